What follows belongs to an exercise in optimizing a design on an open flow for small area; a production flow would make more cautious choices.
At most, simulation tests tie the RTL to the original design; equivalence was not proved.
Runs are listed by start time; runs that overlapped did not see each other's results, and the first one shown may already differ from the original design.
Some runs may be left out. An edit can pass the tests and still lose a function that they never use.
For run 2, only the layout was checked, not whether the RTL still works.
Power is estimated from default activity; no workload was simulated.

$ cat flow/design.v
`default_nettype none
package rv_pkg;
  typedef logic [31:0] instr;     
  typedef logic [4:0]  reg_idx;
  typedef logic [31:0] gpreg;     
  typedef enum logic [3:0] {
    INSTR_LOAD,
    INSTR_MISC_MEM,
    INSTR_OP_IMM,
    INSTR_AUIPC,
    INSTR_STORE,
    INSTR_OP,
    INSTR_LUI,
    INSTR_BRANCH,
    INSTR_JALR,
    INSTR_JAL,
    INSTR_SYSTEM,
    INSTR_INVAL
  } instr_op;
  typedef enum logic [2:0] {
    INSTR_R,
    INSTR_I,
    INSTR_S,
    INSTR_B,
    INSTR_U,
    INSTR_J
  } instr_fmt;
  typedef struct packed {
    instr_op     op;
    reg_idx      rs1;
    reg_idx      rs2;
    reg_idx      rd;
    gpreg        imm;       
    logic [2:0]  funct3;
    gpreg        rs1_val;
    gpreg        rs2_val;
  } decoded_instr;
endpackage
`default_nettype wire
`default_nettype none
`timescale 1ns/10ps
module fetch_queue (
  input  logic         clk,
  input  logic         rst_n,
  input  logic         flush,
  input  logic         instr_valid,
  output logic         instr_ready,
  input  rv_pkg::instr instr,
  output logic         fq_valid,
  input  logic         fq_ready,
  output rv_pkg::instr fq_instr
);
  localparam int PTR_W = (2 > 1) ? $clog2(2) : 1;
  localparam int CNT_W = $clog2(2 + 1);
  rv_pkg::instr     mem [2];
  logic [PTR_W-1:0] wr_ptr;
  logic [PTR_W-1:0] rd_ptr;
  logic [CNT_W-1:0] count;
  logic             push;
  logic             pop;
  function automatic logic [PTR_W-1:0] next_ptr(input logic [PTR_W-1:0] ptr);
    if (ptr == PTR_W'(2 - 1))
      next_ptr = '0;
    else
      next_ptr = ptr + 1'b1;
  endfunction
  assign instr_ready = (count != CNT_W'(2)) && !flush;
  assign fq_valid    = (count != '0);
  assign fq_instr    = mem[rd_ptr];   
  assign push = instr_valid && instr_ready;
  assign pop  = fq_valid && fq_ready;
  always_ff @(posedge clk) begin
    if (!rst_n || flush) begin
      wr_ptr <= '0;
      rd_ptr <= '0;
      count  <= '0;
    end else begin
      if (push)
        wr_ptr <= next_ptr(wr_ptr);
      if (pop)
        rd_ptr <= next_ptr(rd_ptr);
      case ({push, pop})
        2'b10:   count <= count + 1'b1;
        2'b01:   count <= count - 1'b1;
        default: count <= count;   
      endcase
    end
  end
  always_ff @(posedge clk) begin
    if (push)
      mem[wr_ptr] <= instr;
  end
endmodule
`default_nettype wire
`default_nettype none
`timescale 1ns/10ps
module instr_decode (
  input  logic                 fetch_valid,
  output logic                 fetch_ready,
  input  rv_pkg::instr         fetch_instr,
  output rv_pkg::reg_idx       rf_rs_idx0,
  output rv_pkg::reg_idx       rf_rs_idx1,
  input  rv_pkg::gpreg         rf_rs_val0,
  input  rv_pkg::gpreg         rf_rs_val1,
  output logic                 dec_valid,
  input  logic                 dec_ready,
  output rv_pkg::decoded_instr dec
);
  rv_pkg::instr_op  op;
  rv_pkg::instr_fmt fmt;
  logic             has_rs1;
  logic             has_rs2;
  logic             has_rd;
  logic             sign_bit;
  rv_pkg::reg_idx   rs1;
  rv_pkg::reg_idx   rs2;
  rv_pkg::reg_idx   rd;
  rv_pkg::gpreg     imm;
  assign dec_valid   = fetch_valid;
  assign fetch_ready = dec_ready;
  always_comb begin
    op  = rv_pkg::INSTR_INVAL;
    fmt = rv_pkg::INSTR_I;   
    if (fetch_instr[1:0] == 2'b11) begin   
      case (fetch_instr[6:2])
        5'b00000: begin
          op  = rv_pkg::INSTR_LOAD;
          fmt = rv_pkg::INSTR_I;
        end
        5'b00011: begin
          op  = rv_pkg::INSTR_MISC_MEM;   
          fmt = rv_pkg::INSTR_I;
        end
        5'b00100: begin
          op  = rv_pkg::INSTR_OP_IMM;
          fmt = rv_pkg::INSTR_I;
        end
        5'b00101: begin
          op  = rv_pkg::INSTR_AUIPC;
          fmt = rv_pkg::INSTR_U;
        end
        5'b01000: begin
          op  = rv_pkg::INSTR_STORE;
          fmt = rv_pkg::INSTR_S;
        end
        5'b01100: begin
          op  = rv_pkg::INSTR_OP;
          fmt = rv_pkg::INSTR_R;
        end
        5'b01101: begin
          op  = rv_pkg::INSTR_LUI;
          fmt = rv_pkg::INSTR_U;
        end
        5'b11000: begin
          op  = rv_pkg::INSTR_BRANCH;
          fmt = rv_pkg::INSTR_B;
        end
        5'b11001: begin
          op  = rv_pkg::INSTR_JALR;
          fmt = rv_pkg::INSTR_I;
        end
        5'b11011: begin
          op  = rv_pkg::INSTR_JAL;
          fmt = rv_pkg::INSTR_J;
        end
        5'b11100: begin
          op  = rv_pkg::INSTR_SYSTEM;
          fmt = rv_pkg::INSTR_I;
        end
        default: begin
          op  = rv_pkg::INSTR_INVAL;
          fmt = rv_pkg::INSTR_I;
        end
      endcase
    end
  end
  assign has_rs1 = (fmt != rv_pkg::INSTR_U) && (fmt != rv_pkg::INSTR_J);
  assign has_rs2 = has_rs1 && (fmt != rv_pkg::INSTR_I);
  assign has_rd  = (fmt != rv_pkg::INSTR_S) && (fmt != rv_pkg::INSTR_B);
  assign rs1 = has_rs1 ? fetch_instr[19:15] : '0;
  assign rs2 = has_rs2 ? fetch_instr[24:20] : '0;
  assign rd  = has_rd  ? fetch_instr[11:7]  : '0;
  assign sign_bit = fetch_instr[31];
  always_comb begin
    case (fmt)
      rv_pkg::INSTR_I, rv_pkg::INSTR_R:
        imm = {{20{sign_bit}}, fetch_instr[31:20]};
      rv_pkg::INSTR_S:
        imm = {{20{sign_bit}}, fetch_instr[31:25], fetch_instr[11:7]};
      rv_pkg::INSTR_B:
        imm = {{20{sign_bit}}, fetch_instr[7], fetch_instr[30:25],
               fetch_instr[11:8], 1'b0};
      rv_pkg::INSTR_U:
        imm = {fetch_instr[31:12], 12'b0};
      rv_pkg::INSTR_J:
        imm = {{12{sign_bit}}, fetch_instr[19:12], fetch_instr[20],
               fetch_instr[30:21], 1'b0};
      default:
        imm = '0;
    endcase
  end
  assign rf_rs_idx0 = rs1;
  assign rf_rs_idx1 = rs2;
  always_comb begin
    dec.op      = op;
    dec.rs1     = rs1;
    dec.rs2     = rs2;
    dec.rd      = rd;
    dec.imm     = imm;
    dec.funct3  = fetch_instr[14:12];
    dec.rs1_val = rf_rs_val0;
    dec.rs2_val = rf_rs_val1;
  end
endmodule
`default_nettype wire
`default_nettype none
`timescale 1ns/10ps
module reg_file (
  input  logic           clk,
  input  logic           rst_n,
  input  rv_pkg::reg_idx rf_rs_idx0,
  input  rv_pkg::reg_idx rf_rs_idx1,
  output rv_pkg::gpreg   rf_rs_val0,
  output rv_pkg::gpreg   rf_rs_val1,
  input  logic           wb_en,
  input  rv_pkg::reg_idx wb_rd,
  input  rv_pkg::gpreg   wb_data
);
  rv_pkg::gpreg regs [32];
  function automatic rv_pkg::gpreg read_port(input rv_pkg::reg_idx idx);
    if (wb_en && (wb_rd != '0) && (wb_rd == idx))
      read_port = wb_data;
    else
      read_port = regs[idx];
  endfunction
  always_comb begin
    rf_rs_val0 = read_port(rf_rs_idx0);
    rf_rs_val1 = read_port(rf_rs_idx1);
  end
  always_ff @(posedge clk) begin
    if (!rst_n) begin
      for (int i = 0; i < 32; i++)
        regs[i] <= '0;
    end else if (wb_en && (wb_rd != '0)) begin   
      regs[wb_rd] <= wb_data;
    end
  end
endmodule
`default_nettype wire
`default_nettype none
`timescale 1ns/10ps
module decode_out_reg (
  input  logic                 clk,
  input  logic                 rst_n,
  input  logic                 flush,
  input  logic                 dec_valid,
  output logic                 dec_ready,
  input  rv_pkg::decoded_instr dec,
  output logic                 out_valid,
  input  logic                 out_ready,
  output rv_pkg::decoded_instr out_data
);
  logic load;
  assign dec_ready = !out_valid || out_ready;
  assign load      = dec_valid && dec_ready;
  always_ff @(posedge clk) begin
    if (!rst_n || flush)
      out_valid <= 1'b0;
    else if (load)
      out_valid <= 1'b1;
    else if (out_ready)
      out_valid <= 1'b0;   
  end
  always_ff @(posedge clk) begin
    if (load)
      out_data <= dec;
  end
endmodule
`default_nettype wire
`default_nettype none
`timescale 1ns/10ps
module rv_decode_top (
  input  logic                             clk,
  input  logic                             rst_n,
  input  logic                             flush,
  input  logic                             instr_valid,
  output logic                             instr_ready,
  input  logic [32-1:0]              instr,
  input  logic                             wb_en,
  input  logic [$clog2(32)-1:0]  wb_rd,
  input  logic [32-1:0]              wb_data,
  output logic                             out_valid,
  input  logic                             out_ready,
  output rv_pkg::instr_op                  out_op,
  output logic [$clog2(32)-1:0]  out_rs1,
  output logic [$clog2(32)-1:0]  out_rs2,
  output logic [$clog2(32)-1:0]  out_rd,
  output logic [32-1:0]              out_imm,
  output logic [2:0]                       out_funct3,
  output logic [32-1:0]              out_rs1_val,
  output logic [32-1:0]              out_rs2_val
);
  logic                 fq_valid;
  logic                 fq_ready;
  rv_pkg::instr         fq_instr;
  logic                 dec_valid;
  logic                 dec_ready;
  rv_pkg::decoded_instr dec;
  rv_pkg::decoded_instr out_data;
  rv_pkg::reg_idx       rf_rs_idx0;
  rv_pkg::reg_idx       rf_rs_idx1;
  rv_pkg::gpreg         rf_rs_val0;
  rv_pkg::gpreg         rf_rs_val1;
  fetch_queue i_fetch_queue (
    .clk         (clk),
    .rst_n       (rst_n),
    .flush       (flush),
    .instr_valid (instr_valid),
    .instr_ready (instr_ready),
    .instr       (instr),
    .fq_valid    (fq_valid),
    .fq_ready    (fq_ready),
    .fq_instr    (fq_instr)
  );
  instr_decode i_instr_decode (
    .fetch_valid (fq_valid),
    .fetch_ready (fq_ready),
    .fetch_instr (fq_instr),
    .rf_rs_idx0  (rf_rs_idx0),
    .rf_rs_idx1  (rf_rs_idx1),
    .rf_rs_val0  (rf_rs_val0),
    .rf_rs_val1  (rf_rs_val1),
    .dec_valid   (dec_valid),
    .dec_ready   (dec_ready),
    .dec         (dec)
  );
  reg_file i_reg_file (
    .clk     (clk),
    .rst_n   (rst_n),
    .rf_rs_idx0 (rf_rs_idx0),
    .rf_rs_idx1 (rf_rs_idx1),
    .rf_rs_val0 (rf_rs_val0),
    .rf_rs_val1 (rf_rs_val1),
    .wb_en   (wb_en),
    .wb_rd   (wb_rd),
    .wb_data (wb_data)
  );
  decode_out_reg i_decode_out_reg (
    .clk       (clk),
    .rst_n     (rst_n),
    .flush     (flush),
    .dec_valid (dec_valid),
    .dec_ready (dec_ready),
    .dec       (dec),
    .out_valid (out_valid),
    .out_ready (out_ready),
    .out_data  (out_data)
  );
  assign out_op      = out_data.op;
  assign out_rs1     = out_data.rs1;
  assign out_rs2     = out_data.rs2;
  assign out_rd      = out_data.rd;
  assign out_imm     = out_data.imm;
  assign out_funct3  = out_data.funct3;
  assign out_rs1_val = out_data.rs1_val;
  assign out_rs2_val = out_data.rs2_val;
endmodule
`default_nettype wire
$ cat flow/run.sh
#!/bin/bash
# synth_recipe.tcl (not shown) runs the flow's synth.tcl, then flattens the netlist and writes it again
# the make line also repeats each setting of config.mk as NAME=value (left out here)
make -C /OpenROAD-flow-scripts/flow DESIGN_CONFIG=/design/flow/config.mk WORK_HOME=/design/flow/orfs CLKGATE_MAP_FILE= SYNTH_SCRIPT=/design/flow/synth_recipe.tcl finish
$ cat flow/config.mk
export PLATFORM = sky130hd
export DESIGN_NAME = rv_decode_top
export DESIGN_NICKNAME = rv_decode_top
export VERILOG_FILES = /design/flow/design.v
export SDC_FILE = /design/flow/constraint.sdc
export NUM_CORES = 4
export LEC_CHECK = 0
export CAP_MARGIN = 20
export CORE_MARGIN = 2
export CORE_UTILIZATION = 40
export SLEW_MARGIN = 20
$ cat flow/constraint.sdc
create_clock -name core_clock -period 5.0 [get_ports {clk}]
set_input_delay 1.0000 -clock core_clock [delete_from_list [all_inputs] [get_ports {clk}]]
set_output_delay 1.0000 -clock core_clock [all_outputs]
set_load 0.01 [all_outputs]
==> results.toml, run 1 <==
[status]
outcome = "no timing/DRC/antenna violations"

[floorplanning]
ios = 195
core_area_mm2 = 0.1582
dieHeight_um = 402.8
num_rows = 146
die_w_um = 402.8
start_util_pct = 40.21
die_area_mm2 = 0.1622

[timing]
worst-slew-pin-transition_ns = 1.190
final_hold_viol_count = 0
fin_crit_sh_pct = 94.64
final-max-slew-violation-count = 0
rsz0062_at_grt = "no"
setup_tns_ns = 0
max_freq_mhz = 211.3
setup_violations = 0
fin_ws_ns = 0.2682
layout_min_cycle_time_ns = 4.732
slew_headroom_pct = 20.65
clock_skew_ns = 0.03362

[placement]
routabilityCongestion = 0.9106
portBuffers = 194
pre_cts_slack_ns = 0.2229
hpwl_um = 152900

[synth]
synth_edf_count = 1206
synth_area_mm2 = 0.06361
synth_common_cells = "edfxtp_1 (1206), and2_1 (993), nand2_1 (743)"
synth.most_common_cell = "edfxtp_1"
syn_inst = 6108
synth_flop_cell = "edfxtp_1"
synth.ff_latch_count = 1212
synth_warnings = 4
synth.area.top_cells = "edfxtp_1 (57%), and2_1 (9.8%), nand2_1 (4.4%), nor2_1 (3.1%), o21ai_0 (2.8%)"
ys_seq_area_share_pct = 57.12
synth_cell_types = 87
async_reset_ff_share_pct = 0
postSynthAreaPerCell_um2 = 10.41
synth_top_cell_area_share_pct = 56.93
synth_top_area_cell = "edfxtp_1"

[setup_path]
cp_max_fo = 50
crit_slowest_cell = "buf_4"
crit_family = "compound AO/OA/AOI/OAI gates"
cp-start-kind = "flop"
max_stage_delay_ns = 0.63
cp-end-kind = "flop"
critical_path_class = "reg2reg"
required_ns = 5.55
critical_path.cell_chain = "mux2i_1 -> ha_1 -> a21oi_1 -> a221o_1 -> a21oi_4 -> o211ai_4 -> clkinv_2 -> buf_4 -> buf_4 -> a31oi_1 -> o21ai_0 -> a31oi_1 -> a22o_1"
critPathBufInv = 3
cp.arrival_ns = 5.28

[global_routing]
antenna_found_initial = 3
grt_pass1_wl_um = 360100
grt_pass1_vias = 50040
grt_overflow_total = 0
track_usage_pct = 30.47
grt_max_degree = 134

[clock_tree]
cts_hold_buffers = 0
clk_latency_ns = 0.81
cts_max_level = 4
root_buffer = "clkbuf_16"
clk_pin_slew_ns = 0.06
cts_buffer_depth = 3
postCtsSetupRepairBufs = 0
cts_tree = "built"
cts.sinks = 1212
numCtsBuffers = 137
post_cts_resize_count = 0

[pwr]
irDropWorstVdd_mv = 0.3544
power.leakage_nw = 25.44
power_density_mw_per_mm2 = 346.0

[route]
first_iter_violations = 7637
dr.pass1.iters = 6
routed_wirelength_um = 252500
ant_nets = 0
drc = 0
route.vias.total = 52320
wl_per_cell_um = 30.53
via_per_inst = 6.325

[cells_and_area]
drive_above_1_share_pct = 10.37
syn_to_final_growth_pct = 14.78
fin_nets = 6175
utilization_pct = 46.16
insertedDiodeCount = 0

[worst_hold_path]
holdCritPathClass = "reg2reg"

[job]
drv_cap = 0
[registers in the layout, summed over array words and instances, names as in the netlist, named ones only]
| signal | flops |
|---|---|
| i_reg_file.regs | 1024 |
| i_decode_out_reg.out_data | 118 |
| i_fetch_queue.mem | 64 |
| i_fetch_queue.count | 2 |
| i_decode_out_reg.out_valid | 1 |
| i_fetch_queue.rd_ptr | 1 |
| i_fetch_queue.wr_ptr | 1 |
[worst min-delay path: cells and delay by family (launching register included)]
| family | cells | cell delay, ns |
|---|---|---|
| AND/OR/NAND/NOR | 1 | 0.08 |
| flip-flops | 1 | 0.32 |
| XOR/XNOR | 1 | 0.08 |
[metal layers]
metal | share of wire [%] | track usage (%) | vias up
li1 | - | - | 22100
met1 | 39 | 41.43 | 25630
met2 | 43 | 45.17 | 3866
met3 | 11 | 5.908 | 719
met4 | 6.7 | 18.30 | 2
met5 | 0.0071 | 0 | -
[final cells by class]
cell class	count	area, um^2
well taps	2072	2592
repair buffers	426	4104
flip-flops and latches	1212	36340
inverters	15	63.81
multi-input cells	4303	25590
clock inverters	66	581.8
fillers	14460	85180
clock buffers	177	3749
[path summary, 6_finish.rpt]
kind                                   end  slack, ns  cells after the start                 start
min                   i_fetch_queue.rd_ptr       0.51                      2  i_fetch_queue.rd_ptr
min reg2reg           i_fetch_queue.rd_ptr       0.51                      2  i_fetch_queue.rd_ptr
max reg2reg  i_decode_out_reg.out_data[31]       0.27                     13                  flop
max          i_decode_out_reg.out_data[31]       0.27                     13                  flop
[cells by family (layout without fill, tap and decap cells)]
family | count (synthesis) | count (layout) | synth area share (%)
AO/OA/AOI/OAI | 1540 | 1540 | 15.54
XOR/XNOR | 9 | 9 | 0.1239
adder cells (fa/ha/maj) | 5 | 5 | 0.09834
buffers and inverters | 624 | 684 | 3.934
flip-flops | 1212 | 1212 | 57.12
multiplexers | 172 | 172 | 3.458
other | 1 | 32 | 0.005895
AND/OR/NAND/NOR | 2545 | 2545 | 19.72
[placed cells by master (no fill, tap or decap), drive strengths merged, types with 96 or more instances in the layout]
master,instances
a21oi,337
and2,993
o22ai,163
buf,246
edfxtp,1206
clkbuf,177
o211ai,97
o221ai,124
nand3,110
nor2,532
mux2i,96
clkdlybuf4s50,180
a31oi,223
o21ai,386
nand2,743
nor3,103
[per-stage QoR]
step / power, W / hold slack (ns) / area (um^2) / instances
finish: 0.02526 / 0.5127 / 73020 / 8271
global route: 0.02588 / 0.5692 / 73020 / 8271
CTS: 0.02522 / 0.5219 / 73040 / 8270
detailed placement: 0.01531 / 0.5041 / 68710 / 8027
global placement: 0.01527 / 0.4956 / 68700 / 8027
floorplan: 0.01383 / 0.4813 / 63730 / 6139
[power breakdown]
part / total (W) / switching, W / internal [W]
registers: 0.0121 / 0.000333 / 0.0118
logic: 0.00310 / 0.00216 / 0.000944
clock network: 0.0101 / 0.00431 / 0.00575
==> run 2: changes to the inputs <==
==> flow/design.v (replaced) <==
`default_nettype none
package rv_pkg;
  typedef logic [31:0] instr;     
  typedef logic [4:0]  reg_idx;
  typedef logic [31:0] gpreg;     
  typedef enum logic [3:0] {
    INSTR_LOAD,
    INSTR_MISC_MEM,
    INSTR_OP_IMM,
    INSTR_AUIPC,
    INSTR_STORE,
    INSTR_OP,
    INSTR_LUI,
    INSTR_BRANCH,
    INSTR_JALR,
    INSTR_JAL,
    INSTR_SYSTEM,
    INSTR_INVAL
  } instr_op;
  typedef struct packed {
    instr_op     op;
    logic [24:0] body;    
  } fq_entry;
endpackage
`default_nettype wire
`default_nettype none
`timescale 1ns/10ps
module fetch_queue (
  input  logic            clk,
  input  logic            rst_n,
  input  logic            flush,
  input  logic            instr_valid,
  output logic            instr_ready,
  input  rv_pkg::instr    instr,
  output logic            fq_valid,
  input  logic            fq_ready,
  output rv_pkg::fq_entry fq_head
);
  rv_pkg::fq_entry mem0, mem1;
  rv_pkg::fq_entry wr_entry;
  logic            wr_ptr;
  logic            rd_ptr;
  logic            full;
  logic            push;
  logic            pop;
  function automatic rv_pkg::instr_op decode_op(input rv_pkg::instr i);
    decode_op = rv_pkg::INSTR_INVAL;
    if (i[1:0] == 2'b11) begin
      case (i[6:2])
        5'b00000: decode_op = rv_pkg::INSTR_LOAD;
        5'b00011: decode_op = rv_pkg::INSTR_MISC_MEM;
        5'b00100: decode_op = rv_pkg::INSTR_OP_IMM;
        5'b00101: decode_op = rv_pkg::INSTR_AUIPC;
        5'b01000: decode_op = rv_pkg::INSTR_STORE;
        5'b01100: decode_op = rv_pkg::INSTR_OP;
        5'b01101: decode_op = rv_pkg::INSTR_LUI;
        5'b11000: decode_op = rv_pkg::INSTR_BRANCH;
        5'b11001: decode_op = rv_pkg::INSTR_JALR;
        5'b11011: decode_op = rv_pkg::INSTR_JAL;
        5'b11100: decode_op = rv_pkg::INSTR_SYSTEM;
        default:  decode_op = rv_pkg::INSTR_INVAL;
      endcase
    end
  endfunction
  assign wr_entry.op   = decode_op(instr);
  assign wr_entry.body = instr[31:7];
  assign instr_ready = !full && !flush;
  assign fq_valid    = full || (wr_ptr != rd_ptr);
  assign fq_head     = rd_ptr ? mem1 : mem0;
  assign push = instr_valid && instr_ready;
  assign pop  = fq_valid && fq_ready;
  always_ff @(posedge clk) begin
    if (!rst_n || flush) begin
      wr_ptr <= 1'b0;
      rd_ptr <= 1'b0;
      full   <= 1'b0;
    end else begin
      if (push)
        wr_ptr <= !wr_ptr;
      if (pop)
        rd_ptr <= !rd_ptr;
      if (push && !pop)
        full <= (wr_ptr != rd_ptr);
      else if (pop && !push)
        full <= 1'b0;
    end
  end
  always_ff @(posedge clk) begin
    if (push && !wr_ptr)
      mem0 <= wr_entry;
    if (push && wr_ptr)
      mem1 <= wr_entry;
  end
endmodule
`default_nettype wire
`default_nettype none
`timescale 1ns/10ps
module instr_decode (
  input  rv_pkg::fq_entry e,
  output rv_pkg::reg_idx  rs1,
  output rv_pkg::reg_idx  rs2,
  output rv_pkg::reg_idx  rd,
  output rv_pkg::gpreg    imm,
  output logic [2:0]      funct3
);
  logic [31:0] i;
  logic        fmt_u, fmt_j, fmt_s, fmt_b, fmt_r;
  logic        has_rs1, has_rs2, has_rd;
  assign i = {e.body, 7'b0};
  assign fmt_u = (e.op == rv_pkg::INSTR_AUIPC) || (e.op == rv_pkg::INSTR_LUI);
  assign fmt_j = (e.op == rv_pkg::INSTR_JAL);
  assign fmt_s = (e.op == rv_pkg::INSTR_STORE);
  assign fmt_b = (e.op == rv_pkg::INSTR_BRANCH);
  assign fmt_r = (e.op == rv_pkg::INSTR_OP);
  assign has_rs1 = !(fmt_u || fmt_j);
  assign has_rs2 = fmt_r || fmt_s || fmt_b;
  assign has_rd  = !(fmt_s || fmt_b);
  assign rs1    = has_rs1 ? i[19:15] : '0;
  assign rs2    = has_rs2 ? i[24:20] : '0;
  assign rd     = has_rd  ? i[11:7]  : '0;
  assign funct3 = i[14:12];
  always_comb begin
    if (fmt_u)
      imm = {i[31:12], 12'b0};
    else if (fmt_j)
      imm = {{12{i[31]}}, i[19:12], i[20], i[30:21], 1'b0};
    else if (fmt_s)
      imm = {{20{i[31]}}, i[31:25], i[11:7]};
    else if (fmt_b)
      imm = {{20{i[31]}}, i[7], i[30:25], i[11:8], 1'b0};
    else
      imm = {{20{i[31]}}, i[31:20]};
  end
endmodule
`default_nettype wire
`default_nettype none
`timescale 1ns/10ps
module reg_file (
  input  logic           clk,
  input  logic           rst_n,
  input  rv_pkg::reg_idx rf_rs_idx0,
  input  rv_pkg::reg_idx rf_rs_idx1,
  output rv_pkg::gpreg   rf_rs_val0,
  output rv_pkg::gpreg   rf_rs_val1,
  input  logic           wb_en,
  input  rv_pkg::reg_idx wb_rd,
  input  rv_pkg::gpreg   wb_data
);
  localparam int N = 32;
  logic               p;                 
  logic [N-1:1]       wen;               
  logic [N-1:1]       set_row;           
  logic [N-1:1]       keep_n;            
  logic [31:0]        wd_p;              
  logic [31:0]        q [N-1:1];
  always_ff @(posedge clk) begin
    if (!rst_n)
      p <= 1'b0;
    else
      p <= !p;
  end
  assign wd_p = wb_data ^ {32{p}};
  for (genvar r = 1; r < N; r++) begin : g_row
    assign wen[r]     = wb_en && (wb_rd == r);
    assign set_row[r] = wen[r] || !rst_n;
    assign keep_n[r]  = !(wen[r] && rst_n);
    always_ff @(posedge clk)
      q[r] <= ~((q[r] | {32{set_row[r]}}) & ({32{keep_n[r]}} | wd_p));
  end
  function automatic rv_pkg::gpreg read_port(input rv_pkg::reg_idx idx);
    logic        byp;
    logic [31:0] t;
    byp = wb_en && (wb_rd != '0) && (wb_rd == idx);
    t   = (byp ? wd_p : '0) | ((idx == '0) ? {32{p}} : '0);
    for (int r = 1; r < N; r++)
      if (!byp && idx == r)
        t = t | q[r];
    read_port = t ^ {32{p}};
  endfunction
  always_comb begin
    rf_rs_val0 = read_port(rf_rs_idx0);
    rf_rs_val1 = read_port(rf_rs_idx1);
  end
endmodule
`default_nettype wire
`default_nettype none
`timescale 1ns/10ps
module decode_out_reg (
  input  logic            clk,
  input  logic            rst_n,
  input  logic            flush,
  input  logic            dec_valid,
  output logic            dec_ready,
  input  rv_pkg::fq_entry dec,
  input  rv_pkg::gpreg    dec_rs1_val,
  input  rv_pkg::gpreg    dec_rs2_val,
  output logic            out_valid,
  input  logic            out_ready,
  output rv_pkg::fq_entry out_entry,
  output rv_pkg::gpreg    out_rs1_val,
  output rv_pkg::gpreg    out_rs2_val
);
  logic load;
  assign dec_ready = !out_valid || out_ready;
  assign load      = dec_valid && dec_ready;
  always_ff @(posedge clk) begin
    if (!rst_n || flush)
      out_valid <= 1'b0;
    else if (load)
      out_valid <= 1'b1;
    else if (out_ready)
      out_valid <= 1'b0;
  end
  always_ff @(posedge clk) begin
    if (load) begin
      out_entry   <= dec;
      out_rs1_val <= dec_rs1_val;
      out_rs2_val <= dec_rs2_val;
    end
  end
endmodule
`default_nettype wire
`default_nettype none
`timescale 1ns/10ps
module rv_decode_top (
  input  logic                             clk,
  input  logic                             rst_n,
  input  logic                             flush,
  input  logic                             instr_valid,
  output logic                             instr_ready,
  input  logic [32-1:0]              instr,
  input  logic                             wb_en,
  input  logic [$clog2(32)-1:0]  wb_rd,
  input  logic [32-1:0]              wb_data,
  output logic                             out_valid,
  input  logic                             out_ready,
  output rv_pkg::instr_op                  out_op,
  output logic [$clog2(32)-1:0]  out_rs1,
  output logic [$clog2(32)-1:0]  out_rs2,
  output logic [$clog2(32)-1:0]  out_rd,
  output logic [32-1:0]              out_imm,
  output logic [2:0]                       out_funct3,
  output logic [32-1:0]              out_rs1_val,
  output logic [32-1:0]              out_rs2_val
);
  logic            fq_valid;
  logic            fq_ready;
  rv_pkg::fq_entry fq_head;
  rv_pkg::fq_entry out_entry;
  rv_pkg::reg_idx  rf_rs_idx0;
  rv_pkg::reg_idx  rf_rs_idx1;
  rv_pkg::gpreg    rf_rs_val0;
  rv_pkg::gpreg    rf_rs_val1;
  rv_pkg::reg_idx  head_rd;
  rv_pkg::gpreg    head_imm;
  logic [2:0]      head_funct3;
  fetch_queue i_fetch_queue (
    .clk         (clk),
    .rst_n       (rst_n),
    .flush       (flush),
    .instr_valid (instr_valid),
    .instr_ready (instr_ready),
    .instr       (instr),
    .fq_valid    (fq_valid),
    .fq_ready    (fq_ready),
    .fq_head     (fq_head)
  );
  instr_decode i_head_decode (
    .e      (fq_head),
    .rs1    (rf_rs_idx0),
    .rs2    (rf_rs_idx1),
    .rd     (head_rd),
    .imm    (head_imm),
    .funct3 (head_funct3)
  );
  reg_file i_reg_file (
    .clk        (clk),
    .rst_n      (rst_n),
    .rf_rs_idx0 (rf_rs_idx0),
    .rf_rs_idx1 (rf_rs_idx1),
    .rf_rs_val0 (rf_rs_val0),
    .rf_rs_val1 (rf_rs_val1),
    .wb_en      (wb_en),
    .wb_rd      (wb_rd),
    .wb_data    (wb_data)
  );
  decode_out_reg i_decode_out_reg (
    .clk         (clk),
    .rst_n       (rst_n),
    .flush       (flush),
    .dec_valid   (fq_valid),
    .dec_ready   (fq_ready),
    .dec         (fq_head),
    .dec_rs1_val (rf_rs_val0),
    .dec_rs2_val (rf_rs_val1),
    .out_valid   (out_valid),
    .out_ready   (out_ready),
    .out_entry   (out_entry),
    .out_rs1_val (out_rs1_val),
    .out_rs2_val (out_rs2_val)
  );
  assign out_op = out_entry.op;
  instr_decode i_out_decode (
    .e      (out_entry),
    .rs1    (out_rs1),
    .rs2    (out_rs2),
    .rd     (out_rd),
    .imm    (out_imm),
    .funct3 (out_funct3)
  );
endmodule
`default_nettype wire
--- a/flow/config.mk
+++ b/flow/config.mk
@@ -7,5 +7,5 @@
 export LEC_CHECK = 0
 export CAP_MARGIN = 20
 export CORE_MARGIN = 2
-export CORE_UTILIZATION = 40
+export CORE_UTILIZATION = 70
 export SLEW_MARGIN = 20
==> run 2 against run 1 <==
Against the previous run: the run now fails in global routing; area after synthesis shrank 22%; synthesized cell count shrank 16%.
==> results.toml, run 2 <==
[status]
outcome = "aborted with a tool error"
stop_stage = "global routing"
error = "[ERROR GRT-0116] Global routing finished with congestion. Check the congestion regions in the DRC Viewer."

[floorplanning]
num_rows = 97
start_util_pct = 70.70
ios = 195
die_w_um = 269.7
dieHeight_um = 269.7

[clock_tree]
post_cts_resize_count = 0
cts_hold_buffers = 0
root_buffer = "clkbuf_16"
numCtsBuffers = 112
cts_max_level = 3
cts_buffer_depth = 3
postCtsSetupRepairBufs = 0
cts.sinks = 1148

[synth]
ys_seq_area_share_pct = 49.56
async_reset_ff_share_pct = 0
synth.area.top_cells = "dfxtp_1 (40%), o22ai_1 (13%), edfxtp_1 (9.2%), a22oi_1 (5.9%), clkbuf_1 (3.3%)"
synth.most_common_cell = "o22ai_1"
postSynthAreaPerCell_um2 = 9.649
synth_edf_count = 151
synth_flop_cell = "dfxtp_1"
synth.ff_latch_count = 1148
synth_top_area_cell = "dfxtp_1"
synth_cell_types = 105
syn_inst = 5122
synth_area_mm2 = 0.04942
synth_common_cells = "o22ai_1 (1045), dfxtp_1 (997), clkbuf_1 (432)"
synth_top_cell_area_share_pct = 40.38
synth_warnings = 5

[placement]
routabilityCongestion = 1.309
portBuffers = 194
hpwl_um = 185400

[global_routing]
grt_max_degree = 54
grt_overflow_total = 717
grt_pass1_vias = 62130
grt_pass1_wl_um = 490900
track_usage_pct = 92.25
-- run 2: cell types whose count changed after synthesis, sizes merged, moves of 90 or more --
cell,change
a21oi,-183
a221oi,+102
a222oi,+117
a22o,+90
a22oi,+388
a31oi,-174
and2,-964
dfxtp,+991
edfxtp,-1055
nand2,-450
nor2,-340
o21ai,-246
o221ai,-113
o22ai,+883
-- run 2: cells by family after synthesis --
group | after synthesis | share of synthesized area, %
DFF | 1148 | 49.56
and+or+nand+nor | 841 | 8.281
xor gates and xnor gates | 108 | 1.914
muxes | 67 | 1.549
adders and majority gates | 3 | 0.07596
buffers and inverters | 590 | 4.947
AOI/OAI and AO/OA | 2365 | 33.67
-- run 2: power by group through the flow --
| stage | clock network (W) | registers (W) | logic [W] |
|---|---|---|---|
| after floorplan | 0 | 0.0107 | 0.00158 |
| after global placement | 0 | 0.0110 | 0.00280 |
| after detailed placement | 0 | 0.0110 | 0.00287 |
| after CTS | 0.00875 | 0.0108 | 0.00290 |
-- run 2: worst min path at each step --
stage | to | depth (start not counted)
floorplan | i_reg_file.q[28][12] | 1
global placement | i_reg_file.q[24][29] | 1
detailed placement | i_reg_file.q[28][27] | 1
CTS | i_reg_file.q[8][3] | 1
-- run 2: through the flow --
step	std cells	setup WS (ns)	total power [W]	instance area (um^2)	utilization [%]
detailed placement	6054	0.3004	0.01385	54370	77.77
floorplan	5122	1.225	0.01227	49420	-
global placement	6054	0.3243	0.01376	54370	77.77
CTS	6261	0.4876	0.02244	58240	83.30
-- run 2: metal layers --
metal | track usage (%) | GRT overflow
met1 | 93.34 | 79
met2 | 97.16 | 239
met3 | 88.25 | 146
met4 | 88.38 | 227
met5 | 79.41 | 26
==> run 3: changes to the inputs <==
--- a/flow/design.v
+++ b/flow/design.v
@@ -38,9 +38,8 @@
 );
   rv_pkg::fq_entry mem0, mem1;
   rv_pkg::fq_entry wr_entry;
-  logic            wr_ptr;
-  logic            rd_ptr;
-  logic            full;
+  logic            has0;      
+  logic            full;      
   logic            push;
   logic            pop;
   function automatic rv_pkg::instr_op decode_op(input rv_pkg::instr i);
@@ -65,30 +64,23 @@
   assign wr_entry.op   = decode_op(instr);
   assign wr_entry.body = instr[31:7];
   assign instr_ready = !full && !flush;
-  assign fq_valid    = full || (wr_ptr != rd_ptr);
-  assign fq_head     = rd_ptr ? mem1 : mem0;
+  assign fq_valid    = has0;
+  assign fq_head     = mem0;
   assign push = instr_valid && instr_ready;
   assign pop  = fq_valid && fq_ready;
   always_ff @(posedge clk) begin
     if (!rst_n || flush) begin
-      wr_ptr <= 1'b0;
-      rd_ptr <= 1'b0;
-      full   <= 1'b0;
+      has0 <= 1'b0;
+      full <= 1'b0;
     end else begin
-      if (push)
-        wr_ptr <= !wr_ptr;
-      if (pop)
-        rd_ptr <= !rd_ptr;
-      if (push && !pop)
-        full <= (wr_ptr != rd_ptr);
-      else if (pop && !push)
-        full <= 1'b0;
+      has0 <= push || (has0 && !pop) || full;
+      full <= (has0 && !pop && push) || (full && !pop);
     end
   end
   always_ff @(posedge clk) begin
-    if (push && !wr_ptr)
-      mem0 <= wr_entry;
-    if (push && wr_ptr)
+    if (pop || !has0)
+      mem0 <= full ? mem1 : wr_entry;
+    if (pop || !full)
       mem1 <= wr_entry;
   end
 endmodule
@@ -134,12 +126,30 @@
 endmodule
 `default_nettype wire
 `default_nettype none
+module instr_src_decode (
+  input  rv_pkg::fq_entry e,
+  output rv_pkg::reg_idx  rs1,
+  output rv_pkg::reg_idx  rs2,
+  output logic            has_rs1,
+  output logic            has_rs2
+);
+  assign has_rs1 = !((e.op == rv_pkg::INSTR_AUIPC) || (e.op == rv_pkg::INSTR_LUI) ||
+                     (e.op == rv_pkg::INSTR_JAL));
+  assign has_rs2 = (e.op == rv_pkg::INSTR_OP) || (e.op == rv_pkg::INSTR_STORE) ||
+                   (e.op == rv_pkg::INSTR_BRANCH);
+  assign rs1 = e.body[12:8];    
+  assign rs2 = e.body[17:13];   
+endmodule
+`default_nettype wire
+`default_nettype none
 `timescale 1ns/10ps
 module reg_file (
   input  logic           clk,
   input  logic           rst_n,
   input  rv_pkg::reg_idx rf_rs_idx0,
   input  rv_pkg::reg_idx rf_rs_idx1,
+  input  logic           rf_rs_en0,       
+  input  logic           rf_rs_en1,
   output rv_pkg::gpreg   rf_rs_val0,
   output rv_pkg::gpreg   rf_rs_val1,
   input  logic           wb_en,
@@ -147,40 +157,211 @@
   input  rv_pkg::gpreg   wb_data
 );
   localparam int N = 32;
-  logic               p;                 
+  logic [3:0]         p;                 
   logic [N-1:1]       wen;               
-  logic [N-1:1]       set_row;           
-  logic [N-1:1]       keep_n;            
-  logic [31:0]        wd_p;              
+  logic [31:0]        wd_p_lo;           
+  logic [31:0]        wd_p_hi;           
   logic [31:0]        q [N-1:1];
+  logic [(N-1)*32-1:0] q_flat;           
+  logic [31:0]        d [N-1:1];
   always_ff @(posedge clk) begin
     if (!rst_n)
-      p <= 1'b0;
+      p <= '0;
     else
-      p <= !p;
+      p <= ~p;
+  end
+  for (genvar b = 0; b < 32; b++) begin : g_col
+    rf_xor2 i_wd_lo (.a(wb_data[b]), .b(p[b / 16]),     .y(wd_p_lo[b]));
+    rf_xor2 i_wd_hi (.a(wb_data[b]), .b(p[2 + b / 16]), .y(wd_p_hi[b]));
   end
-  assign wd_p = wb_data ^ {32{p}};
   for (genvar r = 1; r < N; r++) begin : g_row
-    assign wen[r]     = wb_en && (wb_rd == r);
-    assign set_row[r] = wen[r] || !rst_n;
-    assign keep_n[r]  = !(wen[r] && rst_n);
+    logic [1:0] set_row;    
+    logic [1:0] keep_n;     
+    assign wen[r] = wb_en && (wb_rd == r);
+    for (genvar h = 0; h < 2; h++) begin : g_half
+      rf_row_drive i_drv (
+        .wen     (wen[r]),
+        .rst_n   (rst_n),
+        .set_row (set_row[h]),
+        .keep_n  (keep_n[h])
+      );
+    end
+    for (genvar b = 0; b < 32; b++) begin : g_bit
+      rf_oai22 i_next (
+        .a1 (q[r][b]),
+        .a2 (set_row[b / 16]),
+        .b1 (keep_n[b / 16]),
+        .b2 ((r < 16) ? wd_p_lo[b] : wd_p_hi[b]),
+        .y  (d[r][b])
+      );
+    end
     always_ff @(posedge clk)
-      q[r] <= ~((q[r] | {32{set_row[r]}}) & ({32{keep_n[r]}} | wd_p));
+      q[r] <= d[r];
+    assign q_flat[(r-1)*32 +: 32] = q[r];
   end
-  function automatic rv_pkg::gpreg read_port(input rv_pkg::reg_idx idx);
-    logic        byp;
-    logic [31:0] t;
-    byp = wb_en && (wb_rd != '0) && (wb_rd == idx);
-    t   = (byp ? wd_p : '0) | ((idx == '0) ? {32{p}} : '0);
-    for (int r = 1; r < N; r++)
-      if (!byp && idx == r)
-        t = t | q[r];
-    read_port = t ^ {32{p}};
-  endfunction
-  always_comb begin
-    rf_rs_val0 = read_port(rf_rs_idx0);
-    rf_rs_val1 = read_port(rf_rs_idx1);
+  rf_read_port i_read0 (
+    .idx   (rf_rs_idx0),
+    .en    (rf_rs_en0),
+    .wb_en (wb_en),
+    .wb_rd (wb_rd),
+    .q     (q_flat),
+    .wd_p  (wd_p_lo),
+    .p     (p[0]),
+    .val   (rf_rs_val0)
+  );
+  rf_read_port i_read1 (
+    .idx   (rf_rs_idx1),
+    .en    (rf_rs_en1),
+    .wb_en (wb_en),
+    .wb_rd (wb_rd),
+    .q     (q_flat),
+    .wd_p  (wd_p_hi),
+    .p     (p[0]),
+    .val   (rf_rs_val1)
+  );
+endmodule
+module rf_row_drive (
+  input  logic wen,
+  input  logic rst_n,
+  output logic set_row,
+  output logic keep_n
+);
+  assign set_row = wen || !rst_n;
+  assign keep_n  = !(wen && rst_n);
+endmodule
+module rf_read_port (
+  input  rv_pkg::reg_idx idx,
+  input  logic           en,
+  input  logic           wb_en,
+  input  rv_pkg::reg_idx wb_rd,
+  input  logic [991:0]   q,
+  input  rv_pkg::gpreg   wd_p,
+  input  logic           p,
+  output rv_pkg::gpreg   val
+);
+  logic [31:0] sel_lo;    
+  logic [31:0] sel_hi;    
+  logic        pz;
+  rf_read_decode i_dec (
+    .idx    (idx),
+    .en     (en),
+    .wb_en  (wb_en),
+    .wb_rd  (wb_rd),
+    .p      (p),
+    .sel_lo (sel_lo),
+    .sel_hi (sel_hi),
+    .pz     (pz)
+  );
+  for (genvar b = 0; b < 32; b++) begin : g_bit
+    logic [31:0] col;
+    for (genvar r = 0; r < 31; r++) begin : g_col
+      assign col[r] = q[r*32 + b];
+    end
+    assign col[31] = wd_p[b];
+    rf_read_bit i_bit (
+      .sel (b < 16 ? sel_lo : sel_hi),
+      .col (col),
+      .p   (pz),
+      .y   (val[b])
+    );
+  end
+endmodule
+module rf_read_decode (
+  input  rv_pkg::reg_idx idx,
+  input  logic           en,
+  input  logic           wb_en,
+  input  rv_pkg::reg_idx wb_rd,
+  input  logic           p,
+  output logic [31:0]    sel_lo,
+  output logic [31:0]    sel_hi,
+  output logic           pz
+);
+  logic [3:0] lo;
+  logic [7:0] hi;
+  logic       byp;
+  logic       nz;
+  assign nz  = en && (idx != '0);
+  assign byp = nz && wb_en && (wb_rd == idx);
+  assign pz  = nz && p;
+  for (genvar k = 0; k < 4; k++) begin : g_lo
+    assign lo[k] = (idx[1:0] == k);
+  end
+  for (genvar m = 0; m < 8; m++) begin : g_hi
+    assign hi[m] = (idx[4:2] == m) && en && !byp;
+  end
+  for (genvar r = 1; r < 32; r++) begin : g_sel
+    rf_and2 i_sel_lo (.a(lo[r % 4]), .b(hi[r / 4]), .y(sel_lo[r-1]));
+    rf_and2 i_sel_hi (.a(lo[r % 4]), .b(hi[r / 4]), .y(sel_hi[r-1]));
   end
+  assign sel_lo[31] = byp;
+  assign sel_hi[31] = byp;
+endmodule
+module rf_read_bit (
+  input  logic [31:0] sel,
+  input  logic [31:0] col,
+  input  logic        p,
+  output logic        y
+);
+  logic [11:0] t_n;
+  logic [2:0]  g;
+  logic        any;
+  for (genvar k = 0; k < 10; k++) begin : g_aoi
+    rf_aoi222 i_aoi (
+      .a1 (sel[3*k]),   .a2 (col[3*k]),
+      .b1 (sel[3*k+1]), .b2 (col[3*k+1]),
+      .c1 (sel[3*k+2]), .c2 (col[3*k+2]),
+      .y  (t_n[k])
+    );
+  end
+  rf_nand2 i_t30 (.a(sel[30]), .b(col[30]), .y(t_n[10]));
+  rf_nand2 i_t31 (.a(sel[31]), .b(col[31]), .y(t_n[11]));
+  rf_nand4 i_g0 (.a(t_n[0]), .b(t_n[1]), .c(t_n[2]),  .d(t_n[3]),  .y(g[0]));
+  rf_nand4 i_g1 (.a(t_n[4]), .b(t_n[5]), .c(t_n[6]),  .d(t_n[7]),  .y(g[1]));
+  rf_nand4 i_g2 (.a(t_n[8]), .b(t_n[9]), .c(t_n[10]), .d(t_n[11]), .y(g[2]));
+  rf_or3   i_any (.a(g[0]), .b(g[1]), .c(g[2]), .y(any));
+  rf_xor2  i_out (.a(any), .b(p), .y(y));
+endmodule
+module rf_oai22 (
+  input  logic a1, a2, b1, b2,
+  output logic y
+);
+  assign y = !((a1 || a2) && (b1 || b2));
+endmodule
+module rf_aoi222 (
+  input  logic a1, a2, b1, b2, c1, c2,
+  output logic y
+);
+  assign y = !((a1 && a2) || (b1 && b2) || (c1 && c2));
+endmodule
+module rf_nand2 (
+  input  logic a, b,
+  output logic y
+);
+  assign y = !(a && b);
+endmodule
+module rf_nand4 (
+  input  logic a, b, c, d,
+  output logic y
+);
+  assign y = !(a && b && c && d);
+endmodule
+module rf_or3 (
+  input  logic a, b, c,
+  output logic y
+);
+  assign y = a || b || c;
+endmodule
+module rf_xor2 (
+  input  logic a, b,
+  output logic y
+);
+  assign y = a ^ b;
+endmodule
+module rf_and2 (
+  input  logic a, b,
+  output logic y
+);
+  assign y = a && b;
 endmodule
 `default_nettype wire
 `default_nettype none
@@ -249,11 +430,10 @@
   rv_pkg::fq_entry out_entry;
   rv_pkg::reg_idx  rf_rs_idx0;
   rv_pkg::reg_idx  rf_rs_idx1;
+  logic            rf_rs_en0;
+  logic            rf_rs_en1;
   rv_pkg::gpreg    rf_rs_val0;
   rv_pkg::gpreg    rf_rs_val1;
-  rv_pkg::reg_idx  head_rd;
-  rv_pkg::gpreg    head_imm;
-  logic [2:0]      head_funct3;
   fetch_queue i_fetch_queue (
     .clk         (clk),
     .rst_n       (rst_n),
@@ -265,19 +445,20 @@
     .fq_ready    (fq_ready),
     .fq_head     (fq_head)
   );
-  instr_decode i_head_decode (
-    .e      (fq_head),
-    .rs1    (rf_rs_idx0),
-    .rs2    (rf_rs_idx1),
-    .rd     (head_rd),
-    .imm    (head_imm),
-    .funct3 (head_funct3)
+  instr_src_decode i_head_decode (
+    .e   (fq_head),
+    .rs1 (rf_rs_idx0),
+    .rs2 (rf_rs_idx1),
+    .has_rs1 (rf_rs_en0),
+    .has_rs2 (rf_rs_en1)
   );
   reg_file i_reg_file (
     .clk        (clk),
     .rst_n      (rst_n),
     .rf_rs_idx0 (rf_rs_idx0),
     .rf_rs_idx1 (rf_rs_idx1),
+    .rf_rs_en0  (rf_rs_en0),
+    .rf_rs_en1  (rf_rs_en1),
     .rf_rs_val0 (rf_rs_val0),
     .rf_rs_val1 (rf_rs_val1),
     .wb_en      (wb_en),
==> flow/flow/run.sh (new file) <==
#!/bin/bash
# The standard layout (standard.sh), with two changes after synthesis:
#  - ports are buffered with the smallest buffer (buf_1)
#  - the clock tree uses clkbuf_16 leaf buffers on larger sink clusters and
#    no dummy loads
# Each step's full log is in orfs/logs/; make's own output is in make_*.log.
set -euo pipefail
bash standard.sh synth > make_synth.log 2>&1
export BUFFER_PORTS_ARGS="-buffer_cell sky130_fd_sc_hd__buf_1"
export CTS_ARGS="-sink_clustering_enable -repair_clock_nets -dont_use_dummy_load -buf_list sky130_fd_sc_hd__clkbuf_16 -sink_clustering_size 24 -sink_clustering_max_diameter 80"
bash standard.sh > make_layout.log 2>&1
==> flow/standard.sh (new file) <==
#!/bin/bash
# synth_recipe.tcl (not shown) runs the flow's synth.tcl, then flattens the netlist and writes it again
# the make line also repeats each setting of config.mk as NAME=value (left out here)
make -C /OpenROAD-flow-scripts/flow DESIGN_CONFIG=/design/flow/config.mk WORK_HOME=/design/flow/orfs CLKGATE_MAP_FILE= SYNTH_SCRIPT=/design/flow/synth_recipe.tcl "${@:-finish}"
--- a/flow/config.mk
+++ b/flow/config.mk
@@ -7,5 +7,6 @@
 export LEC_CHECK = 0
 export CAP_MARGIN = 20
 export CORE_MARGIN = 2
-export CORE_UTILIZATION = 70
+export CORE_UTILIZATION = 55
 export SLEW_MARGIN = 20
+export SYNTH_HIERARCHICAL = 1
removed: flow/run.sh
==> run 3 against run 2 <==
Against the previous run: now clean on timing, DRC and antenna; synthesized cell count decreased by 24%; area after synthesis fell by 11%.
==> results.toml, run 3 <==
[cells_and_area]
top_regs = "i_reg_file.q x992, i_decode_out_reg.out_rs1_val x32, i_decode_out_reg.out_rs2_val x32"
drive_above_1_share_pct = 6.025
design_area_mm2 = 0.04846
regMostFlops = "i_reg_file.q"
nFillCells = 6777
final_common_cell = "dfxtp_1"
syn_to_final_growth_pct = 9.829
fin_nets = 4328
largest_reg_flops = 992
final_cell_mix = "dfxtp_1 (999), o22ai_1 (992), a222oi_1 (640), nand2_1 (207), nand4_1 (195)"

[setup_path]
crit_slowest_cell = "a222oi_1"
crit_family = "compound AO/OA/AOI/OAI gates"
cp.arrival_ns = 4.85
r2r_cells = 12
cp-end-kind = "flop"
required_ns = 5.39
ff2ff_setup_slack_ns = 0.54
critical_path.cell_chain = "xor2_1 -> a32oi_1 -> nand2_1 -> a211oi_2 -> buf_4 -> a21oi_1 -> and2_1 -> buf_4 -> a222oi_1 -> nand4_1 -> or3_1 -> xor2_1"
max_stage_delay_ns = 0.74
critical_path_class = "reg2reg"
cp-start-kind = "flop"
cp_max_fo = 13
regToRegStartpoint = "i_fetch_queue.mem0[28]"
reg2reg_to = "i_decode_out_reg.out_rs1_val[1]"
critPathBufInv = 2
worstSetupStartpoint = "i_fetch_queue.mem0[28]"

[floorplanning]
ios = 195
die_w_um = 287.2
core_area_mm2 = 0.07926
die_area_mm2 = 0.08250
dieHeight_um = 287.2
num_rows = 103
start_util_pct = 55.67

[clock_tree]
root_buffer = "clkbuf_16"
post_cts_resize_count = 0
postCtsSetupRepairBufs = 0
numCtsBuffers = 55
clk_pin_slew_ns = 0.09
clk_latency_ns = 0.67
cts_tree = "built"
cts_max_level = 2
cts.sinks = 1150
cts_buffer_depth = 3
cts_hold_buffers = 0

[placement]
routabilityCongestion = 0.9951
pre_cts_slack_ns = 0.4025
placed_area_mm2 = 0.04707
hpwl_um = 121200
portBuffers = 194

[route]
first_iter_violations = 9596
drc = 0
via_per_inst = 8.153
ant_nets = 0
route.vias.total = 43250
dr.pass1.iters = 14
routed_wirelength_um = 183900
wl_per_cell_um = 34.68

[global_routing]
track_usage_pct = 42.76
grt_overflow_total = 0
grt_pass1_wl_um = 264900
grt_pass1_vias = 39340
grt_max_degree = 62
antenna_found_initial = 7

[worst_hold_path]
holdCritPathClass = "reg2reg"
worstHoldEndpoint = "i_decode_out_reg.out_entry[5]"
min_from = "i_fetch_queue.mem0[5]"
hold_depth = 0

[synth]
synth_flop_cell = "dfxtp_1"
synth_warnings = 13
synth.ff_latch_count = 1150
synth.area.top_cells = "dfxtp_1 (45%), a222oi_1 (15%), o22ai_1 (14%), edfxtp_1 (10%), xor2_1 (2.8%)"
synth_edf_count = 151
postSynthAreaPerCell_um2 = 11.34
async_reset_ff_share_pct = 0
ys_seq_area_share_pct = 55.60
syn_inst = 3891
synth_common_cells = "dfxtp_1 (999), o22ai_1 (992), a222oi_1 (640)"
synth_cell_types = 60
synth_top_cell_area_share_pct = 45.33
synth_top_area_cell = "dfxtp_1"
synth.most_common_cell = "dfxtp_1"
synth_area_mm2 = 0.04412

[timing]
fin_ws_ns = 0.5388
setup_violations = 0
final_hold_viol_count = 0
fin_crit_sh_pct = 89.22
setup_tns_ns = 0
clock_skew_ns = 0.03743
max_freq_mhz = 224.2
holdWs_ns = 0.4170
slew_headroom_pct = 20.09
worst-slew-pin-transition_ns = 1.199
layout_min_cycle_time_ns = 4.461
rsz0062_at_grt = "no"
final-max-slew-violation-count = 0

[status]
outcome = "no timing/DRC/antenna violations"

[pwr]
irDropWorstVdd_mv = 0.2952
power_density_mw_per_mm2 = 360.1
power.leakage_nw = 17.20

[job]
drv_cap = 0
==> run 3: cell count changes after synthesis, moves of 66 or more <==
cell / delta
a221oi_1: -104
nand2_1: -85
a22oi_1: -389
clkbuf_1: -427
nand4_1: +148
and2_1: +115
a21oi_1: -130
nor3_1: -66
a222oi_1: +523
o21ai_0: -100
nor2_1: -144
a22o_1: -121
==> run 3: worst max path at each step <==
stage               slack (ns)  cells past startpoint                         endpoint
finish                    0.54                     12  i_decode_out_reg.out_rs1_val[1]
global route              0.51                     12  i_decode_out_reg.out_rs1_val[1]
CTS                       0.77                     12  i_decode_out_reg.out_rs1_val[3]
detailed placement        0.40                     11  i_decode_out_reg.out_rs2_val[3]
global placement          0.40                     11  i_decode_out_reg.out_rs2_val[3]
floorplan                 1.37                      5  i_decode_out_reg.out_rs1_val[0]
==> run 3: per-layer routing <==
layer / vias up / global-route usage, % / share of wire, %
met1: 21070 / 56.31 / 36
li1: 17940 / - / -
met2: 3511 / 63.72 / 43
met5: - / 0 / 0.014
met3: 723 / 7.778 / 12
met4: 4 / 30.00 / 8.7
==> run 3: per-module statistics from Yosys (local to each module, per instance), excerpt <==
module / flip-flops and latches / cell area (um^2) / copies in the design
decode_out_reg: 94 / 2854 / 1
fetch_queue: 60 / 2399 / 1
instr_decode: 0 / 813.3 / 1
rf_read_decode: 0 / 270.3 / 2
instr_src_decode: 0 / 113.9 / 1
rf_oai22: 0 / 6.256 / 992
rf_nand4: 0 / 6.256 / 192
rf_or3: 0 / 6.256 / 64
rf_nand2: 0 / 3.754 / 128
==> run 3: metrics by stage <==
| step | power, W | utilization (%) | instances |
|---|---|---|---|
| 6_report | 0.01745 | 61.14 | 5304 |
| 5_1_grt | 0.01794 | 61.13 | 5299 |
| 2_1_floorplan | 0.01179 | - | 3891 |
| 3_3_place_gp | 0.01266 | 59.38 | 5244 |
| 3_5_place_dp | 0.01270 | 59.38 | 5244 |
| 4_1_cts | 0.01737 | 61.12 | 5299 |
==> run 3: logic make-up (layout without fill, tap and decap cells) <==
group,Yosys count,in the layout,share of synthesized area [%]
buf+inv,56,414,0.7770
flops,1150,1150,55.60
simple gates,798,798,10.08
xor+xnor,141,141,2.816
other cells,0,5,0
mux,27,27,0.7061
fa+ha+maj,2,2,0.05671
compound gates,1717,1717,29.97
==> run 3: area by class of cell <==
class                           count  area (um^2)  share of cell area (%)
Multi-Input combinational cell   2685        19270                   39.77
Antenna cell                        5        12.51                 0.02582
Tap cell                         1050         1314                   2.711
Inverter                           12        45.04                 0.09295
Clock buffer                       55         1376                   2.840
Sequential cell                  1150        24530                   50.63
Timing Repair Buffer              347         1906                   3.932
==> run 3: power by group <==
| group | internal (W) | total (W) | switching (W) | leakage [nW] |
|---|---|---|---|---|
| registers | 0.0101 | 0.0107 | 0.000597 | 9.88 |
| logic | 0.000688 | 0.00192 | 0.00123 | 6.65 |
| clock network | 0.00196 | 0.00486 | 0.00290 | 0.678 |
==> run 4: changes to the inputs <==
--- a/flow/design.v
+++ b/flow/design.v
@@ -77,13 +77,32 @@
       full <= (has0 && !pop && push) || (full && !pop);
     end
   end
+  logic            keep0, take1, take_in;
+  rv_pkg::fq_entry next0;
+  assign keep0   = has0 && !pop;
+  assign take1   = pop && full;
+  assign take_in = !keep0 && !full;
+  for (genvar b = 0; b < 29; b++) begin : g_next0
+    fq_sel3 i_sel (
+      .s0 (keep0),   .d0 (mem0[b]),
+      .s1 (take1),   .d1 (mem1[b]),
+      .s2 (take_in), .d2 (wr_entry[b]),
+      .y  (next0[b])
+    );
+  end
+  always_ff @(posedge clk)
+    mem0 <= next0;
   always_ff @(posedge clk) begin
-    if (pop || !has0)
-      mem0 <= full ? mem1 : wr_entry;
     if (pop || !full)
       mem1 <= wr_entry;
   end
 endmodule
+module fq_sel3 (
+  input  logic s0, d0, s1, d1, s2, d2,
+  output logic y
+);
+  assign y = (s0 && d0) || (s1 && d1) || (s2 && d2);
+endmodule
 `default_nettype wire
 `default_nettype none
 `timescale 1ns/10ps
@@ -96,33 +115,57 @@
   output logic [2:0]      funct3
 );
   logic [31:0] i;
-  logic        fmt_u, fmt_j, fmt_s, fmt_b, fmt_r;
-  logic        has_rs1, has_rs2, has_rd;
+  logic        fmt_u, fmt_j, fmt_b, fmt_s, fmt_r;
+  logic        fmt_uj, fmt_sb, not_u, not_uj, not_sb, has_rs2, fmt_ij;
+  logic        sext_u, sext_uj;
   assign i = {e.body, 7'b0};
-  assign fmt_u = (e.op == rv_pkg::INSTR_AUIPC) || (e.op == rv_pkg::INSTR_LUI);
-  assign fmt_j = (e.op == rv_pkg::INSTR_JAL);
-  assign fmt_s = (e.op == rv_pkg::INSTR_STORE);
-  assign fmt_b = (e.op == rv_pkg::INSTR_BRANCH);
-  assign fmt_r = (e.op == rv_pkg::INSTR_OP);
-  assign has_rs1 = !(fmt_u || fmt_j);
-  assign has_rs2 = fmt_r || fmt_s || fmt_b;
-  assign has_rd  = !(fmt_s || fmt_b);
-  assign rs1    = has_rs1 ? i[19:15] : '0;
-  assign rs2    = has_rs2 ? i[24:20] : '0;
-  assign rd     = has_rd  ? i[11:7]  : '0;
+  assign fmt_u  = (e.op == rv_pkg::INSTR_AUIPC) || (e.op == rv_pkg::INSTR_LUI);
+  assign fmt_j  = (e.op == rv_pkg::INSTR_JAL);
+  assign fmt_s  = (e.op == rv_pkg::INSTR_STORE);
+  assign fmt_b  = (e.op == rv_pkg::INSTR_BRANCH);
+  assign fmt_r  = (e.op == rv_pkg::INSTR_OP);
+  assign fmt_uj = fmt_u || fmt_j;
+  assign fmt_sb = fmt_s || fmt_b;
+  assign not_u  = !fmt_u;
+  assign not_uj = !fmt_uj;
+  assign not_sb = !fmt_sb;
+  assign fmt_ij = !(fmt_u || fmt_sb);    
+  assign has_rs2 = fmt_r || fmt_sb;
+  assign sext_u  = not_u  && i[31];
+  assign sext_uj = not_uj && i[31];
   assign funct3 = i[14:12];
-  always_comb begin
-    if (fmt_u)
-      imm = {i[31:12], 12'b0};
-    else if (fmt_j)
-      imm = {{12{i[31]}}, i[19:12], i[20], i[30:21], 1'b0};
-    else if (fmt_s)
-      imm = {{20{i[31]}}, i[31:25], i[11:7]};
-    else if (fmt_b)
-      imm = {{20{i[31]}}, i[7], i[30:25], i[11:8], 1'b0};
-    else
-      imm = {{20{i[31]}}, i[31:20]};
+  for (genvar k = 0; k < 5; k++) begin : g_reg
+    rf_and2 i_rs1 (.a(not_uj),  .b(i[15 + k]), .y(rs1[k]));
+    rf_and2 i_rs2 (.a(has_rs2), .b(i[20 + k]), .y(rs2[k]));
+    rf_and2 i_rd  (.a(not_sb),  .b(i[7 + k]),  .y(rd[k]));
+  end
+  assign imm[31] = i[31];
+  for (genvar k = 20; k < 31; k++) begin : g_imm_hi
+    dec_a21o i_bit (.a1(fmt_u), .a2(i[k]), .b1(sext_u), .y(imm[k]));
+  end
+  for (genvar k = 12; k < 20; k++) begin : g_imm_mid
+    dec_a21o i_bit (.a1(fmt_uj), .a2(i[k]), .b1(sext_uj), .y(imm[k]));
   end
+  assign imm[11] = fmt_u ? 1'b0 : fmt_j ? i[20] : fmt_b ? i[7] : i[31];
+  for (genvar k = 5; k < 11; k++) begin : g_imm_lo
+    rf_and2 i_bit (.a(not_u), .b(i[20 + k]), .y(imm[k]));
+  end
+  for (genvar k = 1; k < 5; k++) begin : g_imm_low
+    dec_a22o i_bit (.a1(fmt_sb), .a2(i[7 + k]), .b1(fmt_ij), .b2(i[20 + k]), .y(imm[k]));
+  end
+  assign imm[0] = (fmt_u || fmt_j || fmt_b) ? 1'b0 : fmt_s ? i[7] : i[20];
+endmodule
+module dec_a21o (
+  input  logic a1, a2, b1,
+  output logic y
+);
+  assign y = (a1 && a2) || b1;
+endmodule
+module dec_a22o (
+  input  logic a1, a2, b1, b2,
+  output logic y
+);
+  assign y = (a1 && a2) || (b1 && b2);
 endmodule
 `default_nettype wire
 `default_nettype none
@@ -150,6 +193,9 @@
   input  rv_pkg::reg_idx rf_rs_idx1,
   input  logic           rf_rs_en0,       
   input  logic           rf_rs_en1,
+  input  logic           hold,            
+  input  rv_pkg::gpreg   hold_val0,       
+  input  rv_pkg::gpreg   hold_val1,
   output rv_pkg::gpreg   rf_rs_val0,
   output rv_pkg::gpreg   rf_rs_val1,
   input  logic           wb_en,
@@ -171,8 +217,11 @@
       p <= ~p;
   end
   for (genvar b = 0; b < 32; b++) begin : g_col
-    rf_xor2 i_wd_lo (.a(wb_data[b]), .b(p[b / 16]),     .y(wd_p_lo[b]));
-    rf_xor2 i_wd_hi (.a(wb_data[b]), .b(p[2 + b / 16]), .y(wd_p_hi[b]));
+    logic wd_n_lo, wd_n_hi;
+    rf_xnor2 i_wdn_lo (.a(wb_data[b]), .b(p[b / 16]),     .y(wd_n_lo));
+    rf_xnor2 i_wdn_hi (.a(wb_data[b]), .b(p[2 + b / 16]), .y(wd_n_hi));
+    rf_inv   i_wd_lo  (.a(wd_n_lo), .y(wd_p_lo[b]));
+    rf_inv   i_wd_hi  (.a(wd_n_hi), .y(wd_p_hi[b]));
   end
   for (genvar r = 1; r < N; r++) begin : g_row
     logic [1:0] set_row;    
@@ -202,6 +251,8 @@
   rf_read_port i_read0 (
     .idx   (rf_rs_idx0),
     .en    (rf_rs_en0),
+    .hold  (hold),
+    .hold_val (hold_val0),
     .wb_en (wb_en),
     .wb_rd (wb_rd),
     .q     (q_flat),
@@ -212,6 +263,8 @@
   rf_read_port i_read1 (
     .idx   (rf_rs_idx1),
     .en    (rf_rs_en1),
+    .hold  (hold),
+    .hold_val (hold_val1),
     .wb_en (wb_en),
     .wb_rd (wb_rd),
     .q     (q_flat),
@@ -232,6 +285,8 @@
 module rf_read_port (
   input  rv_pkg::reg_idx idx,
   input  logic           en,
+  input  logic           hold,
+  input  rv_pkg::gpreg   hold_val,
   input  logic           wb_en,
   input  rv_pkg::reg_idx wb_rd,
   input  logic [991:0]   q,
@@ -239,12 +294,13 @@
   input  logic           p,
   output rv_pkg::gpreg   val
 );
-  logic [31:0] sel_lo;    
-  logic [31:0] sel_hi;    
+  logic [32:0] sel_lo;    
+  logic [32:0] sel_hi;    
   logic        pz;
   rf_read_decode i_dec (
     .idx    (idx),
     .en     (en),
+    .hold   (hold),
     .wb_en  (wb_en),
     .wb_rd  (wb_rd),
     .p      (p),
@@ -253,11 +309,12 @@
     .pz     (pz)
   );
   for (genvar b = 0; b < 32; b++) begin : g_bit
-    logic [31:0] col;
+    logic [32:0] col;
     for (genvar r = 0; r < 31; r++) begin : g_col
       assign col[r] = q[r*32 + b];
     end
     assign col[31] = wd_p[b];
+    assign col[32] = hold_val[b];
     rf_read_bit i_bit (
       .sel (b < 16 ? sel_lo : sel_hi),
       .col (col),
@@ -269,25 +326,26 @@
 module rf_read_decode (
   input  rv_pkg::reg_idx idx,
   input  logic           en,
+  input  logic           hold,
   input  logic           wb_en,
   input  rv_pkg::reg_idx wb_rd,
   input  logic           p,
-  output logic [31:0]    sel_lo,
-  output logic [31:0]    sel_hi,
+  output logic [32:0]    sel_lo,
+  output logic [32:0]    sel_hi,
   output logic           pz
 );
   logic [3:0] lo;
   logic [7:0] hi;
   logic       byp;
   logic       nz;
-  assign nz  = en && (idx != '0);
+  assign nz  = en && (idx != '0) && !hold;
   assign byp = nz && wb_en && (wb_rd == idx);
   assign pz  = nz && p;
   for (genvar k = 0; k < 4; k++) begin : g_lo
     assign lo[k] = (idx[1:0] == k);
   end
   for (genvar m = 0; m < 8; m++) begin : g_hi
-    assign hi[m] = (idx[4:2] == m) && en && !byp;
+    assign hi[m] = (idx[4:2] == m) && en && !hold && !byp;
   end
   for (genvar r = 1; r < 32; r++) begin : g_sel
     rf_and2 i_sel_lo (.a(lo[r % 4]), .b(hi[r / 4]), .y(sel_lo[r-1]));
@@ -295,17 +353,19 @@
   end
   assign sel_lo[31] = byp;
   assign sel_hi[31] = byp;
+  assign sel_lo[32] = hold;
+  assign sel_hi[32] = hold;
 endmodule
 module rf_read_bit (
-  input  logic [31:0] sel,
-  input  logic [31:0] col,
+  input  logic [32:0] sel,
+  input  logic [32:0] col,
   input  logic        p,
   output logic        y
 );
-  logic [11:0] t_n;
+  logic [10:0] t_n;
   logic [2:0]  g;
   logic        any;
-  for (genvar k = 0; k < 10; k++) begin : g_aoi
+  for (genvar k = 0; k < 11; k++) begin : g_aoi
     rf_aoi222 i_aoi (
       .a1 (sel[3*k]),   .a2 (col[3*k]),
       .b1 (sel[3*k+1]), .b2 (col[3*k+1]),
@@ -313,11 +373,9 @@
       .y  (t_n[k])
     );
   end
-  rf_nand2 i_t30 (.a(sel[30]), .b(col[30]), .y(t_n[10]));
-  rf_nand2 i_t31 (.a(sel[31]), .b(col[31]), .y(t_n[11]));
-  rf_nand4 i_g0 (.a(t_n[0]), .b(t_n[1]), .c(t_n[2]),  .d(t_n[3]),  .y(g[0]));
-  rf_nand4 i_g1 (.a(t_n[4]), .b(t_n[5]), .c(t_n[6]),  .d(t_n[7]),  .y(g[1]));
-  rf_nand4 i_g2 (.a(t_n[8]), .b(t_n[9]), .c(t_n[10]), .d(t_n[11]), .y(g[2]));
+  rf_nand4 i_g0 (.a(t_n[0]), .b(t_n[1]), .c(t_n[2]),  .d(t_n[3]), .y(g[0]));
+  rf_nand4 i_g1 (.a(t_n[4]), .b(t_n[5]), .c(t_n[6]),  .d(t_n[7]), .y(g[1]));
+  rf_nand3 i_g2 (.a(t_n[8]), .b(t_n[9]), .c(t_n[10]),             .y(g[2]));
   rf_or3   i_any (.a(g[0]), .b(g[1]), .c(g[2]), .y(any));
   rf_xor2  i_out (.a(any), .b(p), .y(y));
 endmodule
@@ -333,11 +391,11 @@
 );
   assign y = !((a1 && a2) || (b1 && b2) || (c1 && c2));
 endmodule
-module rf_nand2 (
-  input  logic a, b,
+module rf_nand3 (
+  input  logic a, b, c,
   output logic y
 );
-  assign y = !(a && b);
+  assign y = !(a && b && c);
 endmodule
 module rf_nand4 (
   input  logic a, b, c, d,
@@ -357,6 +415,18 @@
 );
   assign y = a ^ b;
 endmodule
+module rf_xnor2 (
+  input  logic a, b,
+  output logic y
+);
+  assign y = !(a ^ b);
+endmodule
+module rf_inv (
+  input  logic a,
+  output logic y
+);
+  assign y = !a;
+endmodule
 module rf_and2 (
   input  logic a, b,
   output logic y
@@ -379,10 +449,12 @@
   input  logic            out_ready,
   output rv_pkg::fq_entry out_entry,
   output rv_pkg::gpreg    out_rs1_val,
-  output rv_pkg::gpreg    out_rs2_val
+  output rv_pkg::gpreg    out_rs2_val,
+  output logic            hold
 );
   logic load;
   assign dec_ready = !out_valid || out_ready;
+  assign hold      = !dec_ready;
   assign load      = dec_valid && dec_ready;
   always_ff @(posedge clk) begin
     if (!rst_n || flush)
@@ -393,11 +465,12 @@
       out_valid <= 1'b0;
   end
   always_ff @(posedge clk) begin
-    if (load) begin
-      out_entry   <= dec;
-      out_rs1_val <= dec_rs1_val;
-      out_rs2_val <= dec_rs2_val;
-    end
+    if (load)
+      out_entry <= dec;
+  end
+  always_ff @(posedge clk) begin
+    out_rs1_val <= dec_rs1_val;
+    out_rs2_val <= dec_rs2_val;
   end
 endmodule
 `default_nettype wire
@@ -432,6 +505,7 @@
   rv_pkg::reg_idx  rf_rs_idx1;
   logic            rf_rs_en0;
   logic            rf_rs_en1;
+  logic            out_hold;
   rv_pkg::gpreg    rf_rs_val0;
   rv_pkg::gpreg    rf_rs_val1;
   fetch_queue i_fetch_queue (
@@ -459,6 +533,9 @@
     .rf_rs_idx1 (rf_rs_idx1),
     .rf_rs_en0  (rf_rs_en0),
     .rf_rs_en1  (rf_rs_en1),
+    .hold       (out_hold),
+    .hold_val0  (out_rs1_val),
+    .hold_val1  (out_rs2_val),
     .rf_rs_val0 (rf_rs_val0),
     .rf_rs_val1 (rf_rs_val1),
     .wb_en      (wb_en),
@@ -478,7 +555,8 @@
     .out_ready   (out_ready),
     .out_entry   (out_entry),
     .out_rs1_val (out_rs1_val),
-    .out_rs2_val (out_rs2_val)
+    .out_rs2_val (out_rs2_val),
+    .hold        (out_hold)
   );
   assign out_op = out_entry.op;
   instr_decode i_out_decode (
--- a/flow/config.mk
+++ b/flow/config.mk
@@ -8,5 +8,6 @@
 export CAP_MARGIN = 20
 export CORE_MARGIN = 2
 export CORE_UTILIZATION = 55
+export GPL_TIMING_DRIVEN = 0
 export SLEW_MARGIN = 20
 export SYNTH_HIERARCHICAL = 1
==> run 4 against run 3 <==
Against the previous run: still clean on timing, DRC and antenna; non-clock buffer count is 108 lower; combinational power rose by 3%; utilization decreased by 0.65 points; worst hold slack better by 0.020 ns; fmax fell by 7.3%; design area shrank 3.0%; count of clock-buffer cells in the layout did not move; sequential share of layout area fell by 0.42 points; setup slack got worse by 0.35 ns; synthesized cell count decreased by 0.36%; largest power group unchanged; highest routed layer unchanged.
==> results.toml, run 4 <==
[timing]
worst-slew-pin-transition_ns = 1.250
max_freq_mhz = 207.8
layout_min_cycle_time_ns = 4.813
clock_skew_ns = 0.02987
final_hold_viol_count = 0
slew_headroom_pct = 16.67
rsz0062_at_grt = "no"
fin_crit_sh_pct = 96.26
setup_violations = 0
final-max-slew-violation-count = 0

[synth]
synth_top_cell_area_share_pct = 50.45
synth.most_common_cell = "dfxtp_1"
ys_seq_area_share_pct = 54.47
synth_common_cells = "dfxtp_1 (1092), o22ai_1 (992), a222oi_1 (733)"
synth_flop_cell = "dfxtp_1"
synth_cell_types = 56
synth_warnings = 12
synth.area.top_cells = "dfxtp_1 (50%), a222oi_1 (17%), o22ai_1 (14%), edfxtp_1 (4.0%), and2_1 (2.2%)"
synth_edf_count = 58
synth_area_mm2 = 0.04334
async_reset_ff_share_pct = 0
postSynthAreaPerCell_um2 = 11.18
synth.ff_latch_count = 1150
syn_inst = 3877
synth_top_area_cell = "dfxtp_1"

[route]
wl_per_cell_um = 35.69
ant_nets = 0
routed_wirelength_um = 185200
drc = 0
via_per_inst = 8.208
route.vias.total = 42600
first_iter_violations = 10260
dr.pass1.iters = 14

[global_routing]
antenna_found_initial = 17
grt_pass1_wl_um = 262800
grt_max_degree = 45
grt_pass1_vias = 38730
track_usage_pct = 43.21
grt_overflow_total = 0

[placement]
hpwl_um = 118000
routabilityCongestion = 0.9842
dp_cells = 5121
portBuffers = 194

[clock_tree]
post_cts_resize_count = 0
root_buffer = "clkbuf_16"
cts_hold_buffers = 0
cts.sinks = 1150
postCtsSetupRepairBufs = 0
cts_tree = "built"
clk_latency_ns = 0.67
cts_buffer_depth = 3
numCtsBuffers = 55
cts_max_level = 2
clk_pin_slew_ns = 0.10

[pwr]
power_density_mw_per_mm2 = 371.5
power_frac_clock_pct = 27.9
p_seq_share_pct = 60.8
p_switching_w = 0.004831
switching_share_pct = 27.66
power_frac_comb_pct = 11.3
total_power_w = 0.01746
internal_power_w = 0.01263
power.leakage_nw = 16.86
irDropWorstVdd_mv = 0.3634

[cells_and_area]
largest_reg_flops = 992
fin_nets = 4217
drive_above_1_share_pct = 2.997
regMostFlops = "i_reg_file.q"
final_cells = 5190
top_regs = "i_reg_file.q x992, i_decode_out_reg.out_rs1_val x32, i_decode_out_reg.out_rs2_val x32"
final_cell_mix = "dfxtp_1 (1090), o22ai_1 (992), a222oi_1 (733), buf_1 (193), and2_1 (150)"
syn_to_final_growth_pct = 8.488
nFillCells = 6699
final_common_cell = "dfxtp_1"

[floorplanning]
dieHeight_um = 284.7
core_area_mm2 = 0.07772
die_area_mm2 = 0.08105
start_util_pct = 55.76
die_w_um = 284.7
num_rows = 102
ios = 195

[setup_path]
cp_max_fo = 16
required_ns = 5.56
cp-start-kind = "input pin"
critical_path_class = "in2reg"
cp.arrival_ns = 5.37
cp-end-kind = "flop"

[worst_hold_path]
holdCritPathClass = "reg2reg"

[job]
drv_cap = 0

[status]
outcome = "no timing/DRC/antenna violations"
-- run 4: changes by cell type after synthesis, moves of 54 or more --
cell,change
nand3_1,+54
inv_1,+93
a222oi_1,+93
xnor2_1,+67
nand4_1,-63
edfxtp_1,-93
nand2_1,-131
xor2_1,-66
dfxtp_1,+93
-- run 4: metal layers --
layer  global-route usage, %  part of all wire, %  vias up
met5                       0                0.032        -
met4                   32.45                  9.4       10
met3                   12.15                   14      769
met2                   61.68                   41     3570
met1                   55.54                   36    20490
li1                        -                    -    17760
-- run 4: layout make-up --
type / count / area, um^2 / area share (%)
antenna: 12 / 30.03 / 0.06387
buffer: 33 / 231.5 / 0.4923
clock buffer: 55 / 1376 / 2.927
inverter: 103 / 386.6 / 0.8224
multi-input combinational: 2591 / 19160 / 40.76
sequential: 1150 / 23610 / 50.21
tap: 1040 / 1301 / 2.768
timing repair buffer: 206 / 919.6 / 1.956
-- run 4: Yosys stat by module (local to each module, per instance), excerpt --
module,cells inside,flops+latches,times used
rf_read_decode,43,0,2
rf_nand3,1,0,64
rf_aoi222,1,0,704
instr_decode,41,0,1
rf_oai22,1,0,992
rf_row_drive,2,0,62
dec_a22o,1,0,4
rf_xor2,1,0,64
-- run 4: stage by stage --
stage	util [%]	hold slack, ns	TNS (ns)	area (um^2)	worst slack [ns]
after global routing	60.45	0.4471	0	46990	0.2290
after floorplan	-	0.4072	0	43340	1.633
after global placement	58.37	0.4105	-2505.95	45360	-2.827
final	60.49	0.4369	0	47010	0.1870
after detailed placement	58.66	0.4161	-0.0008611	45590	-0.0008611
after CTS	60.43	0.4374	0	46970	0.6813
-- run 4: cells by family after synthesis --
| group | Yosys count | synth area share, % |
|---|---|---|
| buffers and inverters | 136 | 1.426 |
| AND/OR/NAND/NOR | 658 | 8.858 |
| AO/OA/AOI/OAI | 1788 | 32.30 |
| adder cells (fa/ha/maj) | 2 | 0.05774 |
| multiplexers | 2 | 0.04620 |
| XOR/XNOR | 141 | 2.850 |
| flip-flops | 1150 | 54.47 |
-- run 4: worst paths after layout --
kind,from,endpoint,slack [ns],cells past startpoint
setup / recovery,wb_rd[2],i_decode_out_reg.out_rs2_val[25],0.19,9
hold / removal,i_fetch_queue.mem0[0],i_decode_out_reg.out_entry[0],0.44,0
setup reg to reg,i_fetch_queue.mem0[17],i_decode_out_reg.out_rs2_val[25],0.38,10
hold reg to reg,i_fetch_queue.mem0[0],i_decode_out_reg.out_entry[0],0.44,0
-- run 4: critical path, cell delays in order --
cell and delay, ns:
buf_1 0.47, xor2_1 0.20, nor4_4 0.52, a21oi_1 0.50
and2_1 0.54, a222oi_1 0.71, nand4_1 0.70, or3_1 0.58
xor2_1 0.15
-- run 4: power by group through the flow --
stage	logic [W]	registers, W	clock network (W)
floorplan	0.00114	0.0107	0
global placement	0.00185	0.0108	0
detailed placement	0.00190	0.0108	0
CTS	0.00190	0.0106	0.00489
global route	0.00205	0.0107	0.00520
finish	0.00197	0.0106	0.00487
==> run 5: changes to the inputs <==
--- a/flow/design.v
+++ b/flow/design.v
@@ -203,7 +203,8 @@
   input  rv_pkg::gpreg   wb_data
 );
   localparam int N = 32;
-  logic [3:0]         p;                 
+  logic [1:0]         p;                 
+  logic               rst;               
   logic [N-1:1]       wen;               
   logic [31:0]        wd_p_lo;           
   logic [31:0]        wd_p_hi;           
@@ -216,24 +217,20 @@
     else
       p <= ~p;
   end
+  assign rst = !rst_n;
   for (genvar b = 0; b < 32; b++) begin : g_col
-    logic wd_n_lo, wd_n_hi;
-    rf_xnor2 i_wdn_lo (.a(wb_data[b]), .b(p[b / 16]),     .y(wd_n_lo));
-    rf_xnor2 i_wdn_hi (.a(wb_data[b]), .b(p[2 + b / 16]), .y(wd_n_hi));
-    rf_inv   i_wd_lo  (.a(wd_n_lo), .y(wd_p_lo[b]));
-    rf_inv   i_wd_hi  (.a(wd_n_hi), .y(wd_p_hi[b]));
+    logic wd_n;
+    rf_xnor2 i_wdn   (.a(wb_data[b]), .b(p[b / 16]), .y(wd_n));
+    rf_nand2 i_wd_lo (.a(wd_n), .b(rst_n), .y(wd_p_lo[b]));
+    rf_nand2 i_wd_hi (.a(wd_n), .b(rst_n), .y(wd_p_hi[b]));
   end
   for (genvar r = 1; r < N; r++) begin : g_row
     logic [1:0] set_row;    
     logic [1:0] keep_n;     
     assign wen[r] = wb_en && (wb_rd == r);
     for (genvar h = 0; h < 2; h++) begin : g_half
-      rf_row_drive i_drv (
-        .wen     (wen[r]),
-        .rst_n   (rst_n),
-        .set_row (set_row[h]),
-        .keep_n  (keep_n[h])
-      );
+      rf_nor2 i_keep (.a(wen[r]), .b(rst), .y(keep_n[h]));
+      rf_inv  i_set  (.a(keep_n[h]), .y(set_row[h]));
     end
     for (genvar b = 0; b < 32; b++) begin : g_bit
       rf_oai22 i_next (
@@ -273,15 +270,6 @@
     .val   (rf_rs_val1)
   );
 endmodule
-module rf_row_drive (
-  input  logic wen,
-  input  logic rst_n,
-  output logic set_row,
-  output logic keep_n
-);
-  assign set_row = wen || !rst_n;
-  assign keep_n  = !(wen && rst_n);
-endmodule
 module rf_read_port (
   input  rv_pkg::reg_idx idx,
   input  logic           en,
@@ -421,6 +409,18 @@
 );
   assign y = !(a ^ b);
 endmodule
+module rf_nor2 (
+  input  logic a, b,
+  output logic y
+);
+  assign y = !(a || b);
+endmodule
+module rf_nand2 (
+  input  logic a, b,
+  output logic y
+);
+  assign y = !(a && b);
+endmodule
 module rf_inv (
   input  logic a,
   output logic y
--- a/flow/flow/run.sh
+++ b/flow/flow/run.sh
@@ -7,5 +7,5 @@
 set -euo pipefail
 bash standard.sh synth > make_synth.log 2>&1
 export BUFFER_PORTS_ARGS="-buffer_cell sky130_fd_sc_hd__buf_1"
-export CTS_ARGS="-sink_clustering_enable -repair_clock_nets -dont_use_dummy_load -buf_list sky130_fd_sc_hd__clkbuf_16 -sink_clustering_size 24 -sink_clustering_max_diameter 80"
+export CTS_ARGS="-sink_clustering_enable -repair_clock_nets -dont_use_dummy_load -buf_list sky130_fd_sc_hd__clkbuf_16 -sink_clustering_size 28 -sink_clustering_max_diameter 90"
 bash standard.sh > make_layout.log 2>&1
==> run 5 against run 4 <==
Against the previous run: synthesized cell count shrank 0.90%; largest power group unchanged; critical endpoint is now i_decode_out_reg.out_rs2_val[1]; via count shrank 1.5%; worst hold slack lost 0.014 ns; largest cell class unchanged; design area shrank 0.61%; utilization shrank 0.074 points; first-iteration DRC count shrank 8.7%; clock skew grew 0.026 ns; fmax shrank 0.91%; area after synthesis shrank 1.1%; still clean on timing, DRC and antenna.
==> results.toml, run 5 <==
[status]
outcome = "no timing/DRC/antenna violations"

[timing]
slew_headroom_pct = 10.45
fin_crit_sh_pct = 97.14
clock_skew_ns = 0.05626
setup_violations = 0
fin_ws_ns = 0.1429
rsz0062_at_grt = "no"
worst-slew-pin-transition_ns = 1.343
layout_min_cycle_time_ns = 4.857
final_hold_viol_count = 0
final-max-slew-violation-count = 0
max_freq_mhz = 205.9

[route]
drc = 0
via_per_inst = 8.142
route.vias.total = 41970
dr.pass1.iters = 13
dr_wl_met2_um = 76170
met3_length_um = 22080
routed_wirelength_um = 178400
wl_per_cell_um = 34.61
first_iter_violations = 9367
top_layer = "met5"
wl_met1_um = 64960
ant_nets = 0

[synth]
async_reset_ff_share_pct = 0
synth_common_cells = "dfxtp_1 (1090), o22ai_1 (992), a222oi_1 (733)"
synth_warnings = 12
synth_cell_types = 56
synth_area_mm2 = 0.04285
synth.area.top_cells = "dfxtp_1 (51%), a222oi_1 (17%), o22ai_1 (14%), edfxtp_1 (4.1%), and2_1 (2.2%)"
synth.ff_latch_count = 1148
postSynthAreaPerCell_um2 = 11.15
synth_edf_count = 58
synth_flop_cell = "dfxtp_1"
synth_top_area_cell = "dfxtp_1"
syn_inst = 3842
ys_seq_area_share_pct = 54.99
synth.most_common_cell = "dfxtp_1"
synth_top_cell_area_share_pct = 50.93

[placement]
dp_cells = 5101
hpwl_um = 118700
pre_cts_slack_ns = -0.02597
routabilityCongestion = 0.9725
portBuffers = 194

[clock_tree]
cts_max_level = 2
post_cts_resize_count = 0
cts_buffer_depth = 3
clk_pin_slew_ns = 0.11
postCtsSetupRepairBufs = 0
clk_latency_ns = 0.67
cts.sinks = 1148
numCtsBuffers = 47
cts_hold_buffers = 0
root_buffer = "clkbuf_16"
cts_tree = "built"

[pwr]
power_density_mw_per_mm2 = 387.8
irDropWorstVdd_mv = 0.3084
total_power_w = 0.01812
power.leakage_nw = 16.96

[cells_and_area]
regMostFlops = "i_reg_file.q"
fin_nets = 4187
final_cell_mix = "dfxtp_1 (1088), o22ai_1 (992), a222oi_1 (733), buf_1 (193), and2_1 (150)"
largest_reg_flops = 992
final_common_cell = "dfxtp_1"
top_regs = "i_reg_file.q x992, i_decode_out_reg.out_rs1_val x32, i_decode_out_reg.out_rs2_val x32"
final_cells = 5154
syn_to_final_growth_pct = 9.053
drive_above_1_share_pct = 4.771

[setup_path]
cp_max_fo = 16
critical_path.cell_chain = "buf_1 -> xor2_1 -> nor4_4 -> a21oi_1 -> and2_1 -> a222oi_1 -> nand4_1 -> or3_1 -> xor2_1"
max_stage_delay_ns = 0.86
critPathBufInv = 1
cp-end-kind = "flop"
crit_top_cell = "xor2_1"
crit_family = "simple AND/OR/NAND/NOR gates"
worstSetupStartpoint = "wb_rd[4]"
critical_path_class = "in2reg"
crit_slowest_cell = "a222oi_1"
regToRegStartpoint = "i_fetch_queue.mem0[17]"
cp-start-kind = "input pin"
required_ns = 5.51
cp.arrival_ns = 5.37

[global_routing]
grt_overflow_total = 0
antenna_found_initial = 9
track_usage_pct = 41.81
grt_pass1_wl_um = 255400
grt_max_degree = 35
grt_pass1_vias = 37660

[floorplanning]
num_rows = 102
start_util_pct = 55.40
die_area_mm2 = 0.08015
dieHeight_um = 283.1
die_w_um = 283.1
ios = 195
core_area_mm2 = 0.07734

[job]
drv_cap = 0

[worst_hold_path]
min_from = "i_fetch_queue.mem0[0]"
holdCritPathClass = "reg2reg"
[run 5: layout make-up]
| cell class | instances | area, um^2 |
|---|---|---|
| diodes | 6 | 15.01 |
| plain buffers | 33 | 231.5 |
| clock buffers | 47 | 1176 |
| fillers | 6709 | 30610 |
| inverters | 102 | 385.4 |
| multi-input cells | 2559 | 18910 |
| flip-flops and latches | 1148 | 23570 |
| well taps | 1040 | 1301 |
| repair buffers | 219 | 1142 |
[run 5: cell families after synthesis]
family,synth area share (%)
xor gates and xnor gates,2.228
and+or+nand+nor,8.574
muxes,0.04673
adders and majority gates,0.05840
AOI/OAI and AO/OA,32.67
buffers and inverters,1.434
DFF,54.99
[run 5: worst paths after layout]
check / end / slack (ns) / depth (start not counted)
max reg2reg: i_decode_out_reg.out_rs2_val[1] / 0.42 / 10
min reg2reg: i_decode_out_reg.out_entry[0] / 0.42 / 0
max: i_decode_out_reg.out_rs2_val[1] / 0.14 / 9
min: i_decode_out_reg.out_entry[0] / 0.42 / 0
[run 5: Yosys stat by module (local to each module, per instance), excerpt]
module    cells  flops+latches
rf_nand3      1              0
dec_a21o      1              0
rf_nor2       1              0
fq_sel3       2              0
rf_nand4      1              0
rf_inv        1              0
[run 5: worst register-to-register path, cell delays in order (launching register included)]
cell and delay [ns]:
dfxtp_1 0.34, buf_4 0.13, buf_2 0.17, xor2_1 0.20, nor4_4 0.52, a21oi_1 0.51, and2_1 0.56, a222oi_1 0.86
nand4_1 0.51, or3_1 0.50, xor2_1 0.15
[run 5: per-stage QoR]
stage | utilization, % | hold slack (ns) | instance area, um^2 | setup TNS, ns
final | 60.42 | 0.4228 | 46720 | 0
after global routing | 60.40 | 0.4447 | 46710 | 0
after CTS | 60.39 | 0.4253 | 46700 | 0
after detailed placement | 58.87 | 0.4177 | 45530 | -0.09007
after global placement | 58.02 | 0.4123 | 44880 | -3972.19
after floorplan | - | 0.4072 | 42850 | 0
[run 5: report_power, final]
group	internal, W	switching (W)
logic	0.000831	0.00148
clock network	0.00170	0.00285
registers	0.0104	0.000897
total	0.0129	0.00523
[run 5: routing by layer]
metal | global-route usage, % | up-vias
met2 | 62.29 | 3324
met3 | 7.601 | 625
met4 | 28.23 | 6
met5 | 0 | -
met1 | 55.54 | 20380
li1 | - | 17630
==> run 6: changes to the inputs <==
--- a/flow/design.v
+++ b/flow/design.v
@@ -204,7 +204,6 @@
 );
   localparam int N = 32;
   logic [1:0]         p;                 
-  logic               rst;               
   logic [N-1:1]       wen;               
   logic [31:0]        wd_p_lo;           
   logic [31:0]        wd_p_hi;           
@@ -217,19 +216,26 @@
     else
       p <= ~p;
   end
-  assign rst = !rst_n;
+  logic [3:0] rst_c;       
+  logic [3:0] rst_a;
+  logic [3:0] rst_n_c;     
+  for (genvar k = 0; k < 4; k++) begin : g_rst
+    rf_inv i_rst   (.a(rst_n),    .y(rst_c[k]));
+    rf_inv i_rst_a (.a(rst_n),    .y(rst_a[k]));
+    rf_inv i_rst_n (.a(rst_a[k]), .y(rst_n_c[k]));
+  end
   for (genvar b = 0; b < 32; b++) begin : g_col
     logic wd_n;
     rf_xnor2 i_wdn   (.a(wb_data[b]), .b(p[b / 16]), .y(wd_n));
-    rf_nand2 i_wd_lo (.a(wd_n), .b(rst_n), .y(wd_p_lo[b]));
-    rf_nand2 i_wd_hi (.a(wd_n), .b(rst_n), .y(wd_p_hi[b]));
+    rf_nand2 i_wd_lo (.a(wd_n), .b(rst_n_c[b / 8]), .y(wd_p_lo[b]));
+    rf_nand2 i_wd_hi (.a(wd_n), .b(rst_n_c[b / 8]), .y(wd_p_hi[b]));
   end
   for (genvar r = 1; r < N; r++) begin : g_row
     logic [1:0] set_row;    
     logic [1:0] keep_n;     
     assign wen[r] = wb_en && (wb_rd == r);
     for (genvar h = 0; h < 2; h++) begin : g_half
-      rf_nor2 i_keep (.a(wen[r]), .b(rst), .y(keep_n[h]));
+      rf_nor2 i_keep (.a(wen[r]), .b(rst_c[(2 * r + h) % 4]), .y(keep_n[h]));
       rf_inv  i_set  (.a(keep_n[h]), .y(set_row[h]));
     end
     for (genvar b = 0; b < 32; b++) begin : g_bit
==> run 6 against run 5 <==
Against the previous run: still clean; routed wire length grew 1.1%; clock power grew 0.9%; die area grew 0.11%; clock skew is essentially flat.
==> results.toml, run 6 <==
[placement]
pre_cts_slack_ns = -0.1054
routabilityCongestion = 0.9573
hpwl_um = 119900
portBuffers = 194

[global_routing]
antenna_found_initial = 3
grt_overflow_total = 0
grt_pass1_vias = 37560
track_usage_pct = 42.23
grt_pass1_wl_um = 256600
grt_max_degree = 33

[route]
routed_wirelength_um = 180400
drc = 0
dr.pass1.iters = 14
ant_nets = 0
wl_per_cell_um = 34.92
first_iter_violations = 9657
via_per_inst = 8.190
route.vias.total = 42300

[synth]
synth.most_common_cell = "dfxtp_1"
synth_area_mm2 = 0.04289
ys_seq_area_share_pct = 54.93
synth_flop_cell = "dfxtp_1"
synth_top_cell_area_share_pct = 50.87
synth_warnings = 12
syn_inst = 3853
synth_common_cells = "dfxtp_1 (1090), o22ai_1 (992), a222oi_1 (733)"
async_reset_ff_share_pct = 0
synth.ff_latch_count = 1148
postSynthAreaPerCell_um2 = 11.13
synth_top_area_cell = "dfxtp_1"
synth_edf_count = 58
synth_cell_types = 56
synth.area.top_cells = "dfxtp_1 (51%), a222oi_1 (17%), o22ai_1 (14%), edfxtp_1 (4.1%), and2_1 (2.2%)"

[timing]
layout_min_cycle_time_ns = 4.842
clock_skew_ns = 0.05624
rsz0062_at_grt = "no"
final-max-slew-violation-count = 0
slew_headroom_pct = 10.77
setup_violations = 0
max_freq_mhz = 206.5
worst-slew-pin-transition_ns = 1.338
final_hold_viol_count = 0
setup_tns_ns = 0
fin_ws_ns = 0.1584
holdWs_ns = 0.4380
fin_crit_sh_pct = 96.83

[worst_hold_path]
holdCritPathClass = "reg2reg"
hold_depth = 0

[floorplanning]
ios = 195
die_w_um = 283.3
num_rows = 102
start_util_pct = 55.46
core_area_mm2 = 0.07734
dieHeight_um = 283.3
die_area_mm2 = 0.08024

[setup_path]
r2r_cells = 10
cp-end-kind = "flop"
critical_path_class = "in2reg"
cp_max_fo = 16
cp-start-kind = "input pin"
required_ns = 5.47
cp.arrival_ns = 5.31

[cells_and_area]
syn_to_final_growth_pct = 8.786
multiInputGateArea_mm2 = 0.01890
nFillCells = 6787
top_regs = "i_reg_file.q x992, i_decode_out_reg.out_rs1_val x32, i_decode_out_reg.out_rs2_val x32"
utilization_pct = 60.33
regMostFlops = "i_reg_file.q"
final_cell_mix = "dfxtp_1 (1089), o22ai_1 (992), a222oi_1 (733), buf_1 (194), and2_1 (150)"
fin_nets = 4195
final_common_cell = "dfxtp_1"
drive_above_1_share_pct = 4.568
largest_reg_flops = 992
register_area_mm2 = 0.02356

[clock_tree]
root_buffer = "clkbuf_16"
cts_tree = "built"
numCtsBuffers = 48
cts_hold_buffers = 0
cts_max_level = 2
cts_buffer_depth = 3
clk_pin_slew_ns = 0.10
clk_latency_ns = 0.65
postCtsSetupRepairBufs = 0
post_cts_resize_count = 0
cts.sinks = 1148

[job]
drv_cap = 0

[pwr]
power.leakage_nw = 16.97
total_power_w = 0.01817
power_density_mw_per_mm2 = 389.4
irDropWorstVdd_mv = 0.3996

[status]
outcome = "no timing/DRC/antenna violations"
-- run 6: area by class of cell --
cell class                      count  share of cell area (%)
Sequential cell                  1148                   50.50
Multi-Input combinational cell   2559                   40.51
Inverter                          113                  0.9090
Buffer                             33                  0.4961
Tap cell                         1040                   2.789
Antenna cell                        9                 0.04827
Timing Repair Buffer              215                   2.175
Clock buffer                       48                   2.574
-- run 6: path summary, 6_finish.rpt --
path	start	to	slack (ns)
hold / removal	i_fetch_queue.mem0[2]	i_decode_out_reg.out_entry[2]	0.44
setup / recovery	wb_rd[4]	i_decode_out_reg.out_rs2_val[3]	0.16
hold reg to reg	i_fetch_queue.mem0[2]	i_decode_out_reg.out_entry[2]	0.44
setup reg to reg	i_fetch_queue.mem0[17]	i_decode_out_reg.out_rs2_val[3]	0.49
-- run 6: modules after synthesis, one instance, submodules excluded, a selection --
module            cells  cell area (um^2)
rf_or3                1             6.256
fetch_queue          94              1699
rf_xnor2              1             8.758
dec_a22o              1             8.758
rf_aoi222             1             10.01
reg_file           1042             20140
rf_nand4              1             6.256
rf_nand2              1             3.754
instr_src_decode     16             113.9
dec_a21o              1             7.507
decode_out_reg      100              2217
rf_oai22              1             6.256
fq_sel3               2             13.76
instr_decode         41             296.5
rf_and2               1             6.256
rf_nand3              1             5.005
-- run 6: worst max-delay path, cell delays in order --
cell	delay, ns
buf_1	0.63
xor2_1	0.21
nor4_4	0.51
a21oi_1	0.41
and2_1	0.49
a222oi_1	1.10
nand4_1	0.33
or3_1	0.46
xor2_1	0.16
-- run 6: cells by family (layout without fill, tap and decap cells) --
group,Yosys count,in the layout,share of synthesized area [%]
AO/OA/AOI/OAI,1788,1788,32.63
AND/OR/NAND/NOR,658,658,8.576
multiplexers,2,2,0.04667
adder cells (fa/ha/maj),2,2,0.05833
XOR/XNOR,109,109,2.226
buffers and inverters,146,409,1.529
flip-flops,1148,1148,54.93
other,0,9,0
-- run 6: routing by layer --
layer	part of all wire (%)	GRT usage (%)
met1	36	55.82
met2	42	62.44
met3	13	8.172
met4	8.8	29.39
met5	0	0
-- run 6: through the flow --
| stage | instances | cell area [um^2] |
|---|---|---|
| 2_1_floorplan | 3853 | 42890 |
| 3_3_place_gp | 5087 | 44920 |
| 3_5_place_dp | 5108 | 45440 |
| 4_1_cts | 5156 | 46640 |
| 5_1_grt | 5156 | 46640 |
| 6_report | 5165 | 46660 |
-- run 6: power by group --
group	internal, W	switching (W)	total [W]
Combinational	0.000821	0.00149	0.00231
Clock	0.00173	0.00286	0.00459
Sequential	0.0104	0.000901	0.0113
==> run 7: changes to the inputs <==
--- a/flow/design.v
+++ b/flow/design.v
@@ -205,6 +205,7 @@
   localparam int N = 32;
   logic [1:0]         p;                 
   logic [N-1:1]       wen;               
+  logic [N-1:1]       wen_n;
   logic [31:0]        wd_p_lo;           
   logic [31:0]        wd_p_hi;           
   logic [31:0]        q [N-1:1];
@@ -234,6 +235,7 @@
     logic [1:0] set_row;    
     logic [1:0] keep_n;     
     assign wen[r] = wb_en && (wb_rd == r);
+    rf_inv i_wen_n (.a(wen[r]), .y(wen_n[r]));
     for (genvar h = 0; h < 2; h++) begin : g_half
       rf_nor2 i_keep (.a(wen[r]), .b(rst_c[(2 * r + h) % 4]), .y(keep_n[h]));
       rf_inv  i_set  (.a(keep_n[h]), .y(set_row[h]));
@@ -258,6 +260,7 @@
     .hold_val (hold_val0),
     .wb_en (wb_en),
     .wb_rd (wb_rd),
+    .wen_n (wen_n),
     .q     (q_flat),
     .wd_p  (wd_p_lo),
     .p     (p[0]),
@@ -270,6 +273,7 @@
     .hold_val (hold_val1),
     .wb_en (wb_en),
     .wb_rd (wb_rd),
+    .wen_n (wen_n),
     .q     (q_flat),
     .wd_p  (wd_p_hi),
     .p     (p[0]),
@@ -283,6 +287,7 @@
   input  rv_pkg::gpreg   hold_val,
   input  logic           wb_en,
   input  rv_pkg::reg_idx wb_rd,
+  input  logic [31:1]    wen_n,
   input  logic [991:0]   q,
   input  rv_pkg::gpreg   wd_p,
   input  logic           p,
@@ -297,6 +302,7 @@
     .hold   (hold),
     .wb_en  (wb_en),
     .wb_rd  (wb_rd),
+    .wen_n  (wen_n),
     .p      (p),
     .sel_lo (sel_lo),
     .sel_hi (sel_hi),
@@ -323,6 +329,7 @@
   input  logic           hold,
   input  logic           wb_en,
   input  rv_pkg::reg_idx wb_rd,
+  input  logic [31:1]    wen_n,
   input  logic           p,
   output logic [32:0]    sel_lo,
   output logic [32:0]    sel_hi,
@@ -339,11 +346,11 @@
     assign lo[k] = (idx[1:0] == k);
   end
   for (genvar m = 0; m < 8; m++) begin : g_hi
-    assign hi[m] = (idx[4:2] == m) && en && !hold && !byp;
+    assign hi[m] = (idx[4:2] == m) && en && !hold;
   end
   for (genvar r = 1; r < 32; r++) begin : g_sel
-    rf_and2 i_sel_lo (.a(lo[r % 4]), .b(hi[r / 4]), .y(sel_lo[r-1]));
-    rf_and2 i_sel_hi (.a(lo[r % 4]), .b(hi[r / 4]), .y(sel_hi[r-1]));
+    rf_and3 i_sel_lo (.a(lo[r % 4]), .b(hi[r / 4]), .c(wen_n[r]), .y(sel_lo[r-1]));
+    rf_and3 i_sel_hi (.a(lo[r % 4]), .b(hi[r / 4]), .c(wen_n[r]), .y(sel_hi[r-1]));
   end
   assign sel_lo[31] = byp;
   assign sel_hi[31] = byp;
@@ -433,6 +440,12 @@
 );
   assign y = !a;
 endmodule
+module rf_and3 (
+  input  logic a, b, c,
+  output logic y
+);
+  assign y = a && b && c;
+endmodule
 module rf_and2 (
   input  logic a, b,
   output logic y
==> run 7 against run 6 <==
Against the previous run: design area is 0.20% lower; non-clock buffer count is 3 lower; clock skew is 0.034 ns lower; via count is 3.3% lower; utilization is 0.12 points lower; largest cell class unchanged.
==> results.toml, run 7 <==
[synth]
synth_area_mm2 = 0.04295
synth_top_area_cell = "dfxtp_1"
async_reset_ff_share_pct = 0
synth.most_common_cell = "dfxtp_1"
synth.ff_latch_count = 1148
synth_edf_count = 58
syn_inst = 3868
synth_top_cell_area_share_pct = 50.80
ys_seq_area_share_pct = 54.86
synth_cell_types = 54
synth_common_cells = "dfxtp_1 (1090), o22ai_1 (992), a222oi_1 (733)"
synth.area.top_cells = "dfxtp_1 (51%), a222oi_1 (17%), o22ai_1 (14%), edfxtp_1 (4.1%), nand4_1 (1.9%)"
postSynthAreaPerCell_um2 = 11.10
synth_warnings = 12
synth_flop_cell = "dfxtp_1"

[timing]
max_freq_mhz = 216.3
worst-slew-pin-transition_ns = 1.176
rsz0062_at_grt = "no"
final_hold_viol_count = 0
setup_tns_ns = 0
clock_skew_ns = 0.02226
setup_violations = 0
slew_headroom_pct = 21.51
fin_crit_sh_pct = 92.45
layout_min_cycle_time_ns = 4.623
final-max-slew-violation-count = 0
holdWs_ns = 0.4328

[clock_tree]
post_cts_resize_count = 0
numCtsBuffers = 47
postCtsSetupRepairBufs = 0
cts_tree = "built"
clk_pin_slew_ns = 0.11
cts.sinks = 1148
cts_hold_buffers = 0
clk_latency_ns = 0.64
cts_buffer_depth = 3
root_buffer = "clkbuf_16"
cts_max_level = 2

[placement]
placed_area_mm2 = 0.04535
hpwl_um = 115200
portBuffers = 194
routabilityCongestion = 0.9671

[route]
drc = 0
dr.pass1.iters = 12
routed_wirelength_um = 160300
via_per_inst = 7.908
wl_per_cell_um = 31.01
first_iter_violations = 8315
route.vias.total = 40880
ant_nets = 0

[global_routing]
grt_max_degree = 30
grt_pass1_wl_um = 235400
grt_pass1_vias = 36930
grt_overflow_total = 0
antenna_found_initial = 15
track_usage_pct = 37.54

[cells_and_area]
regMostFlops = "i_reg_file.q"
drive_above_1_share_pct = 4.362
design_area_mm2 = 0.04657
fin_nets = 4206
utilization_pct = 60.21
nFillCells = 6810
largest_reg_flops = 992
multiInputGateArea_mm2 = 0.01878
top_regs = "i_reg_file.q x992, i_decode_out_reg.out_rs1_val x32, i_decode_out_reg.out_rs2_val x32"
register_area_mm2 = 0.02356
syn_to_final_growth_pct = 8.425
final_common_cell = "dfxtp_1"
final_cell_mix = "dfxtp_1 (1089), o22ai_1 (992), a222oi_1 (733), buf_1 (193), inv_1 (142)"

[setup_path]
cp.arrival_ns = 5.15
critical_path_class = "in2reg"
required_ns = 5.53
ff2ff_setup_slack_ns = 0.82
cp-end-kind = "flop"
cp-start-kind = "input pin"
cp_max_fo = 16

[pwr]
p_seq_share_pct = 62.8
power_density_mw_per_mm2 = 385.1
switching_share_pct = 28.20
power_frac_clock_pct = 25.0
power.leakage_nw = 17.28
irDropWorstVdd_mv = 0.2769
power_frac_comb_pct = 12.2
p_switching_w = 0.005058
internal_power_w = 0.01288

[floorplanning]
ios = 195
die_w_um = 283.5
start_util_pct = 55.54
die_area_mm2 = 0.08034
dieHeight_um = 283.5
core_area_mm2 = 0.07734
num_rows = 102

[worst_hold_path]
holdCritPathClass = "reg2reg"

[status]
outcome = "no timing/DRC/antenna violations"

[job]
drv_cap = 0
[run 7: cell types whose count changed after synthesis, sizes merged, moves of 14 or more]
cell | before | now
inv | 113 | 142
a21oi | 19 | 5
and2 | 154 | 28
nor2 | 102 | 116
and3 | 2 | 126
[run 7: cells by family (layout without fill, tap and decap cells)]
logic type	Yosys count	count (layout)	synth area share (%)
AOI/OAI and AO/OA	1766	1766	32.25
xor gates and xnor gates	109	109	2.223
other	0	3	0
muxes	2	2	0.04661
DFF	1148	1148	54.86
adders and majority gates	2	2	0.05825
buffers and inverters	175	434	1.844
and+or+nand+nor	666	666	8.722
[run 7: area by class of cell]
cell class	count	share of cell area [%]
multi-input combinational	2545	40.33
tap	1040	2.794
antenna	3	0.01612
timing repair buffer	212	2.039
buffer	33	0.5562
inverter	142	1.145
sequential	1148	50.60
clock buffer	47	2.526
[run 7: routing by layer]
layer | vias up | GRT usage (%) | wire length [um]
li1 | 17780 | - | -
met1 | 20140 | 52.87 | 64780
met2 | 2703 | 55.47 | 67810
met3 | 253 | 13.11 | 23680
met4 | 14 | 8.214 | 3878
met5 | - | 0.6548 | 165
[run 7: modules after synthesis, one instance, submodules excluded, a selection]
| module | flops+latches | area [um^2] | cells | times used |
|---|---|---|---|---|
| rf_nand4 | 0 | 6.256 | 1 | 128 |
| rf_nand2 | 0 | 3.754 | 1 | 64 |
| instr_src_decode | 0 | 113.9 | 16 | 1 |
| rf_and2 | 0 | 6.256 | 1 | 21 |
| rf_nand3 | 0 | 5.005 | 1 | 64 |
| rf_inv | 0 | 3.754 | 1 | 105 |
| fetch_queue | 60 | 1699 | 94 | 1 |
| reg_file | 994 | 20140 | 1042 | 1 |
| rf_read_decode | 0 | 260.2 | 35 | 2 |
[run 7: through the flow]
step	setup WS, ns	cells	total power, W
after floorplan	0.7004	3868	0.01259
after global placement	-1.862	5102	0.01341
after detailed placement	0.3111	5119	0.01353
after CTS	0.9524	5166	0.01786
after global routing	0.5316	5168	0.01856
final	0.3774	5170	0.01794
[run 7: path summary, 6_finish.rpt]
path | endpoint | startpoint | cells past startpoint
setup reg to reg | i_decode_out_reg.out_rs1_val[4] | i_decode_out_reg.out_valid | 9
hold / removal | i_decode_out_reg.out_entry[0] | i_fetch_queue.mem0[0] | 0
setup / recovery | i_decode_out_reg.out_rs2_val[1] | wb_rd[1] | 9
hold reg to reg | i_decode_out_reg.out_entry[0] | i_fetch_queue.mem0[0] | 0
[run 7: power groups by stage]
stage          Sequential (W)  Combinational [W]  Clock, W
6_report               0.0113            0.00219   0.00449
5_1_grt                0.0114            0.00232   0.00486
3_3_place_gp           0.0114            0.00204         0
4_1_cts                0.0112            0.00212   0.00453
3_5_place_dp           0.0114            0.00212         0
2_1_floorplan          0.0112            0.00136         0
[run 7: critical path: stages]
cell and delay (ns):
buf_1 0.41, nand4b_1 0.55, nor2_1 0.56, inv_1 0.23
and3_1 0.49, a222oi_1 0.89, nand4_1 0.37, or3_1 0.48
xor2_1 0.16

[what the ideal ports hide]
Ports are ideal in the flow. The routed layouts listed here were re-timed in OpenROAD.
Step 1 (the two cells are an assumption about what drives the block):
set clk [get_ports {clk}]
set_driving_cell -lib_cell sky130_fd_sc_hd__clkbuf_16 $clk
set_driving_cell -lib_cell sky130_fd_sc_hd__buf_2 [delete_from_list [all_inputs] $clk]
Step 2 times the ports against the registers' clock, not the clock port: input delays grow and output delays shrink by t, the midpoint of the rising clock arrivals with the driver on.
Slacks: no drivers / after step 1 / after step 2; pairs: no drivers / after step 1.
run	t (ns)	slack for setup (ns)	worst slew at a driven data input, ns
run 1	0.881	0.268 / 0.268 / 0.268	0.07
run 3	0.731	0.539 / 0.539 / 0.163	0.06
run 4	0.718	0.187 / 0.101 / -0.617	0.17
run 5	0.715	0.143 / 0.157 / -0.558	0.06
run 6	0.702	0.158 / 0.130 / -0.572	0.10
run 7	0.699	0.377 / 0.387 / -0.311	0.07
With both steps, setup timing fails in run 4, run 5, run 6 and run 7, where it was met with ideal ports. The setup slack of run 4, which loses most, moves by -0.086 ns with the drivers and by -0.804 ns with both steps.
